This design comes from an exercise in tuning for small area on the open sky130 flow, not from production work.
The RTL was checked by simulation tests, not by an equivalence proof against the original design.
The runs stand in the order in which they began. Some may have run side by side, so a run need not build on the results above it, and the first need not be the original design.
The series may have gaps, and a smaller design here may also do less where the tests do not look.
No activity file was given, so power comes from the tool's default toggle rates.

==> flow/design.v <==
`timescale 1ns/10ps
package tcp_pkg;
    localparam int SEQ_W = 32;
    localparam int LEN_W = 16;
    localparam int FLAGS_W = 8;
    localparam int FLAG_ACK = 4;
    localparam int FLAG_PSH = 3;
    localparam int PKT_FLOWID_W = 8;
    typedef struct packed {
        logic [SEQ_W-1:0]   seq_num;
        logic [SEQ_W-1:0]   ack_num;
        logic [FLAGS_W-1:0] flags;
        logic [LEN_W-1:0]   payload_len;
    } tcp_hdr_t;
    typedef struct packed {
        logic [PKT_FLOWID_W-1:0] flowid;
        tcp_hdr_t                hdr;
    } send_pkt_t;
endpackage
`timescale 1ns/10ps
module tcp_engine (
     input  logic           clk
    ,input  logic           reset
    ,input  logic           rx_hdr_val
    ,input  logic   [1:0]   rx_hdr_flowid
    ,input  logic   [31:0]  rx_hdr_seq
    ,input  logic   [31:0]  rx_hdr_ack
    ,input  logic   [7:0]   rx_hdr_flags
    ,input  logic   [15:0]  rx_hdr_len
    ,output logic           rx_hdr_rdy
    ,output logic           rx_dst_val
    ,output logic   [1:0]   rx_dst_flowid
    ,output logic           rx_dst_accept
    ,output logic   [15:0]  rx_dst_len
    ,input  logic           rx_dst_rdy
    ,input  logic           app_tx_tail_wr_val
    ,input  logic   [1:0]   app_tx_tail_wr_flowid
    ,input  logic   [31:0]  app_tx_tail_wr_data
    ,input  logic           conn_init_val
    ,input  logic   [1:0]   conn_init_flowid
    ,input  logic   [31:0]  conn_init_snd_isn
    ,input  logic   [31:0]  conn_init_rcv_isn
    ,output logic           tx_pkt_val
    ,output logic   [1:0]   tx_pkt_flowid
    ,output logic   [31:0]  tx_pkt_seq
    ,output logic   [31:0]  tx_pkt_ack
    ,output logic   [7:0]   tx_pkt_flags
    ,output logic   [15:0]  tx_pkt_len
    ,input  logic           tx_pkt_rdy
);
    logic [31:0] rcv_nxt  [4];
    logic [31:0] snd_nxt  [4];
    logic [31:0] snd_tail [4];
    logic [7:0]  una_off  [4];    
    logic        proc;
    logic        ack_val;
    logic        dst_val;
    logic [31:0] ra_r;       
    logic [31:0] rb_r;       
    logic [15:0] rlen_r;
    logic [1:0]  rfid_r;
    logic        rackf_r;
    logic        racc_r;
    logic        rx_idle;
    logic [31:0] r_rcv, r_nxt;
    logic [7:0]  r_off;
    logic        in_order;
    logic [31:0] rcv_upd;
    logic [31:0] ack_dist;
    logic        ack_ok;
    assign rx_idle    = ~(proc | ack_val | dst_val);
    assign rx_hdr_rdy = rx_idle;
    assign r_rcv = rcv_nxt[rfid_r];
    assign r_nxt = snd_nxt[rfid_r];
    assign r_off = una_off[rfid_r];
    assign in_order = (rb_r == r_rcv) && (rlen_r != 16'd0);
    assign rcv_upd  = r_rcv + (in_order ? {16'd0, rlen_r} : 32'd0);
    assign ack_dist = r_nxt - ra_r;
    assign ack_ok   = rackf_r && (ack_dist[31:8] == 24'd0) && (ack_dist[7:0] < r_off);
    logic        t_send;
    logic        t_settle;
    logic        t_idle;
    logic [1:0]  tfid_r;
    logic [31:0] tseq_r;
    logic [31:0] tack_r;
    logic [6:0]  tlen_r;
    logic [1:0]  last_r;
    logic        grant_val;
    logic [1:0]  grant_fid;
    logic [1:0]  idx;
    logic [3:0]  sendable;
    logic [1:0]  t_fid;
    logic [31:0] t_nxt, t_rcv, t_tail;
    logic [7:0]  t_off;
    logic [31:0] remain;
    logic [7:0]  win_left;
    logic [6:0]  seg_len;
    logic        take;
    logic [31:0] nxt_new;
    logic [7:0]  off_new;
    assign t_idle = ~(t_send | t_settle);
    always_comb begin
        for (int i = 0; i < 4; i++)
            sendable[i] = (snd_nxt[i] != snd_tail[i]) && !una_off[i][7];
    end
    always_comb begin
        grant_val = 1'b0;
        grant_fid = 2'd0;
        idx       = 2'd0;
        for (int i = 1; i <= 4; i++) begin
            idx = last_r + 2'(i);
            if (!grant_val && sendable[idx]) begin
                grant_val = 1'b1;
                grant_fid = idx;
            end
        end
    end
    assign t_fid  = t_idle ? grant_fid : tfid_r;
    assign t_nxt  = snd_nxt[t_fid];
    assign t_rcv  = rcv_nxt[t_fid];
    assign t_tail = snd_tail[t_fid];
    assign t_off  = una_off[t_fid];
    assign remain   = t_tail - t_nxt;
    assign win_left = 8'd128 - t_off;
    always_comb begin
        logic [7:0] m;
        m = (remain[31:6] == 26'd0) ? {2'b00, remain[5:0]} : 8'd64;
        if (win_left < m) m = win_left;
        seg_len = m[6:0];
    end
    logic prio_r, lock_r, sel_r;
    logic sel_free, sel;
    logic ack_rdy;
    assign sel_free   = (ack_val && t_send) ? prio_r : t_send;
    assign sel        = lock_r ? sel_r : sel_free;
    assign tx_pkt_val = sel ? t_send : ack_val;
    assign ack_rdy    = tx_pkt_rdy && !sel;
    assign take       = t_send && tx_pkt_rdy && sel;
    assign tx_pkt_flowid = sel ? tfid_r : rfid_r;
    assign tx_pkt_seq    = sel ? tseq_r : ra_r;
    assign tx_pkt_ack    = sel ? tack_r : rb_r;
    assign tx_pkt_flags  = {3'b000, 1'b1, sel, 3'b000};
    assign tx_pkt_len    = sel ? {9'd0, tlen_r} : 16'd0;
    assign rx_dst_val    = dst_val;
    assign rx_dst_flowid = rfid_r;
    assign rx_dst_accept = racc_r;
    assign rx_dst_len    = rlen_r;
    always_ff @(posedge clk) begin
        if (reset) begin
            prio_r <= 1'b0;
            lock_r <= 1'b0;
            sel_r  <= 1'b0;
        end else begin
            lock_r <= tx_pkt_val && !tx_pkt_rdy;
            sel_r  <= sel;
            if (tx_pkt_val && tx_pkt_rdy) prio_r <= ~sel;
        end
    end
    always_ff @(posedge clk) begin
        if (reset) begin
            proc     <= 1'b0;
            ack_val  <= 1'b0;
            dst_val  <= 1'b0;
            t_send   <= 1'b0;
            t_settle <= 1'b0;
            last_r   <= 2'd3;
        end else begin
            proc <= rx_idle && rx_hdr_val;
            if (proc) begin
                ack_val <= (rlen_r != 16'd0);
                dst_val <= 1'b1;
            end else begin
                if (ack_rdy)    ack_val <= 1'b0;
                if (rx_dst_rdy) dst_val <= 1'b0;
            end
            t_send   <= (t_idle && grant_val) || (t_send && !take);
            t_settle <= take;
            if (t_idle && grant_val) last_r <= grant_fid;
        end
    end
    always_ff @(posedge clk) begin
        if (rx_idle) begin
            ra_r    <= rx_hdr_ack;
            rb_r    <= rx_hdr_seq;
            rlen_r  <= rx_hdr_len;
            rfid_r  <= rx_hdr_flowid;
            rackf_r <= rx_hdr_flags[4];
        end else if (proc) begin
            ra_r    <= r_nxt;
            rb_r    <= rcv_upd;
            racc_r  <= in_order;
        end
    end
    always_ff @(posedge clk) begin
        if (t_idle) begin
            tfid_r <= grant_fid;
            tseq_r <= t_nxt;
            tack_r <= t_rcv;
            tlen_r <= seg_len;
        end
    end
    logic [31:0] snd_isn, rcv_isn;
    logic        ua_same;
    assign snd_isn = reset ? 32'd0 : conn_init_snd_isn;
    assign rcv_isn = reset ? 32'd0 : conn_init_rcv_isn;
    assign nxt_new = t_nxt + {25'd0, tlen_r};
    assign ua_same = proc && ack_ok && (rfid_r == tfid_r);
    assign off_new = (ua_same ? ack_dist[7:0] : t_off) + {1'b0, tlen_r};
    logic [3:0] s_ini, s_rcv, s_nxt, s_tail, s_una;
    always_comb begin
        for (int i = 0; i < 4; i++) begin
            s_ini[i]  = reset || (conn_init_val && conn_init_flowid == 2'(i));
            s_rcv[i]  = !s_ini[i] && proc && in_order && rfid_r == 2'(i);
            s_nxt[i]  = !s_ini[i] && take && tfid_r == 2'(i);
            s_tail[i] = !s_ini[i] && app_tx_tail_wr_val && app_tx_tail_wr_flowid == 2'(i);
            s_una[i]  = !s_ini[i] && !s_nxt[i] && proc && ack_ok && rfid_r == 2'(i);
        end
    end
    always_ff @(posedge clk) begin
        for (int i = 0; i < 4; i++) begin
            rcv_nxt[i]  <= ({32{s_ini[i]}} & rcv_isn) | ({32{s_rcv[i]}} & rcv_upd)
                         | ({32{!(s_ini[i] || s_rcv[i])}} & rcv_nxt[i]);
            snd_nxt[i]  <= ({32{s_ini[i]}} & snd_isn) | ({32{s_nxt[i]}} & nxt_new)
                         | ({32{!(s_ini[i] || s_nxt[i])}} & snd_nxt[i]);
            snd_tail[i] <= ({32{s_ini[i]}} & snd_isn) | ({32{s_tail[i]}} & app_tx_tail_wr_data)
                         | ({32{!(s_ini[i] || s_tail[i])}} & snd_tail[i]);
            una_off[i]  <= ({8{s_nxt[i]}} & off_new) | ({8{s_una[i]}} & ack_dist[7:0])
                         | ({8{!(s_ini[i] || s_nxt[i] || s_una[i])}} & una_off[i]);
        end
    end
endmodule
==> flow/run.sh <==
#!/bin/bash
# synth_recipe.tcl (not shown) runs the flow's synth.tcl, then flattens the netlist and writes it again
# the make line also repeats each setting of config.mk as NAME=value (left out here)
make -C /OpenROAD-flow-scripts/flow DESIGN_CONFIG=/design/flow/config.mk WORK_HOME=/design/flow/orfs CLKGATE_MAP_FILE= SYNTH_SCRIPT=/design/flow/synth_recipe.tcl finish
==> flow/config.mk <==
export PLATFORM = sky130hd
export DESIGN_NAME = tcp_engine
export DESIGN_NICKNAME = tcp_engine
export VERILOG_FILES = /design/flow/design.v
export SDC_FILE = /design/flow/constraint.sdc
export NUM_CORES = 4
export LEC_CHECK = 0
export ABC_AREA = 1
export CAP_MARGIN = 35
export CORE_MARGIN = 2
export CORE_UTILIZATION = 40
export SLEW_MARGIN = 35
==> flow/constraint.sdc <==
create_clock -name core_clock -period 15.0 [get_ports {clk}]
set_input_delay 3.0000 -clock core_clock [delete_from_list [all_inputs] [get_ports {clk}]]
set_output_delay 3.0000 -clock core_clock [all_outputs]
set_load 0.01 [all_outputs]
==> results of run 1 <==
state kept, by name, indices dropped and copies added (netlist names), 2 cells and up:
signal    count
last_r        2
ra_r         32
rb_r         32
rcv_nxt     128
rfid_r        2
rlen_r       16
snd_nxt     128
snd_tail    128
tack_r       32
tfid_r        2
tlen_r        7
tseq_r       32
una_off      32
layer usage:
layer,up-vias,wire length [um],global-route usage [%]
li1,17200,-,-
met1,17600,61400,41.8
met2,2370,69800,52.2
met3,513,17300,6.86
met4,2,11800,21.6
met5,-,13,0
power by group:
part	switching (mW)	leakage (nW)	total [mW]	internal (mW)
combinational	2.96	11.1	4.28	1.32
clock	0.747	1.16	1.78	1.03
sequential	0.146	5.13	2.02	1.87
total	3.85	17.4	8.08	4.22
cells by family (layout without fill, tap and decap cells):
group | Yosys count | after routing | synth area share [%]
mux | 1 | 1 | 0.0277
flops | 583 | 583 | 36.5
fa+ha+maj | 111 | 111 | 3.94
simple gates | 1967 | 1967 | 23.0
xor+xnor | 208 | 208 | 5.12
buf+inv | 915 | 1161 | 10.2
compound gates | 1129 | 1129 | 21.2
other cells | 2 | 17 | 0.0208
stage by stage:
step,instance area [um2],cells,util (%),setup slack [ns]
after floorplan,36200,4930,-,5.45
after global placement,40000,6219,44.5,5.77
after detailed placement,40100,6222,44.6,5.80
after CTS,42500,6352,47.2,5.76
after global routing,42500,6352,47.2,4.81
final,42500,6353,47.3,5.39
layout make-up:
| type | instances | area (um2) | area share (%) |
|---|---|---|---|
| clock inverters | 20 | 210 | 0.495 |
| repair buffers | 356 | 3420 | 8.06 |
| multi-input cells | 3432 | 19400 | 45.8 |
| diodes | 1 | 2.50 | 0.00589 |
| clock buffers | 110 | 2160 | 5.08 |
| well taps | 1176 | 1470 | 3.46 |
| inverters | 675 | 2540 | 5.98 |
| flip-flops and latches | 583 | 13200 | 31.1 |
path summary, 6_finish.rpt:
| check | start | endpoint | slack [ns] | depth (start not counted) |
|---|---|---|---|---|
| max | snd_nxt[1][14]$_DFF_P_ | tlen_r[6]$_DFFE_PN_ | 5.39 | 46 |
| min | una_off[3][4]$_DFF_P_ | una_off[3][4]$_DFF_P_ | 0.47 | 2 |
| max reg2reg | snd_nxt[1][14]$_DFF_P_ | tlen_r[6]$_DFFE_PN_ | 5.39 | 46 |
| min reg2reg | una_off[3][4]$_DFF_P_ | una_off[3][4]$_DFF_P_ | 0.47 | 2 |
cell usage in the layout, fill, tap and decap left out, types with 9 or more instances in the layout:
cell and n:
nor3_1 25, o21ai_1 17, a21oi_1 164, clkbuf_1 20
nand2_1 1225, dfxtp_1 428, nand4_1 46, clkdlybuf4s50_1 284
nor2_1 279, o211ai_1 150, xnor2_1 120, inv_2 40
conb_1 16, clkbuf_16 75, a221oi_1 33, o21ai_2 16
nor4_1 11, nand2_2 19, clkinv_1 13, a211oi_1 9
o22ai_1 38, nor2_4 11, clkbuf_8 15, inv_1 622
o211ai_2 14, o2111ai_1 27, xor2_1 84, o21ai_0 342
nand3_1 285, edfxtp_1 155, o221ai_1 260, nor2_2 17
ha_1 106, buf_4 67
worst min-delay path, cell delays in order (launching register included):
cell and delay, ns:
dfxtp_1 0.33, nand2_1 0.06, o221ai_1 0.05
==> results.json, run 1 <==
{
  "status": "finished clean",
  "rows": 110,
  "grt_pass1_wl_mm": 232,
  "power_per_cell_area_nw_per_um2": 190,
  "yosysUniqueCellTypes": 75,
  "number_of_warnings_reported_in_the_yosys_synthesis_log": 5,
  "path_class": "reg2reg",
  "flip_flop_and_latch_count_after_synthesis": 583,
  "core_area_um2": 89900,
  "route.detailed.drc": 0,
  "gr-usage-all-layers_pct": 33.3,
  "post_cts_resized": 0,
  "critPathTopFamily": "simple AND/OR/NAND/NOR gates",
  "synth_enable_flop_cells": 155,
  "timing.hold.worst.class": "reg2reg",
  "slowest_delay_ns": 0.52,
  "drive_above_1_share_pct": 6.86,
  "final_period_minus_worst_setup_slack_ns": 9.61,
  "clk_path_buf_depth": 3,
  "crit_path_frequent_cell": "nand2_1",
  "maximum_number_of_pins_on_one_net_before_global_route_repair": 78,
  "tritoncts_clock_tree": "built",
  "flow.area_growth_from_synthesis_pct": 17.4,
  "detailed_place_hpwl_mm": 109,
  "drtAntennaViolNets": 0,
  "drv.max_cap_violation_count": 0,
  "die_y_um": 305,
  "chipWidth_um": 305,
  "grt_setup_unrepaired": "false",
  "cts.sink_count": 583,
  "average_via_count_per_standard_cell": 5.93,
  "insertion_delay_ns": 0.65,
  "drt_iter0_markers": 4847,
  "wirelength_mm": 160,
  "synth_sequential_area_ratio_pct": 36.5,
  "leakagePower_nw": 17.4,
  "netlist_top_cells_count": "nand2_1 (1,229), inv_1 (625), dfxtp_1 (428)",
  "routedWlPerCell_um": 25.2,
  "synthCells": 4916,
  "gr_ovfl_total": 0,
  "cts.htree.levels": 3,
  "max-slew-margin-rel_pct": 32.2,
  "grt_pass1_vias": 35600,
  "startpoint_class_of_the_critical_path": "register",
  "worstPathBufferInverterCount": 5,
  "worst-endpoint-arrival_ns": 10.02,
  "ir_worst_vdd_mv": 0.117,
  "fin_hold_ws_ns": 0.472,
  "critPathSlowestCell": "buf_4",
  "timing.final.hold_violations": 0,
  "final_net_count": 5427,
  "min_period_over_period_pct": 64.1,
  "crit_path_end_kind": "register",
  "final-setup-viol-count": 0,
  "syn_area_per_cell_um2": 7.36,
  "cts-root-buf": "clkbuf_16",
  "worstMarginPinSlew_ns": 1.02,
  "totalNegativeSetupSlack_ns": 0,
  "syn-cell-area_um2": 36200,
  "grt_antenna_before_repair": 6,
  "initial_core_util_pct": 40.3,
  "synth_top_cell_by_area": "dfxtp_1",
  "postSynth.asyncResetShare_pct": 0,
  "clock-skew-final_ns": 0.0380,
  "io_pins": 309,
  "yosysMostFrequentCell": "nand2_1",
  "finalMaxSlewViolations": 0,
  "share_of_the_synthesized_area_in_the_top_cell_type_pct": 23.7,
  "global_placer_s_final_weighted_congestion": 0.999,
  "ctsHoldBuffers": 0,
  "num-fill-cells": 9061,
  "die_area_um2": 92900,
  "clkTransAtPathRegs_ns": 0.06,
  "worst_endpoint_required_time_ns": 15.41,
  "max_clock_freq_ghz": 0.104,
  "postCtsSetupBuffers": 0,
  "synth-main-ff-cell": "dfxtp_1",
  "finalPower_mw": 8.08,
  "crit_path_max_fanout": 50,
  "route.vias.total": 37700,
  "cts_inserted_buffers": 71,
  "detail_route.first_pass.iterations": 6,
  "place.port_buffers": 285,
  "synth_area_leaders": "dfxtp_1 (24%), edfxtp_1 (13%), nand2_1 (13%)"
}
==> inputs of run 2 (changes only) <==
--- a/flow/design.v
+++ b/flow/design.v
@@ -48,10 +48,56 @@
     ,output logic   [15:0]  tx_pkt_len
     ,input  logic           tx_pkt_rdy
 );
+    function automatic logic [31:0] add32(input logic [31:0] a, input logic [31:0] b);
+        logic c;
+        c = 1'b0;
+        for (int i = 0; i < 32; i++) begin
+            add32[i] = a[i] ^ b[i] ^ c;
+            c = (a[i] & b[i]) | (a[i] & c) | (b[i] & c);
+        end
+    endfunction
+    function automatic logic [31:0] sub32(input logic [31:0] a, input logic [31:0] b);
+        logic c;
+        c = 1'b1;
+        for (int i = 0; i < 32; i++) begin
+            sub32[i] = a[i] ^ ~b[i] ^ c;
+            c = (a[i] & ~b[i]) | (a[i] & c) | (~b[i] & c);
+        end
+    endfunction
+    function automatic logic [7:0] add8(input logic [7:0] a, input logic [7:0] b);
+        logic c;
+        c = 1'b0;
+        for (int i = 0; i < 8; i++) begin
+            add8[i] = a[i] ^ b[i] ^ c;
+            c = (a[i] & b[i]) | (a[i] & c) | (b[i] & c);
+        end
+    endfunction
+    function automatic logic diff_zero(input logic [31:0] a, input logic [31:0] b,
+                                       input logic bin, input int n);
+        logic ok;
+        ok = ((a[0] ^ b[0]) == bin);
+        for (int i = 1; i < 32; i++)
+            if (i < n) ok = ok & (~(a[i] ^ b[i]) == (a[i-1] | ~b[i-1]));
+        diff_zero = ok;
+    endfunction
+    function automatic logic lt8(input logic [7:0] a, input logic [7:0] b);
+        logic c;
+        c = 1'b1;
+        for (int i = 0; i < 8; i++)
+            c = (a[i] & ~b[i]) | (a[i] & c) | (~b[i] & c);
+        lt8 = ~c;
+    endfunction
     logic [31:0] rcv_nxt  [4];
     logic [31:0] snd_nxt  [4];
     logic [31:0] snd_tail [4];
     logic [7:0]  una_off  [4];    
+    logic [31:0] rcv_nxt_n  [4];
+    logic [31:0] snd_nxt_n  [4];
+    logic [31:0] snd_tail_n [4];
+    logic [7:0]  una_off_n  [4];
+    always_comb for (int i = 0; i < 4; i++) begin
+        rcv_nxt[i] = ~rcv_nxt_n[i]; snd_nxt[i] = ~snd_nxt_n[i]; snd_tail[i] = ~snd_tail_n[i]; una_off[i] = ~una_off_n[i];
+    end
     logic        proc;
     logic        ack_val;
     logic        dst_val;
@@ -68,15 +114,18 @@
     logic [31:0] rcv_upd;
     logic [31:0] ack_dist;
     logic        ack_ok;
+    logic        ack_hi0;
+    logic        rem_hi0;
     assign rx_idle    = ~(proc | ack_val | dst_val);
     assign rx_hdr_rdy = rx_idle;
     assign r_rcv = rcv_nxt[rfid_r];
     assign r_nxt = snd_nxt[rfid_r];
     assign r_off = una_off[rfid_r];
     assign in_order = (rb_r == r_rcv) && (rlen_r != 16'd0);
-    assign rcv_upd  = r_rcv + (in_order ? {16'd0, rlen_r} : 32'd0);
-    assign ack_dist = r_nxt - ra_r;
-    assign ack_ok   = rackf_r && (ack_dist[31:8] == 24'd0) && (ack_dist[7:0] < r_off);
+    assign rcv_upd  = add32(r_rcv, {16'd0, in_order ? rlen_r : 16'd0});
+    assign ack_dist = sub32(r_nxt, ra_r);
+    assign ack_hi0  = diff_zero({8'd0, r_nxt[31:8]}, {8'd0, ra_r[31:8]}, lt8(r_nxt[7:0], ra_r[7:0]), 24);
+    assign ack_ok   = rackf_r && ack_hi0 && lt8(ack_dist[7:0], r_off);
     logic        t_send;
     logic        t_settle;
     logic        t_idle;
@@ -120,12 +169,13 @@
     assign t_rcv  = rcv_nxt[t_fid];
     assign t_tail = snd_tail[t_fid];
     assign t_off  = una_off[t_fid];
-    assign remain   = t_tail - t_nxt;
-    assign win_left = 8'd128 - t_off;
+    assign remain   = sub32(t_tail, t_nxt);
+    assign rem_hi0  = diff_zero({6'd0, t_tail[31:6]}, {6'd0, t_nxt[31:6]}, lt8({2'b0, t_tail[5:0]}, {2'b0, t_nxt[5:0]}), 26);
+    assign win_left = add8(~t_off, 8'd129);
     always_comb begin
         logic [7:0] m;
-        m = (remain[31:6] == 26'd0) ? {2'b00, remain[5:0]} : 8'd64;
-        if (win_left < m) m = win_left;
+        m = rem_hi0 ? {2'b00, remain[5:0]} : 8'd64;
+        if (lt8(win_left, m)) m = win_left;
         seg_len = m[6:0];
     end
     logic prio_r, lock_r, sel_r;
@@ -203,9 +253,9 @@
     logic        ua_same;
     assign snd_isn = reset ? 32'd0 : conn_init_snd_isn;
     assign rcv_isn = reset ? 32'd0 : conn_init_rcv_isn;
-    assign nxt_new = t_nxt + {25'd0, tlen_r};
+    assign nxt_new = add32(t_nxt, {25'd0, tlen_r});
     assign ua_same = proc && ack_ok && (rfid_r == tfid_r);
-    assign off_new = (ua_same ? ack_dist[7:0] : t_off) + {1'b0, tlen_r};
+    assign off_new = ua_same ? add8(ack_dist[7:0], {1'b0, tlen_r}) : add8(t_off, {1'b0, tlen_r});
     logic [3:0] s_ini, s_rcv, s_nxt, s_tail, s_una;
     always_comb begin
         for (int i = 0; i < 4; i++) begin
@@ -218,14 +268,14 @@
     end
     always_ff @(posedge clk) begin
         for (int i = 0; i < 4; i++) begin
-            rcv_nxt[i]  <= ({32{s_ini[i]}} & rcv_isn) | ({32{s_rcv[i]}} & rcv_upd)
-                         | ({32{!(s_ini[i] || s_rcv[i])}} & rcv_nxt[i]);
-            snd_nxt[i]  <= ({32{s_ini[i]}} & snd_isn) | ({32{s_nxt[i]}} & nxt_new)
-                         | ({32{!(s_ini[i] || s_nxt[i])}} & snd_nxt[i]);
-            snd_tail[i] <= ({32{s_ini[i]}} & snd_isn) | ({32{s_tail[i]}} & app_tx_tail_wr_data)
-                         | ({32{!(s_ini[i] || s_tail[i])}} & snd_tail[i]);
-            una_off[i]  <= ({8{s_nxt[i]}} & off_new) | ({8{s_una[i]}} & ack_dist[7:0])
-                         | ({8{!(s_ini[i] || s_nxt[i] || s_una[i])}} & una_off[i]);
+            rcv_nxt_n[i]  <= ~(({32{s_ini[i]}} & rcv_isn) | ({32{s_rcv[i]}} & rcv_upd)
+                         | ({32{!(s_ini[i] || s_rcv[i])}} & rcv_nxt[i]));
+            snd_nxt_n[i]  <= ~(({32{s_ini[i]}} & snd_isn) | ({32{s_nxt[i]}} & nxt_new)
+                         | ({32{!(s_ini[i] || s_nxt[i])}} & snd_nxt[i]));
+            snd_tail_n[i] <= ~(({32{s_ini[i]}} & snd_isn) | ({32{s_tail[i]}} & app_tx_tail_wr_data)
+                         | ({32{!(s_ini[i] || s_tail[i])}} & snd_tail[i]));
+            una_off_n[i]  <= ~(({8{s_nxt[i]}} & off_new) | ({8{s_una[i]}} & ack_dist[7:0])
+                         | ({8{!(s_ini[i] || s_nxt[i] || s_una[i])}} & una_off[i]));
         end
     end
 endmodule
--- a/flow/config.mk
+++ b/flow/config.mk
@@ -6,7 +6,7 @@
 export NUM_CORES = 4
 export LEC_CHECK = 0
 export ABC_AREA = 1
-export CAP_MARGIN = 35
+export CAP_MARGIN = 20
 export CORE_MARGIN = 2
-export CORE_UTILIZATION = 40
-export SLEW_MARGIN = 35
+export CORE_UTILIZATION = 60
+export SLEW_MARGIN = 20
==> results.json, run 2 <==
{
  "grt_pass1_wl_mm": 189,
  "grt_setup_unrepaired": "false",
  "rows": 85,
  "detailed_place_hpwl_mm": 83.1,
  "routedWlPerCell_um": 26.0,
  "rr_startpoint": "rfid_r[0]$_DFFE_PP_",
  "min_period_over_period_pct": 95.7,
  "worst-endpoint-arrival_ns": 14.75,
  "startpoint_class_of_the_critical_path": "register",
  "global_placer_s_final_weighted_congestion": 0.993,
  "route.detailed.drc": 0,
  "ctsHoldBuffers": 0,
  "drt_iter0_markers": 5395,
  "final-setup-viol-count": 0,
  "max_clock_freq_ghz": 0.0696,
  "synth-main-ff-cell": "dfxtp_1",
  "fin_util_pct": 70.4,
  "gr_ovfl_total": 0,
  "synth_top_cell_by_area": "dfxtp_1",
  "initial_core_util_pct": 60.3,
  "biggestRegsByFlops": "rcv_nxt_n x128, snd_nxt_n x128, snd_tail_n x128",
  "cts_inserted_buffers": 61,
  "timing.hold.worst.class": "reg2reg",
  "timing.final.hold_violations": 0,
  "place.port_buffers": 285,
  "cts.sink_count": 583,
  "clkTransAtPathRegs_ns": 0.06,
  "grt_pass1_vias": 31000,
  "flow.area_growth_from_synthesis_pct": 16.6,
  "post_cts_resized": 0,
  "io_pins": 309,
  "finalMaxSlewViolations": 0,
  "slowest_delay_ns": 0.66,
  "max-slew-margin-rel_pct": 26.0,
  "clk_path_buf_depth": 3,
  "insertion_delay_ns": 0.65,
  "ir_worst_vdd_mv": 0.114,
  "cts-root-buf": "clkbuf_16",
  "mostFrequentLayoutCells": "nand2_1 (722), inv_1 (478), dfxtp_1 (428), nor2_1 (417), o21ai_0 (337)",
  "power_per_cell_area_nw_per_um2": 154,
  "status": "finished clean",
  "worstMarginPinSlew_ns": 1.11,
  "core_area_um2": 53600,
  "critPathSlowestCell": "nor4_1",
  "number_of_warnings_reported_in_the_yosys_synthesis_log": 9,
  "reg2reg_setup_slack_ns": 0.64,
  "clock-skew-final_ns": 0.0234,
  "share_of_the_synthesized_area_in_the_top_cell_type_pct": 26.5,
  "netlist_top_cells_count": "nand2_1 (726), inv_1 (481), dfxtp_1 (428)",
  "worst_r2r_end": "rb_r[31]$_DFFE_PP_",
  "hold_path.startpoint": "una_off_n[1][4]$_DFF_P_",
  "yosysUniqueCellTypes": 63,
  "postCtsSetupBuffers": 0,
  "timing.hold.worst_endpoint": "una_off_n[1][4]$_DFF_P_",
  "synth_enable_flop_cells": 155,
  "postSynth.asyncResetShare_pct": 0,
  "final_period_minus_worst_setup_slack_ns": 14.36,
  "detail_route.first_pass.iterations": 6,
  "average_via_count_per_standard_cell": 6.67,
  "syn-cell-area_um2": 32300,
  "chipWidth_um": 236,
  "worst_endpoint_required_time_ns": 15.39,
  "fin_hold_ws_ns": 0.479,
  "yosysMostFrequentCell": "nand2_1",
  "drtAntennaViolNets": 0,
  "leakagePower_nw": 17.2,
  "totalNegativeSetupSlack_ns": 0,
  "min_path_cells": 2,
  "synth_sequential_area_ratio_pct": 40.9,
  "grt_antenna_before_repair": 4,
  "gr-usage-all-layers_pct": 44.9,
  "route.vias.total": 33000,
  "cts.htree.levels": 2,
  "layout_commonest_cell": "nand2_1",
  "synth_area_leaders": "dfxtp_1 (26%), edfxtp_1 (14%), nand2_1 (8.4%)",
  "r2r_cells": 48,
  "crit_path_max_fanout": 27,
  "synthCells": 4011,
  "flip_flop_and_latch_count_after_synthesis": 583,
  "final_net_count": 4537,
  "crit_path_end_kind": "register",
  "drive_above_1_share_pct": 6.45,
  "tritoncts_clock_tree": "built",
  "maximum_number_of_pins_on_one_net_before_global_route_repair": 73,
  "wirelength_mm": 129,
  "die_area_um2": 55800,
  "path_class": "reg2reg",
  "drv.max_cap_violation_count": 0,
  "syn_area_per_cell_um2": 8.06,
  "die_y_um": 236
}
## run 2: cell types whose count changed after synthesis, sizes merged, moves of 113 or more
cell    before  now
nand2     1252  736
o221ai     264  109
a21oi      166   53
inv        664  519
a221oi      33  317
o211ai     164    3
nand3      293   57
nor2       309  434
## run 2: layout make-up
cell class / count / area [um2]
multi-input cells: 2674 / 16300
clock buffers: 92 / 1790
flip-flops and latches: 583 / 13200
clock inverters: 24 / 168
fillers: 4546 / 15900
well taps: 696 / 871
inverters: 521 / 1960
diodes: 3 / 7.51
repair buffers: 357 / 3410
## run 2: metrics by stage
stage	instances	power [mW]	cell area, um2	worst slack, ns
final	4950	5.81	37700	0.641
after floorplan	4025	3.28	32400	3.15
after global placement	4831	4.17	35800	1.23
after global routing	4950	6.00	37700	0.271
after CTS	4947	5.68	37700	0.955
after detailed placement	4831	4.20	35800	1.10
## run 2: power breakdown
group	switching (mW)	internal, mW	leakage, nW
Clock	0.661	0.851	0.964
Combinational	1.65	0.745	11.1
Sequential	0.109	1.80	5.12
## run 2: worst max-delay path: cells and delay by family (launching register included)
family,cells,cell delay (ns)
simple gates,8,1.56
fa+ha+maj,30,9.56
flops,1,0.62
buf+inv,6,1.60
xor+xnor,1,0.16
compound gates,3,0.56
## run 2: logic make-up after synthesis
| group | share of synthesized area (%) |
|---|---|
| XOR/XNOR | 3.36 |
| flip-flops | 40.9 |
| other | 0.0232 |
| AND/OR/NAND/NOR | 17.3 |
| buffers and inverters | 9.26 |
| adder cells (fa/ha/maj) | 6.68 |
| AO/OA/AOI/OAI | 22.5 |
## run 2: worst max path at each step
stage,start,to
after floorplan,rfid_r[1]$_DFFE_PP_,rb_r[31]$_DFFE_PP_
after global placement,rfid_r[0]$_DFFE_PP_,rb_r[31]$_DFFE_PP_
after detailed placement,rfid_r[0]$_DFFE_PP_,rb_r[31]$_DFFE_PP_
after CTS,rfid_r[0]$_DFFE_PP_,rb_r[31]$_DFFE_PP_
after global routing,rfid_r[1]$_DFFE_PP_,rcv_nxt_n[3][31]$_DFF_P_
final,rfid_r[0]$_DFFE_PP_,rb_r[31]$_DFFE_PP_
## run 2: routing by layer
layer / vias to the layer above / global-route usage (%) / part of all wire, %
li1: 14400 / - / -
met4: 4 / 23.7 / 6.1
met1: 15300 / 60.4 / 37
met5: - / 0.779 / 0.059
met3: 575 / 12.4 / 15
met2: 2768 / 65.7 / 41
==> inputs of run 3 (changes only) <==
==> flow/flow/run.sh (new file) <==
#!/bin/bash
# Layout flow: the standard ORFS flow (standard.sh, standard synthesis
# unchanged), with two changes to how the layout is made:
#  - ports are buffered with the smallest buffer (buf_1) instead of the
#    default clkdlybuf4s50_1;
#  - the clock tree is built without dummy loads, with clkbuf_16 buffers
#    on clusters of at most 20 sinks within 60 um.
# make's full output goes to standard.log; ORFS writes each step's log under
# orfs/logs/.
set -euo pipefail
export BUFFER_PORTS_ARGS="-buffer_cell sky130_fd_sc_hd__buf_1"
export CTS_ARGS="-sink_clustering_enable -repair_clock_nets -dont_use_dummy_load -buf_list sky130_fd_sc_hd__clkbuf_16 -sink_clustering_size 20 -sink_clustering_max_diameter 60"
bash standard.sh > standard.log 2>&1
==> flow/standard.sh (new file) <==
#!/bin/bash
# synth_recipe.tcl (not shown) runs the flow's synth.tcl, then flattens the netlist and writes it again
# the make line also repeats each setting of config.mk as NAME=value (left out here)
make -C /OpenROAD-flow-scripts/flow DESIGN_CONFIG=/design/flow/config.mk WORK_HOME=/design/flow/orfs CLKGATE_MAP_FILE= SYNTH_SCRIPT=/design/flow/synth_recipe.tcl "${@:-finish}"
removed: flow/run.sh
==> results.json, run 3 <==
{
  "status": "finished clean",
  "detail_route.first_pass.iterations": 7,
  "number_of_warnings_reported_in_the_yosys_synthesis_log": 9,
  "timing.final.hold_violations": 0,
  "drv.max_cap_violation_count": 0,
  "slowest_delay_ns": 0.59,
  "drtAntennaViolNets": 0,
  "gr_ovfl_total": 0,
  "synth-main-ff-cell": "dfxtp_1",
  "num-fill-cells": 4808,
  "cellInternalPower_mw": 2.97,
  "power.switching_mw": 2.34,
  "worst_slack_ns": 0.988,
  "detailedPlace.worstSlack_ns": 1.31,
  "max_clock_freq_ghz": 0.0714,
  "final_period_minus_worst_setup_slack_ns": 14.01,
  "drt_iter0_markers": 4687,
  "post_cts_resized": 0,
  "cts.htree.levels": 2,
  "synthCells": 4011,
  "reg2reg_setup_slack_ns": 0.99,
  "min_path_cells": 2,
  "final_net_count": 4517,
  "finalMaxSlewViolations": 0,
  "insertion_delay_ns": 0.63,
  "fin_hold_ws_ns": 0.476,
  "clk_path_buf_depth": 3,
  "die_y_um": 236,
  "core_area_um2": 53600,
  "initial_core_util_pct": 60.3,
  "cts-root-buf": "clkbuf_16",
  "path_class": "reg2reg",
  "synth_top_cell_by_area": "dfxtp_1",
  "gr-usage-all-layers_pct": 45.1,
  "synth_area_leaders": "dfxtp_1 (26%), edfxtp_1 (14%), nand2_1 (8.4%)",
  "crit_path_max_fanout": 42,
  "cts.sink_count": 583,
  "rows": 85,
  "grt_pass1_vias": 30400,
  "totalNegativeSetupSlack_ns": 0,
  "netlist_top_cells_count": "nand2_1 (726), inv_1 (481), dfxtp_1 (428)",
  "grt_setup_unrepaired": "false",
  "drive_above_1_share_pct": 5.41,
  "syn_area_per_cell_um2": 8.06,
  "global_placer_s_final_weighted_congestion": 0.984,
  "worst_r2r_end": "rb_r[31]$_DFFE_PP_",
  "leakagePower_nw": 16.0,
  "synth_enable_flop_cells": 155,
  "wirelength_mm": 130,
  "flow.area_growth_from_synthesis_pct": 8.59,
  "power_per_cell_area_nw_per_um2": 151,
  "yosysUniqueCellTypes": 63,
  "syn-cell-area_um2": 32300,
  "max-slew-margin-rel_pct": 22.7,
  "power_frac_comb_pct": 43.3,
  "share_of_the_synthesized_area_in_the_top_cell_type_pct": 26.5,
  "layout_commonest_cell": "nand2_1",
  "route.detailed.drc": 0,
  "timing.hold.worst.class": "reg2reg",
  "ir_worst_vdd_mv": 0.132,
  "postCtsSetupBuffers": 0,
  "worst_endpoint_required_time_ns": 15.36,
  "synth_sequential_area_ratio_pct": 40.9,
  "maximum_number_of_pins_on_one_net_before_global_route_repair": 71,
  "critPathSlowestCell": "inv_2",
  "grt_pass1_wl_mm": 189,
  "rr_startpoint": "rfid_r[0]$_DFFE_PP_",
  "postSynth.asyncResetShare_pct": 0,
  "hold_path.startpoint": "prio_r$_SDFFE_PP0P_",
  "worst-endpoint-arrival_ns": 14.37,
  "tritoncts_clock_tree": "built",
  "yosysMostFrequentCell": "nand2_1",
  "io_pins": 309,
  "startpoint_class_of_the_critical_path": "register",
  "grt_antenna_before_repair": 7,
  "timing.hold.worst_endpoint": "prio_r$_SDFFE_PP0P_",
  "routedWlPerCell_um": 26.6,
  "place.port_buffers": 285,
  "worstMarginPinSlew_ns": 1.16,
  "final-setup-viol-count": 0,
  "clkTransAtPathRegs_ns": 0.08,
  "switch_share_pct": 44.1,
  "ctsHoldBuffers": 0,
  "average_via_count_per_standard_cell": 6.72,
  "portion_of_total_power_attributed_to_sequential_cells_pct": 35.8,
  "chipWidth_um": 236,
  "flip_flop_and_latch_count_after_synthesis": 583,
  "share_clk_of_total_power_pct": 20.9,
  "detailed_place_hpwl_mm": 83.0,
  "crit_path_end_kind": "register",
  "die_area_um2": 55800,
  "r2r_cells": 48,
  "clock-skew-final_ns": 0.0477,
  "min_period_over_period_pct": 93.4,
  "route.vias.total": 32800,
  "mostFrequentLayoutCells": "nand2_1 (722), inv_1 (478), dfxtp_1 (428), nor2_1 (417), o21ai_0 (337)",
  "biggestRegsByFlops": "rcv_nxt_n x128, snd_nxt_n x128, snd_tail_n x128",
  "cts_inserted_buffers": 45
}
## run 3: cell count changes in the layout (fill, tap and decap cells not counted), moves of 5 or more
cell | before | now
buf_4 | 71 | 66
clkinv_1 | 10 | 2
clkbuf_8 | 10 | 0
clkinv_2 | 11 | 0
clkbuf_16 | 63 | 45
clkbuf_1 | 19 | 0
buf_1 | 0 | 285
clkdlybuf4s50_1 | 285 | 0
## run 3: layout make-up
| class | instances | area [um2] | share of cell area, % |
|---|---|---|---|
| multi-input cells | 2674 | 16300 | 46.5 |
| clock buffers | 45 | 1130 | 3.21 |
| diodes | 4 | 10.0 | 0.0285 |
| well taps | 696 | 871 | 2.48 |
| inverters | 521 | 1960 | 5.58 |
| flip-flops and latches | 583 | 13200 | 37.6 |
| repair buffers | 353 | 1610 | 4.58 |
## run 3: worst max-delay path, delay by kind of cell, from the launching register on
family	cells	cell delay, ns
AO/OA/AOI/OAI	3	0.59
XOR/XNOR	2	0.62
adder cells (fa/ha/maj)	30	9.49
buffers and inverters	5	1.40
flip-flops	1	0.45
AND/OR/NAND/NOR	8	1.15
## run 3: cells by family (layout without fill, tap and decap cells)
group / count (synthesis) / in the layout / synth area share, %
AO/OA/AOI/OAI: 1025 / 1025 / 22.5
XOR/XNOR: 124 / 124 / 3.36
adder cells (fa/ha/maj): 146 / 146 / 6.68
buffers and inverters: 768 / 919 / 9.26
flip-flops: 583 / 583 / 40.9
other: 2 / 20 / 0.0232
AND/OR/NAND/NOR: 1363 / 1363 / 17.3
## run 3: how the worst max path moves through the flow
stage | start | to | cells past startpoint | slack (ns)
detailed placement | rfid_r[0]$_DFFE_PP_ | rcv_nxt_n[3][31]$_DFF_P_ | 47 | 1.31
global route | rfid_r[0]$_DFFE_PP_ | rb_r[31]$_DFFE_PP_ | 47 | 0.47
global placement | rfid_r[0]$_DFFE_PP_ | rb_r[31]$_DFFE_PP_ | 48 | 1.37
CTS | rfid_r[0]$_DFFE_PP_ | rb_r[31]$_DFFE_PP_ | 48 | 1.21
finish | rfid_r[0]$_DFFE_PP_ | rb_r[31]$_DFFE_PP_ | 48 | 0.99
floorplan | rfid_r[1]$_DFFE_PP_ | rb_r[31]$_DFFE_PP_ | 47 | 3.15
## run 3: power groups by stage
stage | clock network (mW) | logic [mW] | registers (mW)
6_report | 1.11 | 2.30 | 1.90
5_1_grt | 1.15 | 2.43 | 1.91
4_1_cts | 1.10 | 2.20 | 1.90
3_5_place_dp | 0 | 2.19 | 1.93
3_3_place_gp | 0 | 2.17 | 1.93
2_1_floorplan | 0 | 1.38 | 1.90
## run 3: layer usage
metal  wire length [um]  track usage (%)  up-vias
li1                   -                -    14300
met1              48600             61.3    15100
met2              53300             65.4     2756
met3              19500             12.0      585
met4               8120             25.0        6
met5                 41                0        -
## run 3: through the flow
step	utilization, %	power, mW	std cells	instance area, um2
floorplan	-	3.28	4025	32400
global placement	63.3	4.10	4825	33900
detailed placement	63.4	4.12	4826	34000
CTS	65.5	5.20	4871	35100
global route	65.5	5.49	4875	35100
finish	65.5	5.31	4876	35100
==> inputs of run 4 (changes only) <==
--- a/flow/design.v
+++ b/flow/design.v
@@ -91,13 +91,6 @@
     logic [31:0] snd_nxt  [4];
     logic [31:0] snd_tail [4];
     logic [7:0]  una_off  [4];    
-    logic [31:0] rcv_nxt_n  [4];
-    logic [31:0] snd_nxt_n  [4];
-    logic [31:0] snd_tail_n [4];
-    logic [7:0]  una_off_n  [4];
-    always_comb for (int i = 0; i < 4; i++) begin
-        rcv_nxt[i] = ~rcv_nxt_n[i]; snd_nxt[i] = ~snd_nxt_n[i]; snd_tail[i] = ~snd_tail_n[i]; una_off[i] = ~una_off_n[i];
-    end
     logic        proc;
     logic        ack_val;
     logic        dst_val;
@@ -118,9 +111,11 @@
     logic        rem_hi0;
     assign rx_idle    = ~(proc | ack_val | dst_val);
     assign rx_hdr_rdy = rx_idle;
-    assign r_rcv = rcv_nxt[rfid_r];
-    assign r_nxt = snd_nxt[rfid_r];
-    assign r_off = una_off[rfid_r];
+    logic [3:0] r_sel;
+    always_comb for (int i = 0; i < 4; i++) r_sel[i] = (rfid_r == 2'(i));
+    rd4 #(.W(32)) u_r_rcv (.s(r_sel), .d0(rcv_nxt[0]), .d1(rcv_nxt[1]), .d2(rcv_nxt[2]), .d3(rcv_nxt[3]), .y(r_rcv));
+    rd4 #(.W(32)) u_r_nxt (.s(r_sel), .d0(snd_nxt[0]), .d1(snd_nxt[1]), .d2(snd_nxt[2]), .d3(snd_nxt[3]), .y(r_nxt));
+    rd4 #(.W(8))  u_r_off (.s(r_sel), .d0(una_off[0]), .d1(una_off[1]), .d2(una_off[2]), .d3(una_off[3]), .y(r_off));
     assign in_order = (rb_r == r_rcv) && (rlen_r != 16'd0);
     assign rcv_upd  = add32(r_rcv, {16'd0, in_order ? rlen_r : 16'd0});
     assign ack_dist = sub32(r_nxt, ra_r);
@@ -139,7 +134,8 @@
     logic [1:0]  idx;
     logic [3:0]  sendable;
     logic [1:0]  t_fid;
-    logic [31:0] t_nxt, t_rcv, t_tail;
+    logic [31:0] t_nxt, t_rcv, t_x;
+    logic [5:0]  t_tail_lo;
     logic [7:0]  t_off;
     logic [31:0] remain;
     logic [7:0]  win_left;
@@ -148,9 +144,11 @@
     logic [31:0] nxt_new;
     logic [7:0]  off_new;
     assign t_idle = ~(t_send | t_settle);
+    logic [31:0] nt_x [4];
+    always_comb for (int i = 0; i < 4; i++) nt_x[i] = snd_nxt[i] ^ snd_tail[i];
     always_comb begin
         for (int i = 0; i < 4; i++)
-            sendable[i] = (snd_nxt[i] != snd_tail[i]) && !una_off[i][7];
+            sendable[i] = (nt_x[i] != 32'd0) && !una_off[i][7];
     end
     always_comb begin
         grant_val = 1'b0;
@@ -165,12 +163,21 @@
         end
     end
     assign t_fid  = t_idle ? grant_fid : tfid_r;
-    assign t_nxt  = snd_nxt[t_fid];
-    assign t_rcv  = rcv_nxt[t_fid];
-    assign t_tail = snd_tail[t_fid];
-    assign t_off  = una_off[t_fid];
-    assign remain   = sub32(t_tail, t_nxt);
-    assign rem_hi0  = diff_zero({6'd0, t_tail[31:6]}, {6'd0, t_nxt[31:6]}, lt8({2'b0, t_tail[5:0]}, {2'b0, t_nxt[5:0]}), 26);
+    logic [3:0] t_sel;
+    always_comb for (int i = 0; i < 4; i++) t_sel[i] = (t_fid == 2'(i));
+    rd4 #(.W(32)) u_t_nxt  (.s(t_sel), .d0(snd_nxt[0]),  .d1(snd_nxt[1]),  .d2(snd_nxt[2]),  .d3(snd_nxt[3]),  .y(t_nxt));
+    rd4 #(.W(32)) u_t_rcv  (.s(t_sel), .d0(rcv_nxt[0]),  .d1(rcv_nxt[1]),  .d2(rcv_nxt[2]),  .d3(rcv_nxt[3]),  .y(t_rcv));
+    rd4 #(.W(32)) u_t_x    (.s(t_sel), .d0(nt_x[0]),     .d1(nt_x[1]),     .d2(nt_x[2]),     .d3(nt_x[3]),     .y(t_x));
+    rd4 #(.W(8))  u_t_off  (.s(t_sel), .d0(una_off[0]),  .d1(una_off[1]),  .d2(una_off[2]),  .d3(una_off[3]),  .y(t_off));
+    assign t_tail_lo = t_x[5:0] ^ t_nxt[5:0];
+    assign remain   = sub32({26'd0, t_tail_lo}, {26'd0, t_nxt[5:0]});
+    always_comb begin
+        logic ok;
+        ok = (t_x[6] == lt8({2'b0, t_tail_lo}, {2'b0, t_nxt[5:0]}));
+        for (int i = 7; i < 32; i++)
+            ok = ok & (t_x[i] ^ ~(t_nxt[i-1] & t_x[i-1]));
+        rem_hi0 = ok;
+    end
     assign win_left = add8(~t_off, 8'd129);
     always_comb begin
         logic [7:0] m;
@@ -228,18 +235,22 @@
             if (t_idle && grant_val) last_r <= grant_fid;
         end
     end
+    logic [31:0] ra_d, rb_d;
+    logic        rx_hold;
+    assign rx_hold = !(rx_idle || proc);
+    for (genvar b = 0; b < 32; b++) begin : g_rab
+        ao222 u_ra (.a1(rx_idle), .b1(rx_hdr_ack[b]), .a2(proc), .b2(r_nxt[b]),   .a3(rx_hold), .b3(ra_r[b]), .y(ra_d[b]));
+        ao222 u_rb (.a1(rx_idle), .b1(rx_hdr_seq[b]), .a2(proc), .b2(rcv_upd[b]), .a3(rx_hold), .b3(rb_r[b]), .y(rb_d[b]));
+    end
     always_ff @(posedge clk) begin
+        ra_r <= ra_d;
+        rb_r <= rb_d;
         if (rx_idle) begin
-            ra_r    <= rx_hdr_ack;
-            rb_r    <= rx_hdr_seq;
             rlen_r  <= rx_hdr_len;
             rfid_r  <= rx_hdr_flowid;
             rackf_r <= rx_hdr_flags[4];
-        end else if (proc) begin
-            ra_r    <= r_nxt;
-            rb_r    <= rcv_upd;
-            racc_r  <= in_order;
         end
+        if (proc) racc_r <= in_order;
     end
     always_ff @(posedge clk) begin
         if (t_idle) begin
@@ -257,6 +268,7 @@
     assign ua_same = proc && ack_ok && (rfid_r == tfid_r);
     assign off_new = ua_same ? add8(ack_dist[7:0], {1'b0, tlen_r}) : add8(t_off, {1'b0, tlen_r});
     logic [3:0] s_ini, s_rcv, s_nxt, s_tail, s_una;
+    logic [3:0] h_rcv, h_nxt, h_tail, h_off;
     always_comb begin
         for (int i = 0; i < 4; i++) begin
             s_ini[i]  = reset || (conn_init_val && conn_init_flowid == 2'(i));
@@ -264,18 +276,75 @@
             s_nxt[i]  = !s_ini[i] && take && tfid_r == 2'(i);
             s_tail[i] = !s_ini[i] && app_tx_tail_wr_val && app_tx_tail_wr_flowid == 2'(i);
             s_una[i]  = !s_ini[i] && !s_nxt[i] && proc && ack_ok && rfid_r == 2'(i);
+            h_rcv[i]  = !(s_ini[i] || s_rcv[i]);
+            h_nxt[i]  = !(s_ini[i] || s_nxt[i]);
+            h_tail[i] = !(s_ini[i] || s_tail[i]);
+            h_off[i]  = !(s_ini[i] || s_nxt[i] || s_una[i]);
+        end
+    end
+    logic [31:0] rcv_d  [4];
+    logic [31:0] nxt_d  [4];
+    logic [31:0] tail_d [4];
+    logic [7:0]  off_d  [4];
+    for (genvar i = 0; i < 4; i++) begin : g_tbl
+        for (genvar b = 0; b < 32; b++) begin : g_bit
+            ao222 u_rcv  (.a1(s_ini[i]), .b1(rcv_isn[b]), .a2(s_rcv[i]),  .b2(rcv_upd[b]),
+                          .a3(h_rcv[i]),  .b3(rcv_nxt[i][b]),  .y(rcv_d[i][b]));
+            ao222 u_nxt  (.a1(s_ini[i]), .b1(snd_isn[b]), .a2(s_nxt[i]),  .b2(nxt_new[b]),
+                          .a3(h_nxt[i]),  .b3(snd_nxt[i][b]),  .y(nxt_d[i][b]));
+            ao222 u_tail (.a1(s_ini[i]), .b1(snd_isn[b]), .a2(s_tail[i]), .b2(app_tx_tail_wr_data[b]),
+                          .a3(h_tail[i]), .b3(snd_tail[i][b]), .y(tail_d[i][b]));
+        end
+        for (genvar b = 0; b < 8; b++) begin : g_off
+            ao222 u_off  (.a1(s_nxt[i]), .b1(off_new[b]), .a2(s_una[i]),  .b2(ack_dist[b]),
+                          .a3(h_off[i]),  .b3(una_off[i][b]),  .y(off_d[i][b]));
         end
     end
     always_ff @(posedge clk) begin
         for (int i = 0; i < 4; i++) begin
-            rcv_nxt_n[i]  <= ~(({32{s_ini[i]}} & rcv_isn) | ({32{s_rcv[i]}} & rcv_upd)
-                         | ({32{!(s_ini[i] || s_rcv[i])}} & rcv_nxt[i]));
-            snd_nxt_n[i]  <= ~(({32{s_ini[i]}} & snd_isn) | ({32{s_nxt[i]}} & nxt_new)
-                         | ({32{!(s_ini[i] || s_nxt[i])}} & snd_nxt[i]));
-            snd_tail_n[i] <= ~(({32{s_ini[i]}} & snd_isn) | ({32{s_tail[i]}} & app_tx_tail_wr_data)
-                         | ({32{!(s_ini[i] || s_tail[i])}} & snd_tail[i]));
-            una_off_n[i]  <= ~(({8{s_nxt[i]}} & off_new) | ({8{s_una[i]}} & ack_dist[7:0])
-                         | ({8{!(s_ini[i] || s_nxt[i] || s_una[i])}} & una_off[i]));
+            rcv_nxt[i]  <= rcv_d[i];
+            snd_nxt[i]  <= nxt_d[i];
+            snd_tail[i] <= tail_d[i];
+            una_off[i]  <= off_d[i];
         end
     end
 endmodule
+module ao222 (
+     input  logic a1, b1, a2, b2, a3, b3
+    ,output logic y
+);
+    assign y = (a1 & b1) | (a2 & b2) | (a3 & b3);
+endmodule
+module rd4 #(
+     parameter int W = 32
+)(
+     input  logic [3:0]   s
+    ,input  logic [W-1:0] d0, d1, d2, d3
+    ,output logic [W-1:0] y
+);
+    for (genvar b = 0; b < W; b++) begin : g_bit
+        ao2222 u_bit (.a1(s[0]), .b1(d0[b]), .a2(s[1]), .b2(d1[b]), .a3(s[2]), .b3(d2[b]),
+                      .a4(s[3]), .b4(d3[b]), .y(y[b]));
+    end
+endmodule
+module ao2222 (
+     input  logic a1, b1, a2, b2, a3, b3, a4, b4
+    ,output logic y
+);
+    logic n3, n4;
+    aoi222 u_n3 (.a1(a1), .b1(b1), .a2(a2), .b2(b2), .a3(a3), .b3(b3), .y(n3));
+    nd2    u_n4 (.a(a4), .b(b4), .y(n4));
+    nd2    u_y  (.a(n3), .b(n4), .y(y));
+endmodule
+module aoi222 (
+     input  logic a1, b1, a2, b2, a3, b3
+    ,output logic y
+);
+    assign y = ~((a1 & b1) | (a2 & b2) | (a3 & b3));
+endmodule
+module nd2 (
+     input  logic a, b
+    ,output logic y
+);
+    assign y = ~(a & b);
+endmodule
==> flow/flow/run.sh (replaced) <==
#!/bin/bash
# Layout flow: the standard ORFS flow (standard.sh, standard synthesis
# unchanged), with two changes to how the layout is made:
#  - ports are buffered with the smallest buffer (buf_1) instead of the
#    default clkdlybuf4s50_1;
#  - the clock tree is built without dummy loads, with clkbuf_16 buffers
#    on clusters of at most 24 sinks within 70 um.
# make's full output goes to standard.log; ORFS writes each step's log under
# orfs/logs/.
set -euo pipefail
export BUFFER_PORTS_ARGS="-buffer_cell sky130_fd_sc_hd__buf_1"
export CTS_ARGS="-sink_clustering_enable -repair_clock_nets -dont_use_dummy_load -buf_list sky130_fd_sc_hd__clkbuf_16 -sink_clustering_size 24 -sink_clustering_max_diameter 70"
bash standard.sh > standard.log 2>&1
--- a/flow/config.mk
+++ b/flow/config.mk
@@ -5,8 +5,10 @@
 export SDC_FILE = /design/flow/constraint.sdc
 export NUM_CORES = 4
 export LEC_CHECK = 0
-export ABC_AREA = 1
+export ABC_AREA = 0
 export CAP_MARGIN = 20
 export CORE_MARGIN = 2
-export CORE_UTILIZATION = 60
+export CORE_UTILIZATION = 55
 export SLEW_MARGIN = 20
+export SYNTH_HIERARCHICAL = 1
+export SYNTH_MINIMUM_KEEP_SIZE = 0
==> results.json, run 4 <==
{
  "area_taken_by_multi_input_logic_gates_um2": 14800,
  "finalMaxSlewViolations": 0,
  "critPathSlowestCell": "edfxtp_1",
  "grt_setup_unrepaired": "false",
  "syn_area_per_cell_um2": 9.85,
  "gr_ovfl_total": 0,
  "die_y_um": 236,
  "fin_hold_ws_ns": 0.488,
  "number_of_warnings_reported_in_the_yosys_synthesis_log": 21,
  "crit_cells": 45,
  "maximum_number_of_pins_on_one_net_before_global_route_repair": 103,
  "crit_path_frequent_cell": "ha_1",
  "gr-usage-all-layers_pct": 42.0,
  "synth_top_cell_by_area": "dfxtp_1",
  "ctsHoldBuffers": 0,
  "synth_area_leaders": "dfxtp_1 (33%), a222oi_1 (22%), edfxtp_1 (9.3%)",
  "grt_pass1_vias": 28200,
  "synth_enable_flop_cells": 91,
  "initial_core_util_pct": 55.9,
  "crit_path_end_kind": "register",
  "insertion_delay_ns": 0.62,
  "r2r_cells": 45,
  "drt_iter0_markers": 6884,
  "drv.max_cap_violation_count": 0,
  "clock-skew-final_ns": 0.0558,
  "register_area_um2": 12600,
  "route.vias.total": 29600,
  "worstMarginPinSlew_ns": 1.20,
  "post_cts_resized": 0,
  "timing.final.hold_violations": 0,
  "cts-root-buf": "clkbuf_16",
  "layout_commonest_cell": "a222oi_1",
  "core_area_um2": 52800,
  "min_period_over_period_pct": 86.0,
  "synth-main-ff-cell": "dfxtp_1",
  "timing.hold.worst.class": "reg2reg",
  "power_per_cell_area_nw_per_um2": 137,
  "reg2reg_setup_slack_ns": 2.10,
  "route.detailed.drc": 0,
  "place.port_buffers": 285,
  "startpoint_class_of_the_critical_path": "register",
  "yosysMostFrequentCell": "a222oi_1",
  "max_clock_freq_ghz": 0.0775,
  "max-slew-margin-rel_pct": 20.0,
  "totalNegativeSetupSlack_ns": 0,
  "detailed_place_hpwl_mm": 74.6,
  "tritoncts_clock_tree": "built",
  "flip_flop_and_latch_count_after_synthesis": 583,
  "flow.area_growth_from_synthesis_pct": 11.3,
  "ir_worst_vdd_mv": 0.106,
  "grt_antenna_before_repair": 9,
  "clkTransAtPathRegs_ns": 0.10,
  "num-fill-cells": 4612,
  "detail_route.first_pass.iterations": 15,
  "final_net_count": 3651,
  "clk_path_buf_depth": 3,
  "rows": 84,
  "die_area_um2": 55500,
  "average_via_count_per_standard_cell": 7.34,
  "min_path_cells": 2,
  "routedWlPerCell_um": 30.5,
  "leakagePower_nw": 15.6,
  "postSynth.asyncResetShare_pct": 0,
  "worst-endpoint-arrival_ns": 13.45,
  "final_period_minus_worst_setup_slack_ns": 12.90,
  "cts_inserted_buffers": 38,
  "final-setup-viol-count": 0,
  "mostFrequentLayoutCells": "a222oi_1 (656), inv_1 (559), dfxtp_1 (491), nand2_1 (400), buf_1 (284)",
  "wirelength_mm": 123,
  "path_class": "reg2reg",
  "netlist_top_cells_count": "a222oi_1 (656), inv_1 (567), dfxtp_1 (492)",
  "crit_path_max_fanout": 32,
  "worst_endpoint_required_time_ns": 15.55,
  "syn-cell-area_um2": 29500,
  "yosysUniqueCellTypes": 65,
  "synthCells": 2994,
  "drive_above_1_share_pct": 6.02,
  "critPathTopFamily": "adder cells",
  "synth_sequential_area_ratio_pct": 42.7,
  "slowest_delay_ns": 0.58,
  "chipWidth_um": 236,
  "postCtsSetupBuffers": 0,
  "share_of_the_synthesized_area_in_the_top_cell_type_pct": 33.4,
  "global_placer_s_final_weighted_congestion": 0.978,
  "biggestRegsByFlops": "rcv_nxt x128, snd_nxt x128, snd_tail x128",
  "cts.sink_count": 583,
  "worstPathBufferInverterCount": 4,
  "drtAntennaViolNets": 0,
  "cts.htree.levels": 2,
  "io_pins": 309,
  "status": "finished clean",
  "grt_pass1_wl_mm": 178
}
==> run 4: cell count changes after synthesis, sizes merged, moves of 178 or more <==
cell,previous run,this run
a222oi,0,656
nor2,434,33
nand2,736,400
o21ai,354,20
a221oi,317,2
clkbuf,201,23
==> run 4: cells by family after synthesis <==
logic type	share of synthesized area [%]
buffers and inverters	7.97
adder cells (fa/ha/maj)	5.80
other	0.0255
AO/OA/AOI/OAI	24.6
multiplexers	2.49
XOR/XNOR	6.18
flip-flops	42.7
AND/OR/NAND/NOR	10.2
==> run 4: cell type report <==
class	instances	share of cell area (%)
multi-input combinational	1816	45.1
sequential	583	38.3
inverter	567	6.49
timing repair buffer	336	4.55
clock buffer	38	2.90
tap	688	2.62
antenna	1	0.00762
==> run 4: Yosys stat by module (local to each module, per instance), excerpt <==
| module | cell area, um2 | times used | cells |
|---|---|---|---|
| tcp_engine | 19800 | 1 | 1506 |
| ao222 | 13.8 | 480 | 2 |
| nd2 | 3.75 | 352 | 1 |
| aoi222 | 10.0 | 176 | 1 |
==> run 4: layer usage <==
layer  up-vias  routed length, um  global-route usage, %
li1      12300                  -                      -
met1     13900              42400                   53.2
met2      2747              52600                   64.2
met3       585              18900                   9.96
met4        14               8890                   27.5
met5         -                 83                      0
==> run 4: power breakdown <==
| group | internal, mW | leakage, nW | switching (mW) |
|---|---|---|---|
| sequential | 1.79 | 5.04 | 0.152 |
| clock | 0.451 | 0.468 | 0.545 |
| combinational | 0.509 | 10.1 | 1.05 |
| total | 2.75 | 15.6 | 1.75 |
==> run 4: path summary, 6_finish.rpt <==
| check | from | to |
|---|---|---|
| worst max-delay path | rfid_r[0]$_DFFE_PP_ | rb_r[31]$_DFF_P_ |
| worst min-delay path | ra_r[6]$_DFF_P_ | ra_r[6]$_DFF_P_ |
| worst max register to register | rfid_r[0]$_DFFE_PP_ | rb_r[31]$_DFF_P_ |
| worst min register to register | ra_r[6]$_DFF_P_ | ra_r[6]$_DFF_P_ |
==> run 4: worst min-delay path, stage by stage, from the launching register on <==
cell and delay, ns:
dfxtp_1 0.34, a222oi_1 0.08, inv_1 0.05
==> run 4: metrics by stage <==
| stage | utilization (%) | instances | area [um2] | worst slack [ns] | power (mW) |
|---|---|---|---|---|---|
| floorplan | - | 3008 | 29500 | 1.64 | 2.87 |
| global placement | 60.4 | 3990 | 31900 | 2.42 | 3.42 |
| detailed placement | 60.4 | 3990 | 31900 | 2.31 | 3.46 |
| CTS | 62.2 | 4028 | 32800 | 2.26 | 4.43 |
| global route | 62.2 | 4028 | 32800 | 1.75 | 4.63 |
| finish | 62.2 | 4029 | 32800 | 2.10 | 4.50 |
==> inputs of run 5 (changes only) <==
--- a/flow/design.v
+++ b/flow/design.v
@@ -193,9 +193,15 @@
     assign tx_pkt_val = sel ? t_send : ack_val;
     assign ack_rdy    = tx_pkt_rdy && !sel;
     assign take       = t_send && tx_pkt_rdy && sel;
-    assign tx_pkt_flowid = sel ? tfid_r : rfid_r;
-    assign tx_pkt_seq    = sel ? tseq_r : ra_r;
-    assign tx_pkt_ack    = sel ? tack_r : rb_r;
+    logic sel_n;
+    assign sel_n = ~sel;
+    for (genvar b = 0; b < 32; b++) begin : g_out
+        ao22 u_seq (.a1(sel), .b1(tseq_r[b]), .a2(sel_n), .b2(ra_r[b]), .y(tx_pkt_seq[b]));
+        ao22 u_ack (.a1(sel), .b1(tack_r[b]), .a2(sel_n), .b2(rb_r[b]), .y(tx_pkt_ack[b]));
+    end
+    for (genvar b = 0; b < 2; b++) begin : g_out_fid
+        ao22 u_fid (.a1(sel), .b1(tfid_r[b]), .a2(sel_n), .b2(rfid_r[b]), .y(tx_pkt_flowid[b]));
+    end
     assign tx_pkt_flags  = {3'b000, 1'b1, sel, 3'b000};
     assign tx_pkt_len    = sel ? {9'd0, tlen_r} : 16'd0;
     assign rx_dst_val    = dst_val;
@@ -262,24 +268,26 @@
     end
     logic [31:0] snd_isn, rcv_isn;
     logic        ua_same;
-    assign snd_isn = reset ? 32'd0 : conn_init_snd_isn;
-    assign rcv_isn = reset ? 32'd0 : conn_init_rcv_isn;
+    assign snd_isn = conn_init_snd_isn;
+    assign rcv_isn = conn_init_rcv_isn;
     assign nxt_new = add32(t_nxt, {25'd0, tlen_r});
     assign ua_same = proc && ack_ok && (rfid_r == tfid_r);
     assign off_new = ua_same ? add8(ack_dist[7:0], {1'b0, tlen_r}) : add8(t_off, {1'b0, tlen_r});
     logic [3:0] s_ini, s_rcv, s_nxt, s_tail, s_una;
     logic [3:0] h_rcv, h_nxt, h_tail, h_off;
     always_comb begin
+        logic ini;
         for (int i = 0; i < 4; i++) begin
-            s_ini[i]  = reset || (conn_init_val && conn_init_flowid == 2'(i));
-            s_rcv[i]  = !s_ini[i] && proc && in_order && rfid_r == 2'(i);
-            s_nxt[i]  = !s_ini[i] && take && tfid_r == 2'(i);
-            s_tail[i] = !s_ini[i] && app_tx_tail_wr_val && app_tx_tail_wr_flowid == 2'(i);
-            s_una[i]  = !s_ini[i] && !s_nxt[i] && proc && ack_ok && rfid_r == 2'(i);
-            h_rcv[i]  = !(s_ini[i] || s_rcv[i]);
-            h_nxt[i]  = !(s_ini[i] || s_nxt[i]);
-            h_tail[i] = !(s_ini[i] || s_tail[i]);
-            h_off[i]  = !(s_ini[i] || s_nxt[i] || s_una[i]);
+            ini       = conn_init_val && conn_init_flowid == 2'(i);
+            s_ini[i]  = !reset && ini;
+            s_rcv[i]  = !reset && !ini && proc && in_order && rfid_r == 2'(i);
+            s_nxt[i]  = !reset && !ini && take && tfid_r == 2'(i);
+            s_tail[i] = !reset && !ini && app_tx_tail_wr_val && app_tx_tail_wr_flowid == 2'(i);
+            s_una[i]  = !reset && !ini && !s_nxt[i] && proc && ack_ok && rfid_r == 2'(i);
+            h_rcv[i]  = !reset && !(ini || s_rcv[i]);
+            h_nxt[i]  = !reset && !(ini || s_nxt[i]);
+            h_tail[i] = !reset && !(ini || s_tail[i]);
+            h_off[i]  = !reset && !(ini || s_nxt[i] || s_una[i]);
         end
     end
     logic [31:0] rcv_d  [4];
@@ -348,3 +356,9 @@
 );
     assign y = ~(a & b);
 endmodule
+module ao22 (
+     input  logic a1, b1, a2, b2
+    ,output logic y
+);
+    assign y = (a1 & b1) | (a2 & b2);
+endmodule
--- a/flow/config.mk
+++ b/flow/config.mk
@@ -7,8 +7,11 @@
 export LEC_CHECK = 0
 export ABC_AREA = 0
 export CAP_MARGIN = 20
+export CELL_PAD_IN_SITES_DETAIL_PLACEMENT = 1
+export CELL_PAD_IN_SITES_GLOBAL_PLACEMENT = 1
 export CORE_MARGIN = 2
-export CORE_UTILIZATION = 55
+export CORE_UTILIZATION = 45
+export PLACE_DENSITY = 0.55
 export SLEW_MARGIN = 20
 export SYNTH_HIERARCHICAL = 1
 export SYNTH_MINIMUM_KEEP_SIZE = 0
==> results.json, run 5 <==
{
  "status": "finished clean",
  "mostFrequentLayoutCells": "a222oi_1 (658), inv_1 (551), dfxtp_1 (491), nand2_1 (395), buf_1 (285)",
  "finalMaxSlewViolations": 0,
  "numPlacedInstances": 4085,
  "worst_endpoint_required_time_ns": 15.47,
  "rows": 92,
  "slowest_delay_ns": 0.58,
  "final_net_count": 3593,
  "tritoncts_clock_tree": "built",
  "detailed_place_hpwl_mm": 85.3,
  "reg2reg_setup_slack_ns": 1.94,
  "cts-root-buf": "clkbuf_16",
  "totalNegativeSetupSlack_ns": 0,
  "path_class": "reg2reg",
  "route.vias.total": 29600,
  "syn-cell-area_um2": 28900,
  "grt_antenna_before_repair": 13,
  "switch_share_pct": 36.7,
  "critPathSlowestCell": "buf_4",
  "drv.max_cap_violation_count": 0,
  "synth_sequential_area_ratio_pct": 43.6,
  "global_placer_s_final_weighted_congestion": 0.938,
  "synthSimpleGateAreaFrac_pct": 8.97,
  "fin_hold_ws_ns": 0.505,
  "grt_setup_unrepaired": "false",
  "initial_core_util_pct": 45.7,
  "io_pins": 309,
  "leakagePower_nw": 16.3,
  "max_clock_freq_ghz": 0.0766,
  "flow.area_growth_from_synthesis_pct": 13.2,
  "clk_path_buf_depth": 3,
  "area_taken_by_multi_input_logic_gates_um2": 14300,
  "gr-usage-all-layers_pct": 39.5,
  "gr_ovfl_total": 0,
  "portion_of_total_power_attributed_to_sequential_cells_pct": 45.3,
  "final-setup-viol-count": 0,
  "register_area_um2": 12600,
  "worst_r2r_end": "rcv_nxt[2][31]$_DFF_P_",
  "startpoint_class_of_the_critical_path": "register",
  "power_per_cell_area_nw_per_um2": 123,
  "post_cts_resized": 0,
  "worstMarginPinSlew_ns": 1.22,
  "power_frac_comb_pct": 27.8,
  "biggestRegsByFlops": "rcv_nxt x128, snd_nxt x128, snd_tail x128",
  "crit_path_frequent_cell": "ha_1",
  "share_of_the_synthesized_area_in_the_top_cell_type_pct": 34.1,
  "min_period_over_period_pct": 87.1,
  "cellInternalPower_mw": 2.53,
  "synthCells": 2905,
  "max-slew-margin-rel_pct": 18.4,
  "number_of_warnings_reported_in_the_yosys_synthesis_log": 21,
  "synth_xor_xnor_area_share_pct": 6.22,
  "cts.sink_count": 583,
  "hold_path.startpoint": "snd_tail[2][17]$_DFF_P_",
  "final_period_minus_worst_setup_slack_ns": 13.06,
  "place.port_buffers": 285,
  "drtAntennaViolNets": 0,
  "ctsHoldBuffers": 0,
  "detail_route.first_pass.iterations": 13,
  "grt_pass1_vias": 29900,
  "postCtsSetupBuffers": 0,
  "timing.hold.worst_endpoint": "snd_tail[2][17]$_DFF_P_",
  "timing.hold.worst.class": "reg2reg",
  "main_combinational_cell_family_by_area_after_synthesis": "compound AO/OA/AOI/OAI gates",
  "drive_above_1_share_pct": 4.78,
  "chipWidth_um": 257,
  "synth_top_cell_by_area": "dfxtp_1",
  "syn_area_per_cell_um2": 9.93,
  "fin_cells": 4135,
  "finish.instance_area_um2": 32700,
  "timing.final.hold_violations": 0,
  "insertion_delay_ns": 0.63,
  "min_path_cells": 2,
  "synth_enable_flop_cells": 91,
  "synth_area_leaders": "dfxtp_1 (34%), a222oi_1 (23%), edfxtp_1 (9.5%)",
  "drt_iter0_markers": 6463,
  "share_clk_of_total_power_pct": 26.9,
  "route.detailed.drc": 0,
  "yosysMostFrequentCell": "a222oi_1",
  "clkTransAtPathRegs_ns": 0.07,
  "die_area_um2": 66200,
  "yosysUniqueCellTypes": 59,
  "ir_worst_vdd_mv": 0.0889,
  "dpl-instance-area_um2": 31600,
  "clock-skew-final_ns": 0.0622,
  "worst-endpoint-arrival_ns": 13.52,
  "die_y_um": 257,
  "cts_inserted_buffers": 43,
  "core_area_um2": 63200,
  "postSynth.asyncResetShare_pct": 0,
  "crit_path_max_fanout": 32,
  "synth-main-ff-cell": "dfxtp_1",
  "grt_pass1_wl_mm": 196,
  "r2r_cells": 44,
  "average_via_count_per_standard_cell": 7.15,
  "routedWlPerCell_um": 33.0,
  "cts.htree.levels": 2,
  "power.switching_mw": 1.47,
  "rr_startpoint": "rfid_r[0]$_DFFE_PP_",
  "portion_of_netlist_area_occupied_by_mux_cells_pct": 0.282,
  "num-fill-cells": 7212,
  "netlist_top_cells_count": "a222oi_1 (658), inv_1 (558), dfxtp_1 (492)",
  "flip_flop_and_latch_count_after_synthesis": 583,
  "layout_commonest_cell": "a222oi_1",
  "synthesized_area_fraction_occupied_by_adder_cells_pct": 5.97,
  "wirelength_mm": 136,
  "maximum_number_of_pins_on_one_net_before_global_route_repair": 72,
  "synth-compound-area-share_pct": 27.0,
  "crit_path_end_kind": "register"
}
## run 5: changes by cell type in the layout (fill, tap and decap cells not counted), sizes merged, moves of 7 or more
cell   before  now
inv       566  557
xnor2      53   44
a22o        4   68
a21oi      36   29
nor2b      81   17
buf       335  348
mux2       59    1
## run 5: modules after synthesis (local to each module, per instance), a selection
module      flip-flops and latches  times used  area (um2)  cells
ao22                             0          66        8.76      1
ao222                            0         480        13.8      2
tcp_engine                     583           1       18600   1351
aoi222                           0         176        10.0      1
nd2                              0         352        3.75      1
## run 5: metrics by stage
stage          power, mW  util (%)  worst slack (ns)
6_report            4.00      51.7              1.94
3_3_place_gp        2.88      49.9              2.29
4_1_cts             3.97      51.6              2.03
3_5_place_dp        2.92      49.9              2.11
5_1_grt             4.12      51.7              1.64
2_1_floorplan       2.41         -              1.69
## run 5: final cells by class
cell class	count	area share, %
tap	846	3.24
sequential	583	38.5
inverter	559	6.43
antenna	7	0.0536
clock buffer	43	3.30
timing repair buffer	348	4.72
multi-input combinational	1749	43.7
## run 5: logic make-up (layout without fill, tap and decap cells)
logic type                 count (synthesis)  after routing
AOI/OAI and AO/OA                        821            821
buffers and inverters                    587            950
and+or+nand+nor                          585            585
DFF                                      583            583
xor gates and xnor gates                 205            205
adders and majority gates                114            114
muxes                                      8              8
other                                      2             23
## run 5: metal layers
metal	GRT usage [%]	share of wire [%]	up-vias
met3	8.59	12	536
met5	0	0.067	-
met1	47.7	36	14700
met4	25.7	7.0	14
met2	63.6	45	2173
li1	-	-	12200
## run 5: critical path, delay by kind of cell (launching register included)
| kind | cells | cell delay, ns |
|---|---|---|
| xor+xnor | 2 | 0.33 |
| flops | 1 | 0.57 |
| compound gates | 2 | 0.47 |
| buf+inv | 3 | 1.11 |
| simple gates | 6 | 1.10 |
| fa+ha+maj | 31 | 9.27 |
## run 5: how the worst max path moves through the flow
stage / startpoint / end / slack, ns / cells after the start
5_1_grt: rfid_r[0]$_DFFE_PP_ / rcv_nxt[2][31]$_DFF_P_ / 1.64 / 44
3_5_place_dp: rfid_r[0]$_DFFE_PP_ / rcv_nxt[2][31]$_DFF_P_ / 2.11 / 44
6_report: rfid_r[0]$_DFFE_PP_ / rcv_nxt[2][31]$_DFF_P_ / 1.94 / 44
4_1_cts: rfid_r[0]$_DFFE_PP_ / rcv_nxt[2][31]$_DFF_P_ / 2.03 / 44
3_3_place_gp: rfid_r[0]$_DFFE_PP_ / rcv_nxt[1][31]$_DFF_P_ / 2.29 / 44
2_1_floorplan: rfid_r[0]$_DFFE_PP_ / rcv_nxt[1][31]$_DFF_P_ / 1.69 / 44
## run 5: power by group through the flow
stage | clock network, mW | registers (mW) | logic [mW]
global route | 1.14 | 1.83 | 1.15
floorplan | 0 | 1.81 | 0.597
global placement | 0 | 1.84 | 1.04
detailed placement | 0 | 1.85 | 1.07
CTS | 1.09 | 1.81 | 1.07
finish | 1.07 | 1.81 | 1.11
==> inputs of run 6 (changes only) <==
--- a/flow/design.v
+++ b/flow/design.v
@@ -178,11 +178,13 @@
             ok = ok & (t_x[i] ^ ~(t_nxt[i-1] & t_x[i-1]));
         rem_hi0 = ok;
     end
-    assign win_left = add8(~t_off, 8'd129);
+    logic [7:0] wl_neg;
+    assign wl_neg   = add8({2'b0, ~t_off[5:0]}, 8'd1);
+    assign win_left = {2'b0, wl_neg[5:0]};
     always_comb begin
         logic [7:0] m;
         m = rem_hi0 ? {2'b00, remain[5:0]} : 8'd64;
-        if (lt8(win_left, m)) m = win_left;
+        if (t_off[6] && (t_off[5:0] != 6'd0) && lt8(win_left, m)) m = win_left;
         seg_len = m[6:0];
     end
     logic prio_r, lock_r, sel_r;
==> results.json, run 6 <==
{
  "ir_worst_vdd_mv": 0.0926,
  "reg2reg_setup_slack_ns": 1.71,
  "max_clock_freq_ghz": 0.0752,
  "drt_iter0_markers": 6345,
  "postSynth.asyncResetShare_pct": 0,
  "grtUsageMet2_pct": 64.8,
  "number_of_warnings_reported_in_the_yosys_synthesis_log": 21,
  "gr_ovfl_total": 0,
  "synth_enable_flop_cells": 91,
  "drtAntennaViolNets": 0,
  "clk_path_buf_depth": 3,
  "synth_sequential_area_ratio_pct": 43.7,
  "max-slew-margin-rel_pct": 16.9,
  "insertion_delay_ns": 0.64,
  "timing.hold.worst_endpoint": "snd_tail[2][29]$_DFF_P_",
  "detail_route.first_pass.iterations": 14,
  "cts-root-buf": "clkbuf_16",
  "mostFrequentLayoutCells": "a222oi_1 (657), inv_1 (553), dfxtp_1 (491), nand2_1 (400), buf_1 (285)",
  "path_class": "reg2reg",
  "global_placer_s_final_weighted_congestion": 0.910,
  "netlist_top_cells_count": "a222oi_1 (657), inv_1 (555), dfxtp_1 (492)",
  "yosysUniqueCellTypes": 58,
  "flip_flop_and_latch_count_after_synthesis": 583,
  "power_per_cell_area_nw_per_um2": 123,
  "clkTransAtPathRegs_ns": 0.07,
  "crit_path_frequent_cell": "ha_1",
  "postCtsSetupBuffers": 0,
  "synth_area_leaders": "dfxtp_1 (34%), a222oi_1 (23%), edfxtp_1 (9.5%)",
  "worst_endpoint_required_time_ns": 15.49,
  "critPathTopFamily": "adder cells",
  "syn-cell-area_um2": 28800,
  "post_cts_resized": 0,
  "cts.htree.levels": 2,
  "totalNegativeSetupSlack_ns": 0,
  "grt_antenna_before_repair": 13,
  "worst-endpoint-arrival_ns": 13.78,
  "chipWidth_um": 257,
  "drive_above_1_share_pct": 4.62,
  "final_net_count": 3579,
  "wirelength_mm": 136,
  "finalMaxSlewViolations": 0,
  "initial_core_util_pct": 45.6,
  "finalPower_mw": 4.00,
  "synth_top_cell_by_area": "dfxtp_1",
  "final-setup-viol-count": 0,
  "startpoint_class_of_the_critical_path": "register",
  "clock-skew-final_ns": 0.0688,
  "die_area_um2": 66000,
  "route.vias.total": 29600,
  "min_path_cells": 2,
  "synth-main-ff-cell": "dfxtp_1",
  "grt_pass1_vias": 29900,
  "ctsHoldBuffers": 0,
  "core_area_um2": 63200,
  "grt_pass1_wl_mm": 197,
  "worstMarginPinSlew_ns": 1.24,
  "timing.hold.worst.class": "reg2reg",
  "leakagePower_nw": 16.3,
  "die_y_um": 257,
  "flow.area_growth_from_synthesis_pct": 13.2,
  "min_period_over_period_pct": 88.6,
  "cts_inserted_buffers": 42,
  "rr_startpoint": "rfid_r[0]$_DFFE_PP_",
  "share_of_the_synthesized_area_in_the_top_cell_type_pct": 34.2,
  "use_met3_pct": 7.95,
  "crit_path_end_kind": "register",
  "worstPathBufferInverterCount": 2,
  "r2r_cells": 43,
  "syn_area_per_cell_um2": 9.94,
  "route.detailed.drc": 0,
  "final_period_minus_worst_setup_slack_ns": 13.29,
  "top_usage_layer": "met2",
  "layout_commonest_cell": "a222oi_1",
  "yosysMostFrequentCell": "a222oi_1",
  "timing.final.hold_violations": 0,
  "detailed_place_hpwl_mm": 84.0,
  "status": "finished clean",
  "globalRouteMet1Util_pct": 48.5,
  "average_via_count_per_standard_cell": 7.17,
  "rows": 92,
  "synthCells": 2897,
  "cts.sink_count": 583,
  "tritoncts_clock_tree": "built",
  "routedWlPerCell_um": 33.1,
  "grt_setup_unrepaired": "false",
  "maximum_number_of_pins_on_one_net_before_global_route_repair": 100,
  "slowest_delay_ns": 0.92,
  "io_pins": 309,
  "place.port_buffers": 285,
  "biggestRegsByFlops": "rcv_nxt x128, snd_nxt x128, snd_tail x128",
  "hold_path.startpoint": "snd_tail[2][29]$_DFF_P_",
  "gr-usage-all-layers_pct": 39.6,
  "drv.max_cap_violation_count": 0,
  "worst_r2r_end": "rcv_nxt[0][31]$_DFF_P_",
  "critPathSlowestCell": "nor2_4",
  "crit_path_max_fanout": 25
}
-- run 6: cell types whose count changed in the layout (fill, tap and decap cells not counted), sizes merged, moves of 5 or more --
cell,delta
nand2,+5
nor3,-11
o21ai,-8
and3,+5
a32o,+5
buf,-6
nor2,+12
a21oi,-6
-- run 6: metal layers --
layer  share of wire [%]  vias up  wire length [um]
met3                  12      489             15700
met4                 6.1       14              8290
met5               0.063        -                86
li1                    -    12200                 -
met1                  36    14800             49300
met2                  46     2137             63000
-- run 6: worst max-delay path by stage --
stage | startpoint | end | slack (ns) | depth (start not counted)
floorplan | rfid_r[0]$_DFFE_PP_ | rcv_nxt[0][31]$_DFF_P_ | 1.60 | 44
global placement | rfid_r[0]$_DFFE_PP_ | rb_r[31]$_DFF_P_ | 2.02 | 43
detailed placement | rfid_r[0]$_DFFE_PP_ | rcv_nxt[0][31]$_DFF_P_ | 1.83 | 43
CTS | rfid_r[0]$_DFFE_PP_ | rcv_nxt[0][31]$_DFF_P_ | 1.79 | 43
global route | rfid_r[1]$_DFFE_PP_ | rcv_nxt[1][31]$_DFF_P_ | 1.31 | 43
finish | rfid_r[0]$_DFFE_PP_ | rcv_nxt[0][31]$_DFF_P_ | 1.71 | 43
-- run 6: through the flow --
step | std cells | area, um2 | util (%) | setup WS, ns | hold slack, ns
final | 4122 | 32600 | 51.6 | 1.71 | 0.504
after detailed placement | 4074 | 31500 | 49.9 | 1.83 | 0.489
after global placement | 4074 | 31500 | 49.9 | 2.02 | 0.479
after CTS | 4116 | 32600 | 51.6 | 1.79 | 0.507
after floorplan | 2911 | 28900 | - | 1.60 | 0.468
after global routing | 4121 | 32600 | 51.6 | 1.31 | 0.533
-- run 6: logic make-up after synthesis --
| family | count (synthesis) | synth area share, % |
|---|---|---|
| adders and majority gates | 111 | 5.86 |
| AOI/OAI and AO/OA | 813 | 27.1 |
| muxes | 6 | 0.209 |
| buffers and inverters | 580 | 7.78 |
| xor gates and xnor gates | 209 | 6.36 |
| and+or+nand+nor | 593 | 9.03 |
| DFF | 583 | 43.7 |
| other | 2 | 0.0261 |
-- run 6: power breakdown --
group	internal (mW)	total, mW	switching [mW]
Combinational	0.324	1.12	0.792
Clock	0.496	1.07	0.575
Sequential	1.71	1.81	0.104
-- run 6: Yosys stat by module, one instance, submodules excluded, a selection --
module,flops+latches,cells
ao22,0,1
ao222,0,2
aoi222,0,1
nd2,0,1
tcp_engine,583,1343
-- run 6: final cells by class --
| class | instances | area [um2] |
|---|---|---|
| fillers | 7277 | 30600 |
| multi-input cells | 1748 | 14300 |
| flip-flops and latches | 583 | 12600 |
| inverters | 555 | 2090 |
| repair buffers | 342 | 1540 |
| well taps | 846 | 1060 |
| clock buffers | 42 | 1050 |
| diodes | 6 | 15.0 |
-- run 6: tightest hold or removal path: stages, from the launching register on --
cell and delay [ns]:
dfxtp_1 0.34, a222oi_1 0.08, inv_1 0.05

==> what the ideal ports hide <==
The flow's constraints put no driver on any port. The routed layouts listed below were extracted and timed again, unchanged, in two steps. Step 1, drivers: a clkbuf_16 drives clk and a buf_2 each remaining input, both assumed. Step 2 times the ports against the registers' clock, not the clock port: input delays grow and output delays shrink by t, the midpoint of the rising clock arrivals with the driver on. a / b / c = no drivers / after step 1 / after step 2; a / b = the first two.
run | t, ns | setup WS [ns] | worst setup path at the end | latest minus earliest clock arrival (ns) | worst register clock-pin slew, ns
run 1 | 0.706 | 5.387 / 5.387 / 5.387 | register to register | 0.038 / 0.038 | 0.08 / 0.08
run 2 | 0.707 | 0.641 / 0.641 / 0.641 | register to register | 0.024 / 0.024 | 0.07 / 0.07
run 3 | 0.665 | 0.988 / 0.988 / 0.988 | register to register | 0.048 / 0.048 | 0.09 / 0.09
run 4 | 0.655 | 2.097 / 2.097 / 2.097 | register to register | 0.056 / 0.055 | 0.10 / 0.10
run 5 | 0.663 | 1.941 / 1.941 / 1.941 | register to register | 0.063 / 0.063 | 0.10 / 0.10
run 6 | 0.675 | 1.710 / 1.710 / 1.710 | register to register | 0.069 / 0.069 | 0.10 / 0.10
After both steps setup and hold are still met in every run listed.
